What follows belongs to an exercise in optimizing a design on an open flow for small area; a production flow would make more cautious choices.
The RTL was checked by simulation tests, not by an equivalence proof against the original design.
Runs are listed by start time; runs that overlapped did not see each other's results, and the first one shown may already differ from the original design.
Some runs may be left out. An edit can pass the tests and still lose a function that they never use.
Power figures rest on the tool's default switching activity, not on a simulated workload.

===== run.sh =====
#!/bin/bash
# synth_recipe.tcl (not shown) runs the flow's synth.tcl, then flattens the netlist and writes it again
# the make line also repeats each setting of config.mk as NAME=value (left out here)
make -C /OpenROAD-flow-scripts/flow DESIGN_CONFIG=/design/flow/config.mk WORK_HOME=/design/flow/orfs CLKGATE_MAP_FILE= SYNTH_SCRIPT=/design/flow/synth_recipe.tcl finish

===== config.mk =====
export PLATFORM = sky130hd
export DESIGN_NAME = usb_data_buffer
export DESIGN_NICKNAME = usb_data_buffer
export VERILOG_FILES = /design/flow/design.v
export SDC_FILE = /design/flow/constraint.sdc
export NUM_CORES = 4
export LEC_CHECK = 0
export CAP_MARGIN = 20
export CORE_MARGIN = 2
export CORE_UTILIZATION = 30
export SLEW_MARGIN = 20

===== constraint.sdc =====
create_clock -name core_clock -period 10.0 [get_ports {clk}]
set_input_delay 2.0000 -clock core_clock [delete_from_list [all_inputs] [get_ports {clk}]]
set_output_delay 2.0000 -clock core_clock [all_outputs]
set_load 0.01 [all_outputs]

===== design.v =====
package usb_pkg;
  localparam int BUFFER_DEPTH = 64;
  typedef enum logic [1:0] {
    SIZE_1B   = 2'd0,
    SIZE_2B   = 2'd1,
    SIZE_4B   = 2'd2,
    SIZE_RSVD = 2'd3
  } xfer_size_t;
  function automatic logic [2:0] size_bytes(input xfer_size_t size);
    case (size)
      2'd0:    size_bytes = 3'd1;
      2'd1:    size_bytes = 3'd2;
      2'd2:    size_bytes = 3'd4;
      default: size_bytes = 3'd0;
    endcase
  endfunction
endpackage
module usb_buffer_mem
#(
  parameter int DEPTH = usb_pkg::BUFFER_DEPTH,
  localparam int AW   = $clog2(DEPTH)
) (
  input  logic          clk,
  input  logic [3:0]    wrEn,
  input  logic [AW-1:0] wrBase,
  input  logic [31:0]   wrData,
  input  logic [AW-1:0] rdBase,
  output logic [31:0]   rdData
);
  logic [7:0] mem [DEPTH];
  always_ff @(posedge clk) begin
    for (int k = 0; k < 4; k++) begin
      if (wrEn[k]) begin
        mem[wrBase + AW'(k)] <= wrData[8*k +: 8];
      end
    end
  end
  always_comb begin
    rdData = '0;
    for (int k = 0; k < 4; k++) begin
      rdData[8*k +: 8] = mem[rdBase + AW'(k)];
    end
  end
endmodule
module usb_data_buffer
#(
  parameter int DEPTH     = usb_pkg::BUFFER_DEPTH,
  parameter int OCC_WIDTH = $clog2(DEPTH) + 1
) (
  input  logic                 clk,
  input  logic                 rst,
  input  logic                 Clear,
  input  logic                 Store_Host_Data,
  input  logic                 Get_Host_Data,
  input  logic [1:0]           Host_Size,
  input  logic [31:0]          Host_Data_In,
  output logic [31:0]          Host_Data_Out,
  input  logic                 Store_RX_Packet_Data,
  input  logic [7:0]           RX_Packet_Data,
  input  logic                 Get_TX_Packet_Data,
  output logic [7:0]           TX_Packet_Data,
  output logic [OCC_WIDTH-1:0] Buffer_Occupancy,
  output logic                 Buffer_Error
);
  localparam int AW = $clog2(DEPTH);
  logic [AW-1:0]        rdPtr, wrPtr;
  logic [OCC_WIDTH-1:0] occ;
  logic                 errFlag;
  usb_pkg::xfer_size_t hostSize;
  logic [2:0] hostBytes;
  logic       hostSizeBad;
  logic [2:0]         popN, popAcc, pushN, pushAcc;
  logic               popOk, popErr, pushOk, pushErr;
  logic [OCC_WIDTH:0] occAfterPop;
  logic               pushFits;
  logic [3:0]         wrEn;
  logic [31:0]        wrData, rdData;
  assign hostSize    = usb_pkg::xfer_size_t'(Host_Size);
  assign hostBytes   = usb_pkg::size_bytes(hostSize);
  assign hostSizeBad = (hostSize == usb_pkg::SIZE_RSVD);
  always_comb begin
    popN   = 3'd0;
    popOk  = 1'b0;
    popErr = 1'b0;
    if (Get_TX_Packet_Data) begin
      popN   = 3'd1;
      popOk  = (OCC_WIDTH'(popN) <= occ);
      popErr = Get_Host_Data | ~popOk;
    end else if (Get_Host_Data) begin
      popN = hostBytes;
      if (hostSizeBad) begin
        popErr = 1'b1;
      end else begin
        popOk  = (OCC_WIDTH'(popN) <= occ);
        popErr = ~popOk;
      end
    end
    popAcc = popOk ? popN : 3'd0;
  end
  always_comb begin
    pushN       = 3'd0;
    pushOk      = 1'b0;
    pushErr     = 1'b0;
    wrData      = Host_Data_In;
    occAfterPop = {1'b0, occ} - (OCC_WIDTH+1)'(popAcc);
    if (Store_RX_Packet_Data) begin
      pushN  = 3'd1;
      wrData = {24'h0, RX_Packet_Data};
    end else if (Store_Host_Data) begin
      pushN = hostBytes;
    end
    pushFits = ((occAfterPop + (OCC_WIDTH+1)'(pushN)) <= (OCC_WIDTH+1)'(DEPTH));
    if (Store_RX_Packet_Data) begin
      pushOk  = pushFits;
      pushErr = Store_Host_Data | ~pushFits;
    end else if (Store_Host_Data) begin
      if (hostSizeBad) begin
        pushErr = 1'b1;
      end else begin
        pushOk  = pushFits;
        pushErr = ~pushFits;
      end
    end
    pushAcc = pushOk ? pushN : 3'd0;
  end
  always_comb begin
    wrEn = '0;
    for (int k = 0; k < 4; k++) begin
      wrEn[k] = ~Clear & (3'(k) < pushAcc);
    end
  end
  usb_buffer_mem #(.DEPTH(DEPTH)) u_mem (
    .clk    (clk),
    .wrEn   (wrEn),
    .wrBase (wrPtr),
    .wrData (wrData),
    .rdBase (rdPtr),
    .rdData (rdData)
  );
  always_ff @(posedge clk) begin
    if (rst || Clear) begin
      rdPtr   <= '0;
      wrPtr   <= '0;
      occ     <= '0;
      errFlag <= 1'b0;
    end else begin
      rdPtr   <= rdPtr + AW'(popAcc);
      wrPtr   <= wrPtr + AW'(pushAcc);
      occ     <= occ - OCC_WIDTH'(popAcc) + OCC_WIDTH'(pushAcc);
      errFlag <= popErr | pushErr;
    end
  end
  always_comb begin
    Host_Data_Out = '0;
    for (int k = 0; k < 4; k++) begin
      if (occ > OCC_WIDTH'(k)) begin
        Host_Data_Out[8*k +: 8] = rdData[8*k +: 8];
      end
    end
  end
  assign TX_Packet_Data   = (occ != '0) ? rdData[7:0] : 8'h00;
  assign Buffer_Occupancy = occ;
  assign Buffer_Error     = errFlag;
endmodule

==> results of run 1 <==
report_power, final:
part           total [mW]  internal [mW]  switching, mW
Combinational        6.25           1.85           4.40
Clock                2.65           1.52           1.13
Sequential           2.56           2.50         0.0655
worst paths after layout:
| path | startpoint | to | slack, ns | depth (start not counted) |
|---|---|---|---|---|
| setup / recovery | Host_Size[0] | u_mem.mem[47][0] | 1.59 | 20 |
| hold / removal | wrPtr[5] | wrPtr[5] | 0.52 | 2 |
| setup reg to reg | occ[1] | u_mem.mem[47][0] | 3.08 | 19 |
| hold reg to reg | wrPtr[5] | wrPtr[5] | 0.52 | 2 |
cells by family after synthesis:
| logic type | after synthesis | synth area share (%) |
|---|---|---|
| and+or+nand+nor | 1341 | 10.9 |
| AOI/OAI and AO/OA | 1245 | 19.7 |
| muxes | 971 | 32.9 |
| buffers and inverters | 645 | 5.32 |
| DFF | 532 | 29.6 |
| adders and majority gates | 40 | 1.05 |
| xor gates and xnor gates | 29 | 0.512 |
area by class of cell:
cell class                      instances  share of cell area [%]
Multi-Input combinational cell       3626                    59.7
Sequential cell                       532                    26.6
Tap cell                             2340                    4.93
Timing Repair Buffer                  313                    4.62
Clock buffer                           85                    3.05
Clock inverter                         35                   0.744
Inverter                               39                   0.247
Antenna cell                           22                  0.0928
worst register-to-register path, delay by kind of cell, from the launching register on:
kind / cells / cell delay, ns
buf+inv: 4 / 1.06
simple gates: 6 / 1.12
xor+xnor: 1 / 0.18
compound gates: 5 / 2.43
fa+ha+maj: 3 / 1.25
flops: 1 / 0.48
state kept, by name, summed over array words and instances (netlist names):
signal and count:
errFlag 1, u_mem.mem 512, wrPtr 6, rdPtr 6, occ 7
per-stage QoR:
step           power (mW)  setup slack [ns]  area (um2)
2_1_floorplan        6.28              2.25       53300
3_3_place_gp         8.41              1.16       56800
3_5_place_dp         8.45              1.12       56900
4_1_cts              11.0              1.77       59200
5_1_grt              11.5              1.37       59300
6_report             11.5              1.59       59300
routing by layer:
metal	global-route usage, %	part of all wire (%)	vias to the layer above	wire (um)
li1	-	-	19176	-
met4	22.6	8.8	38	27600
met3	18.7	18	1491	58000
met5	0.608	0.12	-	372
met2	44.8	39	5947	122000
met1	40.6	34	26214	105000
layout by cell type (no fill, tap or decap), types with 14 or more instances in the layout:
| cell type | n |
|---|---|
| nand2_1 | 816 |
| mux4_2 | 624 |
| edfxtp_1 | 512 |
| o211ai_1 | 378 |
| mux2i_1 | 330 |
| buf_4 | 203 |
| o221ai_1 | 182 |
| nand3_1 | 172 |
| nor2_1 | 118 |
| o21ai_0 | 117 |
| a21oi_1 | 96 |
| clkdlybuf4s50_1 | 95 |
| clkbuf_16 | 69 |
| a211oi_1 | 66 |
| a22oi_1 | 52 |
| o22ai_1 | 45 |
| a2111oi_4 | 37 |
| inv_1 | 36 |
| nor2b_1 | 36 |
| nor3_1 | 36 |
| ha_1 | 30 |
| a22o_1 | 25 |
| nand4_1 | 23 |
| diode_2 | 22 |
| o2111ai_1 | 22 |
| nand2b_1 | 20 |
| nor2b_4 | 19 |
| and2_1 | 18 |
| a2111o_1 | 15 |
| a21o_1 | 14 |
| o21ai_1 | 14 |
| clkbuf_1 | 14 |
| dfxtp_1 | 14 |
cell usage after synthesis, types with 18 or more instances:
master     instances
nand4_1           23
nor2b_1           56
nand2b_1          34
clkbuf_1         358
a211oi_1          68
a21oi_1           96
nand3_1          172
a2111oi_4         37
buf_2            121
inv_1             36
dfxtp_1           20
buf_4             19
mux2i_1          338
buf_1             80
mux4_2           624
nor2_1           128
a22o_1            25
a22oi_1           52
o2111ai_1         34
o211ai_1         378
buf_6             23
nand2_1          817
edfxtp_1         512
ha_1              32
and2_1            18
nor3_1            40
o22ai_1           46
o221ai_1         182
o21ai_0          117
==> results.txt, run 1 <==
Run status
The run finished with no timing, DRC or antenna violations.

Clock tree
The master cell of the clock root buffer is clkbuf_16. The clock input transition at the sequential cells of the worst setup and hold paths is 0.06 ns. TritonCTS built the clock tree. Clock tree synthesis found a total of 532 sinks. The number of levels the H-tree was split into is 3.

The later pin in the worst-skew pair is clocked with a latency of 0.72 ns. Gates resized during post-CTS repair numbered 0. In this run the deepest clock path goes through 3 buffers. The post-CTS setup-driven buffer insertion count is 0. The number of hold buffers added after cts is 0. In this run, CTS created clock tree buffers numbering 67.

Power
For this design the ratio of total power to cell area is 193 mW/mm2. The leakage power total is 18.2 nW. Across the VDD grid, the largest voltage drop is 0.537 mV.

Timing
The worst hold slack is 0.521 ns. Clock skew on the completed layout was measured at 0.0266 ns. The share of the clock period used by the worst path after layout is 84.1%. For the pin with the worst max-slew slack, the measured transition is 1.32 ns.

Setup repair after global routing left no endpoint under its margin. The number of pins with negative max-slew slack in the final report is 0. The final count of negative-setup-slack endpoints is 0. The hold violation total from the final report is 0. Measured against its own limit, the worst slew margin works out to 11.6%. The worst path needs 8.41 ns of the cycle, external delays included. Based on the critical path, the design can be clocked at up to 0.119 GHz. The total negative slack is 0 ns.

Floorplanning
The count of pins on the block boundary is 97. The die is 425 um wide. From bottom edge to top edge, the die measures 425 um. The die covers 0.181 mm2. The initial core utilization is 30.2%. The number of rows created at floorplan is 154. The area of the placeable core is 0.176 mm2.

GRT
The number of global-route vias before repair is 47,175. The number of antenna violations at the first check in global routing is 39. For this run, the total global-route usage over all layers was measured as 33.5%.

The total overflow left after global routing is 0. The first global-routing pass estimated 418,000 um of wire. Entering global routing, the biggest net connects 129 pins.

Critical path
The kind of critical path is in -> reg. The cell with the largest stage delay on the worst path is o211ai_1. For the worst setup path, the data required time is 10.31 ns.

For the worst setup path, the data arrival time is 8.71 ns. The highest cell delay on the worst timing path is 0.94 ns. The category of cells accounting for the largest share of critical-path delay is compound AO/OA/AOI/OAI gates. The number of buffer and inverter instances along the worst setup path is 4. The worst setup path is captured at a flip-flop.

The sort of element at the start of the critical path is an input pin. The critical path goes through clkdlybuf4s50_1, nor2b_1, ha_1, nand4_1, nand3_1, o21a_1, and3_1, and2_1, fa_1, inv_1, fa_1, xor2_1, nor3_1, o21ai_0, a211o_4, buf_4, a211oi_4, buf_4, nand2b_1, o211ai_1. Of all nets on the critical path, the largest fanout is 28.

Synth
The biggest area consumer among synthesized cells is edfxtp_1. The cell count after synthesis is 4,803. The post-synthesis average cell area is 11.1 um2. The synthesized design contains 512 enable-type register cells.

The netlist uses 98 different library cells. The area share of the largest cell type after synthesis is 28.9%. The total nets after synthesis is 4,892.

The synthesis-stage register bit count is 532. The register area share after synthesis is 29.6%. In the synthesized netlist the dominant register cell turns out to be edfxtp_1. The Yosys step of the flow raised 2 warnings. The async set-reset flop share out of synthesis is 0%. The combined area of all synthesized cells is 0.0533 mm2. By area the synthesized netlist is led by edfxtp_1, mux4_2, mux2i_1.

Cells and area
The area overhead of the layout relative to synthesis is 11.3%. The area occupied by multi-input gates is 0.0354 mm2. The finished layout holds 6,992 standard cells, fillers aside. Registers take 0.0158 mm2. In the final layout, the share of cells above drive strength 1 is 25.6%. In the final design database the tool counted 4,668 nets. After filler insertion, the fill cell instance count of the layout stands at 17,441. The core occupancy in the finished layout is 33.7%.

Route
The number of DRC markers in iteration 0 is 11,290. Using the TritonRoute via totals, the vias-per-cell ratio works out to 7.56. After detailed routing, the average wire length per cell comes to 44.9 um.

The count of antenna-violating nets left after detailed routing is 0. For this run, the detailed router's first-pass iteration total came to 13. The routed layout has 52,866 vias. The routed wire length is 314,000 um. After detailed routing, the number of remaining DRC violations is 0.

Placement
Buffers placed on the I/O ports in this run total 96. Detailed placement finished with a half-perimeter wire length of 211,000 um. In this run, placement finished with an instance count of 6,847. The routability-driven placement congestion ratio is 1.08.

Flow run
The max capacitance violation total is 0.

Hold path
In this run the worst hold path is classified as reg -> reg.
==> inputs of run 2 (changes only) <==
--- a/design.v
+++ b/design.v
@@ -18,27 +18,30 @@
 module usb_buffer_mem
 #(
   parameter int DEPTH = usb_pkg::BUFFER_DEPTH,
-  localparam int AW   = $clog2(DEPTH)
+  localparam int R    = DEPTH / 4
 ) (
-  input  logic          clk,
-  input  logic [3:0]    wrEn,
-  input  logic [AW-1:0] wrBase,
-  input  logic [31:0]   wrData,
-  input  logic [AW-1:0] rdBase,
-  output logic [31:0]   rdData
+  input  logic           clk,
+  input  logic [4*R-1:0] wrSel,
+  input  logic [31:0]    wrData,
+  input  logic [4*R-1:0] rdSel,
+  output logic [31:0]    rdData
 );
-  logic [7:0] mem [DEPTH];
+  logic [7:0] mem [4][R];
   always_ff @(posedge clk) begin
-    for (int k = 0; k < 4; k++) begin
-      if (wrEn[k]) begin
-        mem[wrBase + AW'(k)] <= wrData[8*k +: 8];
+    for (int b = 0; b < 4; b++) begin
+      for (int r = 0; r < R; r++) begin
+        if (wrSel[R*b + r]) begin
+          mem[b][r] <= wrData[8*b +: 8];
+        end
       end
     end
   end
   always_comb begin
     rdData = '0;
-    for (int k = 0; k < 4; k++) begin
-      rdData[8*k +: 8] = mem[rdBase + AW'(k)];
+    for (int b = 0; b < 4; b++) begin
+      for (int r = 0; r < R; r++) begin
+        rdData[8*b +: 8] = rdData[8*b +: 8] | (mem[b][r] & {8{rdSel[R*b + r]}});
+      end
     end
   end
 endmodule
@@ -63,6 +66,8 @@
   output logic                 Buffer_Error
 );
   localparam int AW = $clog2(DEPTH);
+  localparam int R  = DEPTH / 4;
+  localparam int RW = AW - 2;
   logic [AW-1:0]        rdPtr, wrPtr;
   logic [OCC_WIDTH-1:0] occ;
   logic                 errFlag;
@@ -73,8 +78,6 @@
   logic               popOk, popErr, pushOk, pushErr;
   logic [OCC_WIDTH:0] occAfterPop;
   logic               pushFits;
-  logic [3:0]         wrEn;
-  logic [31:0]        wrData, rdData;
   assign hostSize    = usb_pkg::xfer_size_t'(Host_Size);
   assign hostBytes   = usb_pkg::size_bytes(hostSize);
   assign hostSizeBad = (hostSize == usb_pkg::SIZE_RSVD);
@@ -101,11 +104,9 @@
     pushN       = 3'd0;
     pushOk      = 1'b0;
     pushErr     = 1'b0;
-    wrData      = Host_Data_In;
     occAfterPop = {1'b0, occ} - (OCC_WIDTH+1)'(popAcc);
     if (Store_RX_Packet_Data) begin
-      pushN  = 3'd1;
-      wrData = {24'h0, RX_Packet_Data};
+      pushN = 3'd1;
     end else if (Store_Host_Data) begin
       pushN = hostBytes;
     end
@@ -123,29 +124,82 @@
     end
     pushAcc = pushOk ? pushN : 3'd0;
   end
-  always_comb begin
-    wrEn = '0;
+  assign wrPtr = rdPtr + occ[AW-1:0];
+  logic [1:0]      wo;
+  logic [RW-1:0]   wr;
+  logic [R-1:0]    wRow;
+  logic [3:0]      laneEn, woHot;
+  logic [7:0]      lane0;
+  logic [4*R-1:0]  wrSel;
+  logic [31:0]     bankWrData;
+  assign wo     = wrPtr[1:0];
+  assign wr     = wrPtr[AW-1:2];
+  assign lane0  = Store_RX_Packet_Data ? RX_Packet_Data : Host_Data_In[7:0];
+  always_comb begin
     for (int k = 0; k < 4; k++) begin
-      wrEn[k] = ~Clear & (3'(k) < pushAcc);
+      laneEn[k] = (3'(k) < pushAcc);
+      woHot[k]  = (wo == 2'(k));
+    end
+    for (int r = 0; r < R; r++) begin
+      wRow[r] = (wr == RW'(r));
+    end
+    bankWrData = '0;
+    wrSel      = '0;
+    for (int b = 0; b < 4; b++) begin
+      for (int k = 0; k < 4; k++) begin
+        if (k == 0) begin
+          bankWrData[8*b +: 8] = bankWrData[8*b +: 8] | (lane0 & {8{woHot[(b-k)&3]}});
+        end else begin
+          bankWrData[8*b +: 8] = bankWrData[8*b +: 8] |
+                                 (Host_Data_In[8*k +: 8] & {8{woHot[(b-k)&3]}});
+        end
+      end
+      for (int r = 0; r < R; r++) begin
+        for (int k = 0; k < 4; k++) begin
+          if (((b - k) & 3) > b) begin
+            wrSel[R*b + r] = wrSel[R*b + r] |
+                             (laneEn[k] & woHot[(b-k)&3] & wRow[(r-1)&(R-1)]);
+          end else begin
+            wrSel[R*b + r] = wrSel[R*b + r] |
+                             (laneEn[k] & woHot[(b-k)&3] & wRow[r]);
+          end
+        end
+      end
+    end
+  end
+  logic [1:0]      ro;
+  logic [RW-1:0]   rr;
+  logic [R-1:0]    rRow;
+  logic [3:0]      rHi;
+  logic [4*R-1:0]  rdSel;
+  logic [31:0]     bankRdData;
+  assign ro = rdPtr[1:0];
+  assign rr = rdPtr[AW-1:2];
+  always_comb begin
+    for (int r = 0; r < R; r++) begin
+      rRow[r] = (rr == RW'(r));
+    end
+    for (int b = 0; b < 4; b++) begin
+      rHi[b] = (2'(b) < ro);
+      for (int r = 0; r < R; r++) begin
+        rdSel[R*b + r] = rHi[b] ? rRow[(r-1)&(R-1)] : rRow[r];
+      end
     end
   end
   usb_buffer_mem #(.DEPTH(DEPTH)) u_mem (
     .clk    (clk),
-    .wrEn   (wrEn),
-    .wrBase (wrPtr),
-    .wrData (wrData),
-    .rdBase (rdPtr),
-    .rdData (rdData)
+    .wrSel  (wrSel),
+    .wrData (bankWrData),
+    .rdSel  (rdSel),
+    .rdData (bankRdData)
   );
   always_ff @(posedge clk) begin
     if (rst || Clear) begin
       rdPtr   <= '0;
-      wrPtr   <= '0;
       occ     <= '0;
       errFlag <= 1'b0;
     end else begin
       rdPtr   <= rdPtr + AW'(popAcc);
-      wrPtr   <= wrPtr + AW'(pushAcc);
       occ     <= occ - OCC_WIDTH'(popAcc) + OCC_WIDTH'(pushAcc);
       errFlag <= popErr | pushErr;
     end
@@ -153,12 +207,14 @@
   always_comb begin
     Host_Data_Out = '0;
     for (int k = 0; k < 4; k++) begin
-      if (occ > OCC_WIDTH'(k)) begin
-        Host_Data_Out[8*k +: 8] = rdData[8*k +: 8];
-      end
-    end
-  end
-  assign TX_Packet_Data   = (occ != '0) ? rdData[7:0] : 8'h00;
+      for (int b = 0; b < 4; b++) begin
+        if ((occ > OCC_WIDTH'(k)) && (ro == 2'((b - k) & 3))) begin
+          Host_Data_Out[8*k +: 8] = Host_Data_Out[8*k +: 8] | bankRdData[8*b +: 8];
+        end
+      end
+    end
+  end
+  assign TX_Packet_Data   = Host_Data_Out[7:0];
   assign Buffer_Occupancy = occ;
   assign Buffer_Error     = errFlag;
 endmodule
--- a/config.mk
+++ b/config.mk
@@ -5,6 +5,7 @@
 export SDC_FILE = /design/flow/constraint.sdc
 export NUM_CORES = 4
 export LEC_CHECK = 0
+export ABC_AREA = 1
 export CAP_MARGIN = 20
 export CORE_MARGIN = 2
 export CORE_UTILIZATION = 30
==> results.txt, run 2 <==
Run status
The run finished with no timing, DRC or antenna violations.

GRT
The number of antenna violations at the first check in global routing is 1 (-97%). The wire length of the first global-routing pass is 110,000 um (-74%). The number of global-route vias before repair is 16,766 (-64%). The total overflow reported by the global router is 0 (unchanged). The total routing usage reported by global routing is 18.0% (-16 points). The largest net degree at the start of global routing came to 33 (-74%).

Hold path
The path with the worst hold slack has its endpoint at rdPtr[4]. The path class of the tightest hold or removal check is reg -> reg. The number of stages on the worst hold path is 2 (unchanged). The startpoint identified for the worst hold timing path is rdPtr[4].

Timing
The worst max-slew margin expressed relative to the limit came to 24.7% (+13 points). Setup repair after global routing left no endpoint under its margin. The maximum clock frequency was 0.135 GHz (+14%).

The worst clock skew came to 0.0236 ns (-0.00303 ns). The hold violation total from the final report is 0 (unchanged). The slew at the pin closest to its max-slew limit is 1.12 ns (-0.201 ns). The total negative slack is 0 ns (unchanged). The number of pins with negative max-slew slack in the final report came to 0 (unchanged).

The worst hold slack is 0.623 ns (+0.102 ns). The share of the clock period used by the worst path after layout is 73.9% (-10 points). The final period demand of the worst path is 7.39 ns (-1.02 ns).

The final count of negative-setup-slack endpoints is 0 (unchanged).

Critical path
The capturing point of the worst reg2reg path is occ[6]. The data arrival time at the worst-slack endpoint is 7.87 ns (-0.84 ns). On the critical path the largest part of the delay comes from simple AND/OR/NAND/NOR gates. The cell repeated most along the worst path is nand3_1. The kind of end point of the critical path is a flip-flop. The highest cell delay on the worst timing path is 0.57 ns (-0.37 ns). In this run the critical register-to-register path is launched from occ[2]. The cell depth of the worst flop-to-flop path is 32 (+13). The required time at the endpoint of the critical path came to 10.48 ns (+0.17 ns). The kind of critical path is in -> reg. The cell with the largest stage delay on the worst path is nor3_1. STA classifies the critical path startpoint as an input pin. The critical-path maximum fanout is 7 (-75%). The register-to-register setup slack is 3.84 ns (+0.76 ns).

The number of buffer and inverter instances along the worst setup path was 6 (+2).

Floorplanning
The die footprint is 0.0821 mm2 (-55%). The height of the die was 287 um (-33%). The area of the placeable core is 0.0790 mm2 (-55%). The initial core utilization is 30.3% (+0.081 points). The floorplan die width is 287 um (-33%). The count of pins on the block boundary came to 97 (unchanged). The number of rows created at floorplan is 103 (-33%).

Route
The detailed-router iteration count before antenna repair is 6 (-7). The vias after detailed routing is 17,868 (-66%). The DRC violation count after routing is 0 (unchanged). The number of vias per cell after detailed routing is 4.94 (-35%). The average wire length per cell after detail routing came to 20.7 um (-54%).

The count of antenna-violating nets left after detailed routing came to 0 (unchanged). The number of DRC markers in iteration 0 is 2,349 (-79%). The routed wire length was 74,700 um (-76%).

Synth
The most used flip-flop cell after synthesis is edfxtp_1. In the post-synthesis netlist, the biggest area contributors are edfxtp_1, nand2_1, nor2_1. The unique cell type count in the Yosys netlist came to 46 (-53%). By instance count, the leading cell after synthesis is nand2_1. The total nets after synthesis is 2,463 (-50%). The register area share after synthesis is 65.4% (+36 points).

The post-synthesis average cell area is 10.1 um2 (-9.3%). The cell count after synthesis was 2,378 (-50%). The synthesis-stage register bit count came to 526 (-1.1%).

The combined area of all synthesized cells is 0.0239 mm2 (-55%). The area share of the largest cell type after synthesis is 64.2% (+35 points). The commonest cells after synthesis are nand2_1, edfxtp_1, nor2_1. The yosys synthesis warning count is 3 (+1). The biggest area consumer among synthesized cells is edfxtp_1. The async set-reset flop share out of synthesis was 0% (unchanged).

The number of synthesized flops with an enable pin is 512 (unchanged).

Cells and area
The footprint of the flip-flops and latches is 0.0157 mm2 (-0.86%). The library cells used most frequently in the layout, excluding fill and tap cells, are nand2_1, edfxtp_1, nor2_1. The count of fill cells added during filler insertion is 7,775 (-55%). The library cell used most frequently in the layout, excluding fill and tap cells, is nand2_1. The final net count is 2,606 (-44%).

The fraction of final layout cells sized beyond drive strength 1 is 6.23% (-19 points). The area occupied by multi-input gates came to 0.00749 mm2 (-79%). The count of antenna diodes in the layout came to 0 (-100%). The largest registers in the layout are u_mem.mem: 512 flops, occ: 7 flops, rdPtr: 6 flops. More flip-flops sit in one register than any other, and that register is u_mem.mem.

The area overhead of the layout relative to synthesis is 16.9%. The flip-flop count of the largest register, all copies and words added is 512 (unchanged).

Clock tree
The post-CTS setup-driven buffer insertion count is 0 (unchanged). The number of clock sinks seen by CTS is 526 (-1.1%). The cell sitting at the root of the clock tree is a clkbuf_16.

The clock latency on the worst-skew pair is 0.62 ns (-0.10 ns). The CTS buffer count is 55 (-18%). The clock tree from TritonCTS is built. The post-cts gate resize count is 0 (unchanged).

The clock input transition at the sequential cells of the worst setup and hold paths is 0.06 ns (about the same). The number of levels the H-tree was split into came to 2 (-1). The number of hold buffers added after cts is 0 (unchanged). The worst-case clock buffer depth came to 3 (unchanged).

Flow run
The max capacitance violation total is 0 (unchanged).

Placement
The number of input and output port buffers inserted came to 96 (unchanged). The routability-driven placement congestion ratio is 0.899 (-16%). The half-perimeter wire length after placement came to 53,500 um (-75%).

Power
The power density over the cells is 265 mW/mm2 (+37%). The leakage power total came to 10.2 nW (-44%). The maximum resistive drop on vdd is 0.130 mV (-76%).
## run 2: cell count changes after synthesis, moves of 78 or more
cell	change
buf_1	-78
buf_2	-102
clkbuf_1	-344
inv_1	+104
mux2i_1	-338
mux4_2	-624
nand2_1	+140
nand3_1	-126
nand4_1	+88
nor2_1	+181
o211ai_1	-378
o21ai_0	-92
o221ai_1	-182
## run 2: logic make-up (layout without fill, tap and decap cells)
kind of cell	count (synthesis)	after routing	synth area share (%)
xor+xnor	3	3	0.110
fa+ha+maj	36	36	2.13
flops	526	526	65.4
buf+inv	203	393	3.45
simple gates	1470	1470	25.2
compound gates	140	140	3.72
## run 2: area by class of cell
cell class	instances	area share, %
Sequential cell	526	55.9
Tap cell	1050	4.69
Multi-Input combinational cell	1649	26.7
Clock buffer	74	5.25
Inverter	157	2.11
Clock inverter	30	0.827
Timing Repair Buffer	132	4.45
## run 2: stage by stage
| step | power, mW | worst slack [ns] | instances | area, um2 | util, % |
|---|---|---|---|---|---|
| 2_1_floorplan | 4.29 | 3.26 | 2378 | 23900 | - |
| 3_3_place_gp | 5.45 | 1.98 | 3510 | 26200 | 33.2 |
| 3_5_place_dp | 5.48 | 2.00 | 3511 | 26300 | 33.2 |
| 4_1_cts | 7.41 | 2.63 | 3615 | 28000 | 35.4 |
| 5_1_grt | 7.75 | 2.13 | 3618 | 28000 | 35.4 |
| 6_report | 7.42 | 2.61 | 3618 | 28000 | 35.4 |
## run 2: worst max-delay path by stage
stage / startpoint / end / slack [ns] / cells after the start
after floorplan: Host_Size[1] / occ[6] / 3.26 / 31
after global placement: Host_Size[1] / occ[5] / 1.98 / 33
after detailed placement: Host_Size[1] / occ[6] / 2.00 / 34
after CTS: Host_Size[1] / occ[6] / 2.63 / 34
after global routing: Host_Size[1] / occ[6] / 2.13 / 34
final: Host_Size[1] / occ[6] / 2.61 / 34
## run 2: worst min-delay path: stages, from the launching register on
cell     delay (ns)
dfxtp_1        0.38
inv_2          0.13
a21oi_1        0.07
## run 2: report_power, final
part / switching (mW) / internal (mW) / leakage (nW) / total, mW
Sequential: 0.0448 / 2.94 / 4.73 / 2.98
Clock: 0.845 / 1.11 / 0.831 / 1.95
Combinational: 1.76 / 0.724 / 4.60 / 2.49
## run 2: layer usage
layer / GRT usage (%) / up-vias / routed length [um]
met5: 0 / - / 0
met4: 4.97 / 0 / 1680
met3: 3.55 / 109 / 7320
met2: 27.7 / 844 / 32800
met1: 25.9 / 8551 / 32900
li1: - / 8364 / -
==> inputs of run 3 (changes only) <==
--- a/config.mk
+++ b/config.mk
@@ -9,4 +9,5 @@
 export CAP_MARGIN = 20
 export CORE_MARGIN = 2
 export CORE_UTILIZATION = 30
+export CTS_BUF_LIST = sky130_fd_sc_hd__clkbuf_4
 export SLEW_MARGIN = 20
==> results.txt, run 3 <==
Clock tree
The cell sitting at the root of the clock tree is a clkbuf_4. The post-CTS setup-driven buffer insertion count was 0 (unchanged). The worst-case clock buffer depth is 3 (unchanged). The clock input transition at the sequential cells of the worst setup and hold paths was 0.06 ns (about the same). The clock tree from TritonCTS is built. The post-cts gate resize count was 0 (unchanged). The number of clock sinks seen by CTS was 526 (unchanged). The CTS buffer count is 139 (+150%). The number of hold buffers added after cts is 0 (unchanged). The number of levels the H-tree was split into is 4 (+2). The clock latency on the worst-skew pair came to 0.99 ns (+0.37 ns).

Critical path
The data arrival time at the worst-slack endpoint came to 7.88 ns (about the same). Among all stages on the critical path, the largest delay is contributed by nor3_1. The cell depth of the worst flop-to-flop path came to 32 (unchanged). The most numerous cell type found on the critical path is nand3_1. The startpoint identified for the worst register-to-register timing path is occ[2]. The critical-path maximum fanout is 7 (unchanged). The required time at the endpoint of the critical path is 10.82 ns (+0.34 ns). In this run the critical register-to-register path is captured at occ[6]. The sort of element at the start of the critical path is an input pin.

The highest cell delay on the worst timing path was 0.60 ns (+0.03 ns). The kind of critical path is in -> reg. The register-to-register setup slack was 3.85 ns (about the same). STA classifies the critical path endpoint as a flip-flop.

Synth
The register area share after synthesis is 65.4% (unchanged). nand2_1 is the most common cell in the netlist. The async set-reset flop share out of synthesis is 0% (unchanged). In the synthesized netlist, the cells that appear most often are nand2_1, edfxtp_1, nor2_1.

The number of synthesized flops with an enable pin is 512 (unchanged). The yosys synthesis warning count is 3 (unchanged). The combined area of all synthesized cells is 0.0239 mm2 (unchanged). The total nets after synthesis is 2,463 (unchanged). The area share of the largest cell type after synthesis is 64.2% (unchanged). Yosys attributes the largest share of cell area to edfxtp_1, nand2_1, nor2_1. The post-synthesis average cell area is 10.1 um2 (unchanged). The unique cell type count in the Yosys netlist came to 46 (unchanged). The most used flip-flop cell after synthesis is edfxtp_1. The cell count after synthesis was 2,378 (unchanged). The biggest area consumer among synthesized cells is edfxtp_1. The synthesis-stage register bit count is 526 (unchanged).

Timing
The slew at the pin closest to its max-slew limit was 1.16 ns (+0.0384 ns). The total negative slack is 0 ns (unchanged). The worst max-slew margin expressed relative to the limit came to 22.1% (-2.7 points).

The worst hold slack is 0.618 ns (-0.00457 ns). The worst clock skew is 0.0668 ns (+0.0433 ns). The maximum clock frequency came to 0.142 GHz (+4.7%).

The final count of negative-setup-slack endpoints is 0 (unchanged). The share of the clock period used by the worst path after layout was 70.6% (-3.3 points). The hold violation total from the final report was 0 (unchanged).

Setup repair after global routing left no endpoint under its margin. The number of pins with negative max-slew slack in the final report was 0 (unchanged). The final period demand of the worst path is 7.06 ns (-0.330 ns).

Route
The number of DRC markers in iteration 0 was 2,125 (-9.5%). The vias after detailed routing was 18,426 (+3.1%). The number of vias per cell after detailed routing is 4.90 (-0.85%). The average wire length per cell after detail routing is 20.0 um (-3.0%). The DRC violation count after routing was 0 (unchanged).

The routed wire length came to 75,400 um (+0.94%). The count of antenna-violating nets left after detailed routing is 0 (unchanged). The detailed-router iteration count before antenna repair was 6 (unchanged).

GRT
The number of global-route vias before repair is 17,490 (+4.3%). The wire length of the first global-routing pass is 111,000 um (+1.3%). The total overflow reported by the global router was 0 (unchanged). The total routing usage reported by global routing came to 18.4% (+0.36 points).

The largest net degree at the start of global routing is 33 (unchanged). The number of antenna violations at the first check in global routing is 3 (+2).

Power
The power density over the cells was 264 mW/mm2 (-0.48%). The maximum resistive drop on vdd is 0.125 mV (-4.6%). The leakage power total is 10.5 nW (+2.8%).

Floorplanning
The height of the die is 287 um (unchanged). The die footprint is 0.0821 mm2 (unchanged). The count of pins on the block boundary is 97 (unchanged). The area of the placeable core is 0.0790 mm2 (unchanged). The initial core utilization is 30.3% (unchanged). The number of rows created at floorplan is 103 (unchanged). The floorplan die width was 287 um (unchanged).

Cells and area
The fraction of final layout cells sized beyond drive strength 1 is 11.9% (+5.7 points). The largest registers in the layout are u_mem.mem: 512 flops, occ: 7 flops, rdPtr: 6 flops. The area growth from synthesis to layout is 17.6%. The final net count is 2,690 (+3.2%). In the layout the commonest cells are nand2_1, edfxtp_1, nor2_1.

The number of cells in the finished layout apart from fillers is 3,763 (+4.0%). The most common cell after layout, fill and taps aside is nand2_1. The count of fill cells added during filler insertion is 7,876 (+1.3%). The flip-flop count of the largest register, all copies and words added is 512 (unchanged). The register with the highest flop count is u_mem.mem.

Hold path
The number of stages on the worst hold path is 2 (unchanged). The start point of the worst min-delay path is rdPtr[4]. The path class of the tightest hold or removal check is reg -> reg. The hold path endpoint is rdPtr[4].

Placement
The routability-driven placement congestion ratio is 0.899 (unchanged). The number of input and output port buffers inserted is 96 (unchanged). The half-perimeter wire length after placement is 53,500 um (unchanged). The number of placed instances with taps included came to 3,511 (unchanged).

Flow run
The max capacitance violation total came to 0 (unchanged).

Run status
The run finished with no timing, DRC or antenna violations.
[run 3: how the worst max path moves through the flow]
stage	start	endpoint	slack [ns]	cells after the start
finish	Host_Size[1]	occ[6]	2.94	34
global route	Host_Size[1]	occ[5]	2.52	33
CTS	Host_Size[1]	occ[5]	3.00	33
detailed placement	Host_Size[1]	occ[6]	2.00	34
global placement	Host_Size[1]	occ[5]	1.98	33
floorplan	Host_Size[1]	occ[6]	3.26	31
[run 3: per-stage QoR]
step           power, mW  area, um2  utilization, %  worst slack [ns]
2_1_floorplan       4.29      23900               -              3.26
3_3_place_gp        5.45      26200            33.2              1.98
3_5_place_dp        5.48      26300            33.2              2.00
4_1_cts             7.43      28100            35.6              3.00
5_1_grt             7.81      28200            35.7              2.52
6_report            7.43      28200            35.7              2.94
[run 3: kinds of logic (layout without fill, tap and decap cells)]
family / Yosys count / in the layout / synth area share [%]
other: 0 / 3 / 0
xor gates and xnor gates: 3 / 3 / 0.110
buffers and inverters: 203 / 535 / 3.45
and+or+nand+nor: 1470 / 1470 / 25.2
adders and majority gates: 36 / 36 / 2.13
DFF: 526 / 526 / 65.4
AOI/OAI and AO/OA: 140 / 140 / 3.72
[run 3: per-layer routing]
| layer | share of wire (%) | track usage (%) | wire length, um | vias to the layer above |
|---|---|---|---|---|
| met5 | 0.076 | 0.523 | 57 | - |
| met4 | 1.7 | 5.20 | 1300 | 2 |
| met3 | 9.1 | 4.86 | 6890 | 94 |
| met2 | 44 | 28.0 | 33500 | 857 |
| met1 | 45 | 25.8 | 33700 | 8842 |
| li1 | - | - | - | 8631 |
[run 3: power by group]
part / internal, mW / total, mW / switching (mW)
Sequential: 2.94 / 2.98 / 0.0445
Combinational: 0.724 / 2.49 / 1.76
Clock: 1.09 / 1.96 / 0.868
Total: 4.76 / 7.43 / 2.68
[run 3: worst max-delay path: cells and delay by family]
kind,cells,cell delay [ns]
buffers and inverters,6,0.92
AND/OR/NAND/NOR,16,2.20
adder cells (fa/ha/maj),6,2.07
AO/OA/AOI/OAI,6,0.70
[run 3: final cells by class]
| type | instances | area, um2 | area share, % |
|---|---|---|---|
| Antenna cell | 3 | 7.51 | 0.0267 |
| Clock buffer | 226 | 1700 | 6.02 |
| Clock inverter | 20 | 170 | 0.604 |
| Inverter | 157 | 589 | 2.09 |
| Multi-Input combinational cell | 1649 | 7490 | 26.6 |
| Sequential cell | 526 | 15700 | 55.6 |
| Tap cell | 1050 | 1310 | 4.66 |
| Timing Repair Buffer | 132 | 1250 | 4.42 |
==> inputs of run 4 (changes only) <==
--- a/config.mk
+++ b/config.mk
@@ -9,5 +9,5 @@
 export CAP_MARGIN = 20
 export CORE_MARGIN = 2
 export CORE_UTILIZATION = 30
-export CTS_BUF_LIST = sky130_fd_sc_hd__clkbuf_4
+export CTS_BUF_LIST = sky130_fd_sc_hd__clkbuf_2
 export SLEW_MARGIN = 20
==> results.txt, run 4 <==
Timing
The worst max-slew margin expressed relative to the limit is 23.9% (+1.9 points). The share of the clock period used by the worst path after layout is 70.8% (+0.22 points). The hold violation total from the final report is 0 (unchanged).

The smallest setup slack after layout was 2.92 ns (-0.0217 ns). The maximum clock frequency was 0.141 GHz (-0.31%). The worst hold slack is 0.630 ns (+0.0120 ns). The total negative slack was 0 ns (unchanged).

Setup repair after global routing left no endpoint under its margin. The worst clock skew was 0.126 ns (+0.0592 ns). The final period demand of the worst path came to 7.08 ns (+0.0217 ns). The number of pins with negative max-slew slack in the final report came to 0 (unchanged). The slew at the pin closest to its max-slew limit was 1.13 ns (-0.0270 ns). The final count of negative-setup-slack endpoints was 0 (unchanged).

Clock tree
The post-cts gate resize count came to 0 (unchanged). TritonCTS built the clock tree. The number of clock sinks seen by CTS is 526 (unchanged).

The clock input transition at the sequential cells of the worst setup and hold paths is 0.10 ns (+0.04 ns). The post-CTS setup-driven buffer insertion count is 0 (unchanged). The number of levels the H-tree was split into is 4 (unchanged). The number of hold buffers added after cts is 0 (unchanged). The worst-case clock buffer depth was 3 (unchanged). The master cell of the clock root buffer is clkbuf_2. The CTS buffer count was 136 (-2.2%). The clock latency on the worst-skew pair is 1.35 ns (+0.36 ns).

Route
The number of vias per cell after detailed routing was 4.89 (about the same). The number of DRC markers in iteration 0 is 2,240 (+5.4%). The count of antenna-violating nets left after detailed routing is 0 (unchanged).

The detailed-router iteration count before antenna repair was 6 (unchanged). The routed wire length came to 75,400 um (about the same). The average wire length per cell after detail routing is 20.1 um (+0.45%). The DRC violation count after routing is 0 (unchanged). The vias after detailed routing was 18,334 (-0.50%).

Critical path
The sort of element at the start of the critical path is a flip-flop. The critical-path maximum fanout came to 26 (+19). The required time at the endpoint of the critical path is 8.00 ns (-2.82 ns).

The critical path is of the reg -> out type. The kind of end point of the critical path is an output port. The data arrival time at the worst-slack endpoint is 5.08 ns (-2.80 ns).

Power
The power density over the cells is 253 mW/mm2 (-4.2%). The clock share of power is 21.4% (-5.0 points). The cell-internal power is 4.26 mW (-10%). The leakage power total is 10.3 nW (-1.7%). The maximum resistive drop on vdd is 0.126 mV (+0.82%). The fraction of power consumed by combinational cells is 35.7% (+2.2 points). The proportion of power drawn by flip-flops and latches came to 42.8% (+2.7 points). The switching portion of total power is 38.8% (+2.7 points). The sum of internal, switching and leakage power came to 6.96 mW (-6.4%). The net switching power figure was 2.70 mW (+0.79%).

Run status
The run finished with no timing, DRC or antenna violations.

Synth
The combined area of all synthesized cells is 0.0239 mm2 (unchanged). The synthesis-stage register bit count was 526 (unchanged). The register area share after synthesis is 65.4% (unchanged). The total nets after synthesis was 2,463 (unchanged). The cell count after synthesis is 2,378 (unchanged).

The area share of the largest cell type after synthesis was 64.2% (unchanged). Sorting the synthesized cells by area gives the leading types as edfxtp_1, nand2_1, nor2_1. The biggest area consumer among synthesized cells is edfxtp_1. The yosys synthesis warning count is 3 (unchanged). The unique cell type count in the Yosys netlist came to 46 (unchanged). The post-synthesis average cell area is 10.1 um2 (unchanged).

The commonest cells after synthesis are nand2_1, edfxtp_1, nor2_1. The number of synthesized flops with an enable pin is 512 (unchanged). The async set-reset flop share out of synthesis is 0% (unchanged). The most used flip-flop cell after synthesis is edfxtp_1.

The most frequently used cell type in the post-synthesis netlist is nand2_1.

Cells and area
The final instance area came to 0.0275 mm2 (-2.3%). The library cell used most frequently in the layout, excluding fill and tap cells, is nand2_1. The fraction of final layout cells sized beyond drive strength 1 was 11.4% (-0.44 points). The count of fill cells added during filler insertion is 7,956 (+1.0%).

The area overhead of the layout relative to synthesis is 15.0%. In the layout the commonest cells are nand2_1, edfxtp_1, nor2_1. The footprint of the flip-flops and latches is 0.0157 mm2 (unchanged). The register with the highest flop count is u_mem.mem. The area occupied by multi-input gates was 0.00749 mm2 (unchanged). The flip-flop count of the largest register, all copies and words added came to 512 (unchanged).

The largest registers in the layout are u_mem.mem: 512 flops, occ: 7 flops, rdPtr: 6 flops. The final net count was 2,687 (-0.11%).

Hold path
The type of the worst min-delay path is reg -> reg.

Placement
The routability-driven placement congestion ratio is 0.899 (unchanged). The half-perimeter wire length after placement is 53,500 um (unchanged). The placement-stage cell area was 0.0263 mm2 (unchanged). The worst slack after detailed placement is 2.00 ns (unchanged).

The number of input and output port buffers inserted is 96 (unchanged).

GRT
The wire length of the first global-routing pass is 112,000 um (about the same). The largest net degree at the start of global routing is 33 (unchanged). The total routing usage reported by global routing is 18.4% (+0.024 points). The number of antenna violations at the first check in global routing came to 3 (unchanged). The number of global-route vias before repair is 17,373 (-0.67%). The total overflow reported by the global router is 0 (unchanged).

Floorplanning
The floorplan die width came to 287 um (unchanged). The die footprint is 0.0821 mm2 (unchanged). The initial core utilization is 30.3% (unchanged). The height of the die is 287 um (unchanged). The count of pins on the block boundary was 97 (unchanged). The area of the placeable core is 0.0790 mm2 (unchanged). The number of rows created at floorplan is 103 (unchanged).

Flow run
The max capacitance violation total came to 0 (unchanged).
==> run 4: final cells by class <==
class,count,area share [%]
Multi-Input combinational cell,1649,27.2
Clock buffer,206,3.75
Sequential cell,526,56.9
Tap cell,1050,4.77
Antenna cell,5,0.0455
Clock inverter,21,0.682
Timing Repair Buffer,132,4.53
Inverter,157,2.14
==> run 4: power by group through the flow <==
stage          combinational, mW  clock [mW]  sequential, mW
2_1_floorplan               1.28           0            3.00
3_3_place_gp                2.42           0            3.03
3_5_place_dp                2.45           0            3.03
4_1_cts                     2.45        1.52            2.98
5_1_grt                     2.71        1.63            2.99
6_report                    2.49        1.49            2.98
==> run 4: kinds of logic after synthesis <==
logic type,synth area share (%)
AOI/OAI and AO/OA,3.72
xor gates and xnor gates,0.110
adders and majority gates,2.13
buffers and inverters,3.45
DFF,65.4
and+or+nand+nor,25.2
==> run 4: final timing paths <==
path | from | endpoint | slack (ns) | depth (start not counted)
worst max-delay path | rdPtr[0] | TX_Packet_Data[2] | 2.92 | 9
worst min-delay path | rdPtr[4] | rdPtr[4] | 0.63 | 2
worst max register to register | occ[2] | occ[5] | 3.81 | 31
worst min register to register | rdPtr[4] | rdPtr[4] | 0.63 | 2
==> run 4: worst max-delay path, stage by stage (launching register included) <==
cell and delay [ns]:
dfxtp_1 0.59, nand2_1 0.58, inv_2 0.43, o21ai_1 0.42
and2_1 0.28, nor4_1 0.26, nand3_1 0.27, a21oi_1 0.22
nand2_1 0.19, clkdlybuf4s50_1 0.53
==> run 4: stage by stage <==
stage,utilization [%],cells
floorplan,-,2378
global placement,33.2,3510
detailed placement,33.2,3511
CTS,34.8,3738
global route,34.8,3746
finish,34.8,3746
==> run 4: metal layers <==
layer	routed length (um)	share of wire, %	up-vias	track usage, %
met5	57	0.076	-	0.523
met4	1440	1.9	2	5.39
met3	6990	9.3	112	4.50
met2	33300	44	840	27.8
met1	33600	45	8786	26.1
li1	-	-	8594	-
==> inputs of run 5 (changes only) <==
==> flow/run.sh (new file) <==
#!/bin/bash
# Standard synthesis, then an area re-map of its combinational logic (the
# registers stay exactly as the standard synthesis made them), then the
# standard layout steps with one small buffer on every port.
set -euo pipefail
R=orfs/results/sky130hd/usb_data_buffer/base
L=orfs/logs/sky130hd/usb_data_buffer/base
LIB=$FLOW_HOME/platforms/sky130hd/lib/sky130_fd_sc_hd__tt_025C_1v80.lib

bash standard.sh synth > synth_standard.log 2>&1
cp $R/1_2_yosys.v synth_standard.v

DU=$(grep -o -- "-dont_use [^ ]*" $L/1_2_yosys.log | sort -u | tr '\n' ' ')
SEQ=$(grep -o "sky130_fd_sc_hd__[a-z0-9_]*" synth_standard.v | sort -u | grep -E "__(e|s)?df|__dl" | sed 's/^/=/' | tr '\n' ' ')
sed -e "s#@LIB@#$LIB#g" -e "s#@DU@#$DU#" -e "s#@SEQ@#$SEQ#" \
    -e "s#@IN@#synth_standard.v#" -e "s#@OUT@#$R/1_2_yosys.v#" \
    -e "s#@SCRIPT@#flow/area.abc#" -e "s#@STAT@#remap_stat.txt#" flow/remap.ys > remap_run.ys
yosys -s remap_run.ys > remap.log 2>&1
rm -f $R/1_synth.odb
bash standard.sh synth > synth_odb.log 2>&1

export CTS_ARGS="-sink_clustering_enable -repair_clock_nets -dont_use_dummy_load -buf_list sky130_fd_sc_hd__clkbuf_8 -sink_clustering_size 20 -sink_clustering_max_diameter 40"
export BUFFER_PORTS_ARGS="-buffer_cell sky130_fd_sc_hd__buf_1"
bash standard.sh ${FLOW_LOCAL_TARGET:-finish} > layout.log 2>&1
==> flow/area.abc (new file) <==
strash
dch -f
amap -F 4 -A 8 -C 1000
topo
==> flow/remap.ys (new file) <==
# Re-map the combinational logic of the standard synthesis netlist for area.
# The registers (every flip-flop instance, with its name and cell type) are
# kept as they are; only the logic between them is re-mapped by ABC.
read_liberty -overwrite -setattr liberty_cell -unit_delay -wb -ignore_miss_func -ignore_buses @LIB@
read_verilog -noautowire @IN@
hierarchy -top usb_data_buffer
setattr -mod -set keep_hierarchy 1 @SEQ@
flatten -wb
delete t:$specify2 t:$specify3 t:$scopeinfo
opt_clean -purge
opt -fast
abc -script @SCRIPT@ -liberty @LIB@ @DU@
opt_clean -purge
hilomap -singleton -hicell sky130_fd_sc_hd__conb_1 HI -locell sky130_fd_sc_hd__conb_1 LO
insbuf -buf sky130_fd_sc_hd__buf_1 A X
splitnets
opt_clean -purge
rename -hide w:* i:* o:* %u %d
read_liberty -overwrite -setattr liberty_cell -lib @LIB@
hierarchy -top usb_data_buffer
check -assert
tee -o @STAT@ stat -liberty @LIB@
write_verilog -noattr -nohex -nodec @OUT@
==> standard.sh (new file) <==
#!/bin/bash
# synth_recipe.tcl (not shown) runs the flow's synth.tcl, then flattens the netlist and writes it again
# the make line also repeats each setting of config.mk as NAME=value (left out here)
make -C /OpenROAD-flow-scripts/flow DESIGN_CONFIG=/design/flow/config.mk WORK_HOME=/design/flow/orfs CLKGATE_MAP_FILE= SYNTH_SCRIPT=/design/flow/synth_recipe.tcl "${@:-finish}"
--- a/config.mk
+++ b/config.mk
@@ -8,6 +8,5 @@
 export ABC_AREA = 1
 export CAP_MARGIN = 20
 export CORE_MARGIN = 2
-export CORE_UTILIZATION = 30
-export CTS_BUF_LIST = sky130_fd_sc_hd__clkbuf_2
+export CORE_UTILIZATION = 60
 export SLEW_MARGIN = 20
removed: run.sh
==> results.txt, run 5 <==
Timing
Setup repair after global routing left no endpoint under its margin. The hold violation total from the final report was 0 (unchanged). The worst max-slew margin expressed relative to the limit is 18.1% (-5.8 points). The number of pins with negative max-slew slack in the final report is 0 (unchanged). The slew at the pin closest to its max-slew limit is 1.22 ns (+0.0917 ns). The maximum clock frequency was 0.117 GHz (-17%). The share of the clock period used by the worst path after layout came to 85.4% (+15 points).

The final period demand of the worst path is 8.54 ns (+1.47 ns). The total negative slack is 0 ns (unchanged). The final count of negative-setup-slack endpoints is 0 (unchanged). The worst hold slack was 0.568 ns (-0.0626 ns). The worst clock skew is 0.0987 ns (-0.0274 ns).

Critical path
The required time at the endpoint of the critical path is 8.00 ns (about the same). The sort of element at the start of the critical path is a flip-flop. The cell with the largest stage delay on the worst path is nor2_1. The setup path with the least slack is of type reg -> out.

The number of buffer and inverter instances along the worst setup path is 4 (+2). The startpoint identified for the worst register-to-register timing path is occ[2]. The critical path goes through clkinv_1, nor2_1, clkinv_1, o22a_1, a222oi_1, clkinv_1, a221oi_1, nand3_1, a222oi_1, o21ai_0, buf_1.

The cell repeated most along the worst path is clkinv_1. The critical-path maximum fanout was 22 (-15%). Broken down by cell family, the worst path's largest delay share belongs to compound AO/OA/AOI/OAI gates.

The data arrival time at the worst-slack endpoint is 6.54 ns (+1.46 ns). The highest cell delay on the worst timing path is 0.99 ns (+0.40 ns). STA classifies the critical path endpoint as an output port. In this run the worst setup path begins at rdPtr[1].

Clock tree
The worst-case clock buffer depth came to 3 (unchanged). The clock latency on the worst-skew pair is 0.70 ns (-0.65 ns). The number of levels the H-tree was split into is 2 (-2). The number of clock sinks seen by CTS is 526 (unchanged). The post-CTS setup-driven buffer insertion count was 0 (unchanged). The CTS buffer count is 53 (-61%). TritonCTS built the clock tree. The post-cts gate resize count is 0 (unchanged). The number of hold buffers added after cts is 0 (unchanged). The clock input transition at the sequential cells of the worst setup and hold paths came to 0.05 ns (-0.05 ns). The tree is rooted in a clkbuf_8.

Route
The number of DRC markers in iteration 0 came to 3,757 (+68%). The routed wire length is 72,600 um (-3.7%). The routed length on met2 is 32,100 um (-3.7%).

The average wire length per cell after detail routing is 34.9 um (+73%). The count of antenna-violating nets left after detailed routing was 0 (unchanged). The routed length on met1 came to 25,100 um (-25%). The vias after detailed routing came to 16,183 (-12%).

The number of vias per cell after detailed routing came to 7.77 (+59%). The met3 wirelength from detailed routing is 11,000 um (+57%). The DRC violation count after routing is 0 (unchanged). The detailed router used layers up to and including met4. The detailed-router iteration count before antenna repair was 14 (+8).

Floorplanning
The die footprint is 0.0371 mm2 (-55%). The area of the placeable core was 0.0353 mm2 (-55%). The number of rows created at floorplan is 69 (-33%). The count of pins on the block boundary is 97 (unchanged).

The initial core utilization is 60.5% (+30 points). The floorplan die width is 193 um (-33%). The height of the die is 193 um (-33%).

Cells and area
The register with the highest flop count is u_mem.mem. The area occupied by multi-input gates is 0.00539 mm2 (-28%). The fraction of final layout cells sized beyond drive strength 1 is 6.85% (-4.6 points).

The most common cell after layout, fill and taps aside is edfxtp_1. The top cell types in the final layout, fill and taps aside, are edfxtp_1, a222oi_1, nor2_1. The final net count is 1,672 (-38%). The area growth from synthesis to layout is 9.20%. The footprint of the flip-flops and latches is 0.0157 mm2 (unchanged). The count of fill cells added during filler insertion is 2,564 (-68%).

The flip-flop count of the largest register, all copies and words added is 512 (unchanged). The core occupancy in the finished layout is 66.1% (+31 points). The largest registers in the layout are u_mem.mem: 512 flops, occ: 7 flops, rdPtr: 6 flops.

Synth
The post-synthesis average cell area is 14.7 um2 (+46%). The total nets after synthesis was 1,502 (-39%). The yosys synthesis warning count is 3 (unchanged). The cell count after synthesis came to 1,453 (-39%). The combined area of all synthesized cells is 0.0214 mm2 (-11%).

GRT
The total overflow reported by the global router is 0 (unchanged). The wire length of the first global-routing pass came to 103,000 um (-8.0%). The largest net degree at the start of global routing is 27 (-18%). The total routing usage reported by global routing is 39.6% (+21 points).

The number of global-route vias before repair is 14,800 (-15%). The number of antenna violations at the first check in global routing is 2 (-1).

Power
The maximum resistive drop on vdd was 0.242 mV (+92%). The power density over the cells is 270 mW/mm2 (+6.6%). The leakage power total is 6.92 nW (-33%).

Placement
The half-perimeter wire length after placement is 49,600 um (-7.2%). The routability-driven placement congestion ratio is 1.01 (+12%). The number of input and output port buffers inserted is 96 (unchanged).

Hold path
The worst hold path belongs to the class reg -> reg. The start point of the worst min-delay path is rdPtr[3].

Flow run
The max capacitance violation total was 0 (unchanged).

Run status
The flow ran to the end and the layout has no timing, DRC or antenna violations.
==> run 5: changes by cell type in the layout (fill, tap and decap cells not counted), sizes merged, moves of 91 or more <==
cell           change
clkdlybuf4s50     -96
buf               +94
a222oi           +162
inv              -164
nor2             -182
clkinv            +91
clkbuf           -153
nand2            -878
==> run 5: area by class of cell <==
| cell class | count | area share, % |
|---|---|---|
| Inverter | 99 | 1.59 |
| Multi-Input combinational cell | 813 | 23.1 |
| Timing Repair Buffer | 130 | 2.64 |
| Clock buffer | 53 | 3.13 |
| Antenna cell | 1 | 0.0107 |
| Sequential cell | 526 | 67.1 |
| Tap cell | 461 | 2.47 |
==> run 5: path summary, 6_finish.rpt <==
kind | endpoint | slack (ns) | cells past startpoint
worst max-delay path | TX_Packet_Data[7] | 1.46 | 11
worst min register to register | rdPtr[3] | 0.57 | 2
worst min-delay path | rdPtr[3] | 0.57 | 2
worst max register to register | u_mem.mem[7][4] | 2.59 | 28
==> run 5: worst min-delay path: cells and delay by family (launching register included) <==
| kind | cells | cell delay [ns] |
|---|---|---|
| AND/OR/NAND/NOR | 2 | 0.16 |
| flip-flops | 1 | 0.36 |
==> run 5: metal layers <==
layer  vias to the layer above  GRT usage, %
met3                       262          10.2
met2                      1590          58.9
li1                       6544             -
met5                         -             0
met1                      7787          53.9
met4                         0          20.8
==> run 5: report_power, final <==
| group | internal [mW] | switching (mW) |
|---|---|---|
| clock network | 0.469 | 0.683 |
| registers | 2.90 | 0.0580 |
| logic | 0.483 | 1.70 |
==> run 5: stage by stage <==
stage	setup slack (ns)	total power [mW]	instances	area [um2]
2_1_floorplan	2.41	4.10	1453	21400
3_3_place_gp	1.26	5.09	2029	22600
3_5_place_dp	1.08	5.10	2029	22600
4_1_cts	1.74	6.19	2082	23300
5_1_grt	0.842	6.46	2083	23300
6_report	1.46	6.29	2083	23300
==> inputs of run 6 (changes only) <==
--- a/flow/run.sh
+++ b/flow/run.sh
@@ -19,6 +19,6 @@
 rm -f $R/1_synth.odb
 bash standard.sh synth > synth_odb.log 2>&1
 
-export CTS_ARGS="-sink_clustering_enable -repair_clock_nets -dont_use_dummy_load -buf_list sky130_fd_sc_hd__clkbuf_8 -sink_clustering_size 20 -sink_clustering_max_diameter 40"
+export CTS_ARGS="-sink_clustering_enable -repair_clock_nets -dont_use_dummy_load -buf_list sky130_fd_sc_hd__clkbuf_8 -sink_clustering_size 16 -sink_clustering_max_diameter 40"
 export BUFFER_PORTS_ARGS="-buffer_cell sky130_fd_sc_hd__buf_1"
 bash standard.sh ${FLOW_LOCAL_TARGET:-finish} > layout.log 2>&1
==> flow/area.abc (replaced) <==
strash
&get -n
&deepsyn -T 120
&put
dch -f
amap -F 4 -A 8 -C 1000
strash
dch -f
amap -F 4 -A 8 -C 1000
topo
==> results.txt, run 6 <==
Clock tree
The number of hold buffers added after cts was 0 (unchanged). The clock input transition at the sequential cells of the worst setup and hold paths is 0.06 ns (about the same). The post-cts gate resize count came to 0 (unchanged).

In this run the clock root is driven by a clkbuf_8. The worst-case clock buffer depth came to 3 (unchanged). The clock latency on the worst-skew pair is 0.68 ns (-0.02 ns). The number of clock sinks seen by CTS is 526 (unchanged).

The clock tree from TritonCTS is built. The post-CTS setup-driven buffer insertion count is 0 (unchanged). The CTS buffer count is 56 (+5.7%). The number of levels the H-tree was split into was 2 (unchanged).

Cells and area
In the final layout, the registers with the most flip-flops are u_mem.mem: 512 flops, occ: 7 flops, rdPtr: 6 flops. The fraction of final layout cells sized beyond drive strength 1 is 7.34% (+0.49 points). The most common cell after layout, fill and taps aside is edfxtp_1. The library cells used most frequently in the layout, excluding fill and tap cells, are edfxtp_1, nor2_1, a222oi_1. The area overhead of the layout relative to synthesis is 9.70%. The number of cells in the finished layout apart from fillers is 1,999 (-4.0%). The final net count is 1,590 (-4.9%). The core occupancy in the finished layout is 66.5% (+0.35 points). The flip-flop count of the largest register, all copies and words added is 512 (unchanged). The register with the highest flop count is u_mem.mem.

Route
The met3 wirelength from detailed routing is 9910 um (-9.6%). The vias after detailed routing is 14,856 (-8.2%). The number of DRC markers in iteration 0 is 2,677 (-29%).

The average wire length per cell after detail routing was 34.1 um (-2.2%). The routed length on met2 is 30,300 um (-5.4%). The count of antenna-violating nets left after detailed routing is 0 (unchanged).

The highest metal layer carrying signal wires in the routed design is met4. The detailed-router iteration count before antenna repair was 10 (-4). The number of vias per cell after detailed routing came to 7.43 (-4.3%). The routed length on met1 was 25,000 um (-0.49%). The routed wire length is 68,100 um (-6.2%). The DRC violation count after routing was 0 (unchanged).

GRT
The number of antenna violations at the first check in global routing is 5 (+3). The largest net degree at the start of global routing was 40 (+48%). The total overflow reported by the global router is 0 (unchanged). The total routing usage reported by global routing is 38.1% (-1.5 points). The number of global-route vias before repair was 13,952 (-5.7%). The wire length of the first global-routing pass came to 97,300 um (-5.1%).

Timing
The worst max-slew margin expressed relative to the limit is 18.4% (+0.32 points). The total negative slack was 0 ns (unchanged). The slew at the pin closest to its max-slew limit came to 1.22 ns (-0.00113 ns). The share of the clock period used by the worst path after layout is 78.1% (-7.3 points). The worst clock skew came to 0.0572 ns (-0.0415 ns).

The number of pins with negative max-slew slack in the final report came to 0 (unchanged). The maximum clock frequency is 0.128 GHz (+9.4%). The final period demand of the worst path was 7.81 ns (-0.732 ns). The final count of negative-setup-slack endpoints came to 0 (unchanged). The hold violation total from the final report came to 0 (unchanged).

Setup repair after global routing left no endpoint under its margin. The smallest setup slack after layout was 2.19 ns (+0.732 ns).

Critical path
The worst register-to-register path begins at rdPtr[1]. The kind of end point of the critical path is a flip-flop. The register-to-register setup slack is 2.99 ns (+0.40 ns). The critical-path maximum fanout is 17 (-23%).

The required time at the endpoint of the critical path is 10.26 ns (+2.26 ns). The kind of critical path is in -> reg. Among cell families on the critical path, the largest total delay comes from compound AO/OA/AOI/OAI gates. The cell with the largest stage delay on the worst path is nand3_1. The highest cell delay on the worst timing path was 0.82 ns (-0.17 ns). The worst setup path is launched from an input pin. The number of buffer and inverter instances along the worst setup path came to 5 (+1). The data arrival time at the worst-slack endpoint is 8.07 ns (+1.53 ns). The signal on the critical path passes through buf_1, nor2_1, clkinv_1, o22ai_1, o221ai_1, nor2_1, clkinv_1, o22ai_1, o21ai_0, o22a_1, o32a_1, a2111oi_0, o21ai_0, nor2_1, clkinv_1, nor3_1, o21ai_0, o21ai_0, clkinv_1, nand3_1, o22ai_1.

The cell depth of the worst flop-to-flop path is 13 (-54%). The capturing point of the worst reg2reg path is u_mem.mem[40][7].

Floorplanning
The floorplan die width is 190 um (-1.3%). The number of rows created at floorplan came to 68 (-1.4%). The count of pins on the block boundary is 97 (unchanged). The die footprint came to 0.0362 mm2 (-2.5%).

The height of the die is 190 um (-1.3%). The area of the placeable core was 0.0344 mm2 (-2.7%). The initial core utilization was 60.6% (about the same).

Placement
The routability-driven placement congestion ratio is 1.04 (+3.3%). The half-perimeter wire length after placement is 46,300 um (-6.7%). The number of placed instances with taps included is 1,938 (-4.5%). The number of input and output port buffers inserted came to 96 (unchanged). The worst slack after detailed placement came to 1.89 ns (+0.814 ns).

Power
The sum of internal, switching and leakage power is 4.91 mW (-22%). The power density over the cells is 215 mW/mm2 (-20%). The maximum resistive drop on vdd is 0.132 mV (-45%).

The leakage power total came to 6.91 nW (-0.17%).

Synth
The post-synthesis average cell area was 15.3 um2 (+3.7%). The yosys synthesis warning count is 3 (unchanged). The total nets after synthesis was 1,414 (-5.9%). The cell count after synthesis is 1,365 (-6.1%). The combined area of all synthesized cells is 0.0208 mm2 (-2.6%).

Hold path
The number of stages on the worst hold path is 2 (unchanged). The hold path endpoint is occ[5]. The start point of the worst min-delay path is occ[5]. The type of the worst min-delay path is reg -> reg.

Run status
The flow ran to the end and the layout has no timing, DRC or antenna violations.

Flow run
The max capacitance violation total was 0 (unchanged).
run 6: per-stage QoR:
stage | hold slack (ns) | instance area [um2]
2_1_floorplan | 0.479 | 20800
3_3_place_gp | 0.533 | 22100
3_5_place_dp | 0.560 | 22100
4_1_cts | 0.570 | 22800
5_1_grt | 0.608 | 22800
6_report | 0.589 | 22800
run 6: report_power, final:
part,internal [mW],switching (mW),leakage (nW)
logic,0.230,0.754,1.76
registers,2.70,0.0394,4.74
clock network,0.495,0.690,0.403
run 6: cell type report:
type                       instances  area [um2]
tap                              455         569
antenna                            5        12.5
sequential                       526       15700
clock buffer                      56         771
multi-input combinational        763        4970
timing repair buffer             133         638
inverter                          61         229
fill                            2506       11500
run 6: worst min-delay path, stage by stage, from the launching register on:
cell and delay (ns):
dfxtp_1 0.37, clkinv_1 0.10, a21oi_1 0.07
run 6: per-layer routing:
layer  GRT usage (%)  vias to the layer above
li1                -                     6124
met1            54.7                     7222
met2            55.7                     1334
met3            10.6                      176
met4            15.4                        0
met5               0                        -
run 6: worst max-delay path by stage:
stage | start | to | slack [ns] | cells past startpoint
after floorplan | Host_Size[1] | u_mem.mem[32][0] | 3.67 | 20
after global placement | Host_Size[1] | u_mem.mem[36][0] | 1.79 | 21
after detailed placement | Host_Size[1] | u_mem.mem[40][2] | 1.89 | 21
after CTS | Host_Size[1] | u_mem.mem[46][0] | 2.53 | 21
after global routing | Host_Size[1] | u_mem.mem[46][0] | 1.56 | 21
final | Host_Size[1] | u_mem.mem[40][7] | 2.19 | 21
==> inputs of run 7 (changes only) <==
--- a/config.mk
+++ b/config.mk
@@ -8,5 +8,6 @@
 export ABC_AREA = 1
 export CAP_MARGIN = 20
 export CORE_MARGIN = 2
-export CORE_UTILIZATION = 60
+export CORE_UTILIZATION = 75
+export GPL_TIMING_DRIVEN = 0
 export SLEW_MARGIN = 20
==> results.txt, run 7 <==
Run status
The flow ran to the end and the layout has no timing, DRC or antenna violations.

Placement
The number of input and output port buffers inserted was 96 (unchanged). The half-perimeter wire length after placement was 40,600 um (-12%). The worst slack after detailed placement is 1.80 ns (-0.0938 ns).

The placement-stage cell area is 0.0219 mm2 (-0.81%). The routability-driven placement congestion ratio is 1.05 (+1.5%).

Floorplanning
The height of the die was 171 um (-10%). The floorplan die width was 171 um (-10%). The area of the placeable core is 0.0271 mm2 (-21%).

The initial core utilization is 76.8% (+16 points). The count of pins on the block boundary was 97 (unchanged). The die footprint was 0.0291 mm2 (-20%). The number of rows created at floorplan is 60 (-12%).

Hold path
The min-delay analysis places its worst path in the category reg -> reg.

Critical path
The critical-path maximum fanout is 39 (+22). The required time at the endpoint of the critical path is 8.00 ns (-2.26 ns). STA classifies the critical path startpoint as a flip-flop.

Counting stages on the worst path, the most repeated cell is o22ai_1. The register-to-register setup slack is 2.40 ns (-0.59 ns). The critical path goes through clkinv_1, o22ai_1, o22ai_1, clkinv_1, nor2_1, a222oi_1, nand4_1, a211oi_1, o22a_1, o22ai_1, buf_1, buf_1. The highest cell delay on the worst timing path is 1.07 ns (+0.25 ns). The cell with the largest stage delay on the worst path is o22ai_1. The data arrival time at the worst-slack endpoint is 6.56 ns (-1.51 ns). The worst setup path is of the reg -> out kind.

The kind of end point of the critical path is an output port.

Power
The leakage power total is 6.79 nW (-1.7%). The maximum resistive drop on vdd is 0.187 mV (+42%). The power density over the cells is 210 mW/mm2 (-2.5%).

The sum of internal, switching and leakage power was 4.75 mW (-3.4%).

Timing
The number of pins with negative max-slew slack in the final report is 0 (unchanged). The total negative slack is 0 ns (unchanged). The smallest setup slack after layout was 1.44 ns (-0.748 ns). The slew at the pin closest to its max-slew limit is 1.29 ns (+0.0666 ns). The maximum clock frequency came to 0.117 GHz (-8.7%).

The hold violation total from the final report was 0 (unchanged). The worst max-slew margin expressed relative to the limit was 14.0% (-4.4 points). Setup repair after global routing left no endpoint under its margin. The worst clock skew came to 0.0507 ns (-0.00650 ns).

The final count of negative-setup-slack endpoints is 0 (unchanged). The share of the clock period used by the worst path after layout is 85.6% (+7.5 points). The final period demand of the worst path is 8.56 ns (+0.748 ns).

Cells and area
The fraction of final layout cells sized beyond drive strength 1 came to 6.61% (-0.74 points). The count of fill cells added during filler insertion is 1,336 (-47%). The most common cell after layout, fill and taps aside is edfxtp_1. The flip-flop count of the largest register, all copies and words added is 512 (unchanged).

The final instance area came to 0.0226 mm2 (-0.92%). The largest registers in the layout are u_mem.mem: 512 flops, occ: 7 flops, rdPtr: 6 flops. The top cell types in the final layout, fill and taps aside, are edfxtp_1, nor2_1, buf_1.

The final net count is 1,580 (-0.63%). The area overhead of the layout relative to synthesis is 8.70%. The register with the highest flop count is u_mem.mem. The area occupied by multi-input gates was 0.00504 mm2 (+1.4%). The footprint of the flip-flops and latches is 0.0157 mm2 (about the same).

Route
The count of antenna-violating nets left after detailed routing is 0 (unchanged). The DRC violation count after routing came to 0 (unchanged). The number of vias per cell after detailed routing is 8.02 (+8.0%). The vias after detailed routing is 15,262 (+2.7%). The number of DRC markers in iteration 0 came to 3,819 (+43%). The routed wire length came to 62,100 um (-8.8%). The average wire length per cell after detail routing was 32.7 um (-4.2%). The detailed-router iteration count before antenna repair came to 13 (+3).

Clock tree
The number of clock sinks seen by CTS is 526 (unchanged). The master cell of the clock root buffer is clkbuf_8. The clock latency on the worst-skew pair is 0.62 ns (-0.06 ns).

The post-CTS setup-driven buffer insertion count is 0 (unchanged). The number of hold buffers added after cts is 0 (unchanged). The clock tree from TritonCTS is built.

The CTS buffer count was 47 (-16%). The number of levels the H-tree was split into is 2 (unchanged). The post-cts gate resize count came to 0 (unchanged). The clock input transition at the sequential cells of the worst setup and hold paths is 0.07 ns (about the same). The worst-case clock buffer depth is 3 (unchanged).

Synth
The combined area of all synthesized cells was 0.0208 mm2 (unchanged). The yosys synthesis warning count came to 3 (unchanged). The cell count after synthesis is 1,365 (unchanged). The post-synthesis average cell area came to 15.3 um2 (unchanged). The total nets after synthesis was 1,414 (unchanged).

GRT
The wire length of the first global-routing pass is 88,200 um (-9.3%). The total overflow reported by the global router is 0 (unchanged). The number of global-route vias before repair is 14,123 (+1.2%). The total routing usage reported by global routing is 43.0% (+5.0 points). The number of antenna violations at the first check in global routing is 1 (-4).

The largest net degree at the start of global routing is 40 (unchanged).

Flow run
The max capacitance violation total came to 0 (unchanged).
==> run 7: path summary, 6_finish.rpt <==
check / cells past startpoint / endpoint / startpoint
worst max-delay path: 12 / TX_Packet_Data[4] / rdPtr[1]
worst min-delay path: 2 / occ[5] / occ[5]
worst max register to register: 11 / u_mem.mem[45][7] / rdPtr[1]
worst min register to register: 2 / occ[5] / occ[5]
==> run 7: layout make-up <==
cell class | count | share of cell area [%]
inverters | 61 | 1.01
flip-flops and latches | 526 | 69.2
clock buffers | 47 | 2.86
repair buffers | 117 | 2.37
diodes | 1 | 0.0111
well taps | 372 | 2.06
multi-input cells | 763 | 22.3
plain buffers | 15 | 0.249
==> run 7: metrics by stage <==
step	util, %	std cells	hold WS (ns)
global route	83.5	1902	0.589
finish	83.5	1902	0.560
detailed placement	80.7	1850	0.538
floorplan	-	1365	0.479
CTS	83.1	1897	0.546
global placement	79.9	1833	0.529
==> run 7: critical path: cells and delay by family (launching register included) <==
family	cells	cell delay [ns]
AND/OR/NAND/NOR	2	0.45
buffers and inverters	4	1.52
flip-flops	1	0.81
AO/OA/AOI/OAI	6	3.17
==> run 7: power breakdown <==
| group | switching [mW] | internal [mW] | leakage, nW |
|---|---|---|---|
| registers | 0.0400 | 2.70 | 4.74 |
| clock network | 0.638 | 0.419 | 0.338 |
| logic | 0.717 | 0.230 | 1.71 |
| total | 1.40 | 3.35 | 6.79 |
==> run 7: routing by layer <==
layer / vias to the layer above / track usage [%] / part of all wire (%)
met1: 7194 / 56.7 / 31
met2: 1640 / 66.5 / 45
li1: 6107 / - / -
met3: 321 / 14.0 / 17
met4: 0 / 19.7 / 5.9
met5: - / 0 / 0
==> inputs of run 8 (changes only) <==
--- a/flow/remap.ys
+++ b/flow/remap.ys
@@ -11,6 +11,23 @@
 opt -fast
 abc -script @SCRIPT@ -liberty @LIB@ @DU@
 opt_clean -purge
+# free upsizing: the stronger cell of the same area
+chtype -map sky130_fd_sc_hd__o21ai_0 sky130_fd_sc_hd__o21ai_1 t:sky130_fd_sc_hd__o21ai_0
+chtype -map sky130_fd_sc_hd__a21boi_0 sky130_fd_sc_hd__a21boi_1 t:sky130_fd_sc_hd__a21boi_0
+chtype -map sky130_fd_sc_hd__and2_0 sky130_fd_sc_hd__and2_1 t:sky130_fd_sc_hd__and2_0
+chtype -map sky130_fd_sc_hd__or2_0 sky130_fd_sc_hd__or2_2 t:sky130_fd_sc_hd__or2_0
+chtype -map sky130_fd_sc_hd__or2_1 sky130_fd_sc_hd__or2_2 t:sky130_fd_sc_hd__or2_1
+chtype -map sky130_fd_sc_hd__inv_1 sky130_fd_sc_hd__inv_2 t:sky130_fd_sc_hd__inv_1
+chtype -map sky130_fd_sc_hd__mux2_1 sky130_fd_sc_hd__mux2_2 t:sky130_fd_sc_hd__mux2_1
+chtype -map sky130_fd_sc_hd__o311ai_0 sky130_fd_sc_hd__o311ai_1 t:sky130_fd_sc_hd__o311ai_0
+chtype -map sky130_fd_sc_hd__a21bo_1 sky130_fd_sc_hd__a21bo_2 t:sky130_fd_sc_hd__a21bo_1
+chtype -map sky130_fd_sc_hd__a31o_1 sky130_fd_sc_hd__a31o_2 t:sky130_fd_sc_hd__a31o_1
+chtype -map sky130_fd_sc_hd__and4bb_1 sky130_fd_sc_hd__and4bb_2 t:sky130_fd_sc_hd__and4bb_1
+chtype -map sky130_fd_sc_hd__o211a_1 sky130_fd_sc_hd__o211a_2 t:sky130_fd_sc_hd__o211a_1
+chtype -map sky130_fd_sc_hd__o21ba_1 sky130_fd_sc_hd__o21ba_2 t:sky130_fd_sc_hd__o21ba_1
+chtype -map sky130_fd_sc_hd__o221a_1 sky130_fd_sc_hd__o221a_2 t:sky130_fd_sc_hd__o221a_1
+chtype -map sky130_fd_sc_hd__or3b_1 sky130_fd_sc_hd__or3b_2 t:sky130_fd_sc_hd__or3b_1
+chtype -map sky130_fd_sc_hd__or4b_1 sky130_fd_sc_hd__or4b_2 t:sky130_fd_sc_hd__or4b_1
 hilomap -singleton -hicell sky130_fd_sc_hd__conb_1 HI -locell sky130_fd_sc_hd__conb_1 LO
 insbuf -buf sky130_fd_sc_hd__buf_1 A X
 splitnets
==> results.txt, run 8 <==
Run status
The run finished with no timing, DRC or antenna violations.

Timing
The share of the clock period used by the worst path after layout is 86.5% (+0.84 points). The slew at the pin closest to its max-slew limit is 1.26 ns (-0.0266 ns). The final count of negative-setup-slack endpoints was 0 (unchanged). The worst clock skew was 0.0512 ns (+0.000499 ns).

The hold violation total from the final report is 0 (unchanged). The maximum clock frequency came to 0.116 GHz (-0.97%). The number of pins with negative max-slew slack in the final report is 0 (unchanged). Setup repair after global routing left no endpoint under its margin. The smallest setup slack after layout was 1.35 ns (-0.0839 ns). The final period demand of the worst path was 8.65 ns (+0.0839 ns). The worst max-slew margin expressed relative to the limit is 15.7% (+1.8 points). The total negative slack is 0 ns (unchanged).

Floorplanning
The initial core utilization is 76.8% (unchanged). The area of the placeable core was 0.0271 mm2 (unchanged). The height of the die is 171 um (unchanged). The die footprint is 0.0291 mm2 (unchanged). The count of pins on the block boundary is 97 (unchanged). The number of rows created at floorplan is 60 (unchanged).

The floorplan die width is 171 um (unchanged).

Cells and area
The register with the highest flop count is u_mem.mem. The count of fill cells added during filler insertion is 1,384 (+3.6%). The count of antenna diodes in the layout was 0 (-1).

From synthesis to final layout, the design area changed by 8.30%. The top cell types in the final layout, fill and taps aside, are edfxtp_1, nor2_1, buf_1. The largest registers in the layout are u_mem.mem: 512 flops, occ: 7 flops, rdPtr: 6 flops.

The flip-flop count of the largest register, all copies and words added came to 512 (unchanged). The final net count is 1,573 (-0.44%). The fraction of final layout cells sized beyond drive strength 1 is 7.75% (+1.1 points). The most common cell after layout, fill and taps aside is edfxtp_1.

Clock tree
The number of clock sinks seen by CTS is 526 (unchanged). The clock latency on the worst-skew pair came to 0.61 ns (about the same). The number of levels the H-tree was split into is 2 (unchanged). The worst-case clock buffer depth is 3 (unchanged).

The CTS buffer count is 46 (-2.1%). The clock tree from TritonCTS is built. The post-cts gate resize count came to 0 (unchanged). The number of hold buffers added after cts is 0 (unchanged). The post-CTS setup-driven buffer insertion count is 0 (unchanged).

The clock input transition at the sequential cells of the worst setup and hold paths is 0.07 ns (about the same). The root buffer cell chosen for the clock tree is clkbuf_8.

Critical path
The total number of cells along the worst setup path is 14 (+2). The critical-path maximum fanout was 39 (unchanged). The category of cells accounting for the largest share of critical-path delay is compound AO/OA/AOI/OAI gates. The kind of critical path is reg -> out. The number of buffer and inverter instances along the worst setup path is 4 (unchanged). The highest cell delay on the worst timing path is 1.06 ns (about the same). The worst setup path is launched from a flip-flop. The cell depth of the worst flop-to-flop path is 20 (+9).

The worst setup path is captured at an output port. The critical path goes through clkinv_1, o22ai_1, clkinv_1, nor2_1, a22oi_1, nand2_1, a21oi_1, nand3_1, nand3b_1, a21oi_1, o22a_1, o22ai_1, buf_1, buf_1. The data arrival time at the worst-slack endpoint is 6.65 ns (+0.09 ns). The required time at the endpoint of the critical path is 8.00 ns (about the same). The slowest stage of the critical path belongs to the cell o22ai_1.

Power
The maximum resistive drop on vdd is 0.178 mV (-4.7%). The power density over the cells was 210 mW/mm2 (about the same). The leakage power total was 6.78 nW (-0.23%).

Route
The number of vias per cell after detailed routing is 8.01 (-0.16%). The count of antenna-violating nets left after detailed routing is 0 (unchanged). The detailed-router iteration count before antenna repair is 13 (unchanged). The number of DRC markers in iteration 0 came to 3,610 (-5.5%).

The average wire length per cell after detail routing came to 32.4 um (-0.73%). The DRC violation count after routing is 0 (unchanged). The routed wire length came to 61,400 um (-1.1%). The vias after detailed routing is 15,174 (-0.58%).

GRT
The global routing's busiest layer is met2. The number of antenna violations at the first check in global routing is 0 (-1). The met2 track utilization from global routing is 65.4% (-1.1 points). The met1 global-route usage came to 56.6% (-0.095 points). The wire length of the first global-routing pass was 87,700 um (-0.59%). The total routing usage reported by global routing is 42.5% (-0.51 points). The number of global-route vias before repair is 14,184 (+0.43%). The met3 global-route usage was 12.1% (-1.9 points). The total overflow reported by the global router is 0 (unchanged). The largest net degree at the start of global routing is 40 (unchanged).

Flow run
The max capacitance violation total is 0 (unchanged).

Synth
The combined area of all synthesized cells is 0.0208 mm2 (unchanged). The total nets after synthesis is 1,414 (unchanged). The yosys synthesis warning count is 3 (unchanged). The post-synthesis average cell area is 15.3 um2 (unchanged). The cell count after synthesis is 1,365 (unchanged).

Placement
The routability-driven placement congestion ratio is 1.05 (-0.58%). The half-perimeter wire length after placement is 40,500 um (-0.28%). The worst slack after detailed placement came to 2.06 ns (+0.268 ns).

The number of input and output port buffers inserted was 96 (unchanged).

Hold path
The number of stages on the worst hold path is 2 (unchanged). The min-delay analysis places its worst path in the category reg -> reg.
run 8: worst min-delay path: stages, from the launching register on:
cell and delay, ns:
dfxtp_1 0.36, clkinv_1 0.09, a21oi_1 0.06
run 8: per-layer routing:
metal	share of wire [%]	vias to the layer above
met5	0.039	-
met4	6.4	2
met3	17	326
met2	45	1666
met1	31	7089
li1	-	6091
run 8: through the flow:
stage / hold slack [ns] / cell area (um2) / utilization, % / std cells / power [mW]
5_1_grt: 0.575 / 22600 / 83.2 / 1894 / 4.81
4_1_cts: 0.544 / 22400 / 82.7 / 1889 / 4.63
6_report: 0.549 / 22600 / 83.2 / 1894 / 4.73
3_5_place_dp: 0.532 / 21800 / 80.4 / 1843 / 3.65
2_1_floorplan: 0.483 / 20800 / - / 1365 / 3.28
3_3_place_gp: 0.535 / 21600 / 79.9 / 1833 / 3.60
run 8: report_power, final:
| part | internal [mW] | switching [mW] |
|---|---|---|
| Sequential | 2.70 | 0.0385 |
| Clock | 0.411 | 0.644 |
| Combinational | 0.225 | 0.705 |
run 8: worst paths after layout:
check                 from                 to  slack (ns)
hold / removal      occ[5]             occ[5]        0.55
setup / recovery  rdPtr[1]  TX_Packet_Data[3]        1.35
hold reg to reg     occ[5]             occ[5]        0.55
setup reg to reg    occ[1]   u_mem.mem[45][2]        3.17
run 8: layout make-up:
cell class	count	area (um2)	area share, %
flip-flops and latches	526	15700	69.4
multi-input cells	763	5030	22.3
clock buffers	46	633	2.81
plain buffers	15	56.3	0.250
inverters	61	229	1.02
repair buffers	111	478	2.12
well taps	372	465	2.06
==> inputs of run 9 (changes only) <==
--- a/config.mk
+++ b/config.mk
@@ -10,4 +10,4 @@
 export CORE_MARGIN = 2
 export CORE_UTILIZATION = 75
 export GPL_TIMING_DRIVEN = 0
-export SLEW_MARGIN = 20
+export SLEW_MARGIN = 5
==> results.txt, run 9 <==
Run status
The run finished with no timing, DRC or antenna violations.

Route
The DRC violation count after routing is 0 (unchanged). The number of vias per cell after detailed routing is 7.91 (-1.2%). The count of antenna-violating nets left after detailed routing is 0 (unchanged). The average wire length per cell after detail routing was 31.6 um (-2.5%). The detailed-router iteration count before antenna repair is 17 (+4). The number of DRC markers in iteration 0 is 3,627 (+0.47%).

The routed wire length is 61,000 um (-0.70%). The vias after detailed routing came to 15,262 (+0.58%).

Cells and area
The top cell types in the final layout, fill and taps aside, are edfxtp_1, nor2_1, buf_1. The register with the highest flop count is u_mem.mem. The footprint of the flip-flops and latches was 0.0157 mm2 (about the same). The most common cell after layout, fill and taps aside is edfxtp_1. The final net count is 1,608 (+2.2%). The number of cells in the finished layout apart from fillers is 1,929 (+1.8%). In the final layout, the registers with the most flip-flops are u_mem.mem: 512 flops, occ: 7 flops, rdPtr: 6 flops. The fraction of final layout cells sized beyond drive strength 1 is 7.71% (-0.046 points). The count of fill cells added during filler insertion is 1,355 (-2.1%). From synthesis to final layout, the design area changed by 9.18%. The count of antenna diodes in the layout came to 0 (unchanged). The area occupied by multi-input gates is 0.00489 mm2 (-2.8%).

The flip-flop count of the largest register, all copies and words added came to 512 (unchanged).

Synth
The combined area of all synthesized cells is 0.0208 mm2 (unchanged). The cell count after synthesis is 1,365 (unchanged). The total nets after synthesis is 1,414 (unchanged). The post-synthesis average cell area is 15.3 um2 (unchanged). The yosys synthesis warning count is 3 (unchanged).

Placement
The number of input and output port buffers inserted is 96 (unchanged). The routability-driven placement congestion ratio is 1.05 (unchanged). The number of placed instances with taps included was 1,853 (+0.54%). The half-perimeter wire length after placement is 40,700 um (+0.33%).

Clock tree
The post-cts gate resize count is 0 (unchanged). The number of clock sinks seen by CTS is 526 (unchanged). The clock input transition at the sequential cells of the worst setup and hold paths came to 0.08 ns (about the same). The CTS buffer count is 46 (unchanged). The post-CTS setup-driven buffer insertion count came to 0 (unchanged). The master cell of the clock root buffer is clkbuf_8. The clock latency on the worst-skew pair is 0.60 ns (about the same).

The number of hold buffers added after cts is 0 (unchanged). The worst-case clock buffer depth is 3 (unchanged). The number of levels the H-tree was split into is 2 (unchanged).

The clock tree from TritonCTS is built.

Floorplanning
The count of pins on the block boundary came to 97 (unchanged). The die footprint is 0.0291 mm2 (unchanged). The initial core utilization is 76.8% (unchanged).

The floorplan die width is 171 um (unchanged). The area of the placeable core was 0.0271 mm2 (unchanged). The number of rows created at floorplan is 60 (unchanged). The height of the die is 171 um (unchanged).

GRT
The largest net degree at the start of global routing is 35 (-13%). The global routing's busiest layer is met2. The number of antenna violations at the first check in global routing is 0 (unchanged).

The met3 global-route usage is 14.2% (+2.2 points). The met2 track utilization from global routing was 64.4% (-1.0 points). The wire length of the first global-routing pass is 86,600 um (-1.2%). The number of global-route vias before repair is 14,010 (-1.2%). The total overflow reported by the global router came to 0 (unchanged).

The met1 global-route usage was 55.7% (-0.90 points). The total routing usage reported by global routing is 42.1% (-0.44 points).

Critical path
The critical-path maximum fanout is 34 (-13%). The required time at the endpoint of the critical path is 8.00 ns (about the same). The sort of element at the start of the critical path is a flip-flop.

The data arrival time at the worst-slack endpoint was 6.30 ns (-0.35 ns). The critical path in this run is classified as reg -> out. The kind of end point of the critical path is an output port.

Timing
The final count of negative-setup-slack endpoints is 0 (unchanged). The number of pins with negative max-slew slack in the final report was 0 (unchanged). The worst clock skew is 0.0541 ns (+0.00290 ns). The slew at the pin closest to its max-slew limit is 1.33 ns (+0.0648 ns). Setup repair after global routing left no endpoint under its margin. The final period demand of the worst path is 8.30 ns (-0.345 ns). The hold violation total from the final report is 0 (unchanged). The maximum clock frequency is 0.120 GHz (+4.2%).

The share of the clock period used by the worst path after layout came to 83.0% (-3.5 points). The worst max-slew margin expressed relative to the limit is 11.4% (-4.3 points). The total negative slack came to 0 ns (unchanged).

Flow run
The max capacitance violation total came to 0 (unchanged).

Power
The clock share of power is 22.0% (-0.3 points). The fraction of power consumed by combinational cells was 20.3% (+0.6 points). The cell-internal power was 3.37 mW (+0.77%). The maximum resistive drop on vdd was 0.186 mV (+4.5%). The net switching power figure is 1.38 mW (-0.82%). The proportion of power drawn by flip-flops and latches was 57.7% (-0.3 points). The switching portion of total power is 29.0% (-0.33 points). The leakage power total is 6.94 nW (+2.4%). The power density over the cells was 209 mW/mm2 (-0.50%).

Hold path
The worst hold path belongs to the class reg -> reg.
run 9: area by class of cell:
type / instances / share of cell area [%]
buffer: 15 / 0.248
timing repair buffer: 146 / 3.52
sequential: 526 / 68.9
tap: 372 / 2.05
clock buffer: 46 / 2.78
multi-input combinational: 763 / 21.5
inverter: 61 / 1.01
run 9: power groups by stage:
stage	sequential [mW]	clock [mW]	combinational, mW
CTS	2.74	1.02	0.876
global route	2.74	1.09	0.998
global placement	2.78	0	0.818
finish	2.74	1.04	0.961
detailed placement	2.79	0	0.873
floorplan	2.77	0	0.508
run 9: layer usage:
metal  part of all wire (%)  vias up  routed length, um
met3                     17      343              10600
li1                       -     6160                  -
met2                     45     1631              27200
met1                     32     7128              19600
met4                    6.0        0               3660
met5                      0        -                  0
run 9: path summary, 6_finish.rpt:
kind | startpoint | end | slack (ns) | cells after the start
setup / recovery | rdPtr[1] | TX_Packet_Data[2] | 1.70 | 15
hold / removal | occ[5] | occ[5] | 0.55 | 2
setup reg to reg | occ[1] | u_mem.mem[44][4] | 3.38 | 20
hold reg to reg | occ[5] | occ[5] | 0.55 | 2
run 9: critical path: stages, from the launching register on:
cell      delay (ns)
dfxtp_1         0.65
buf_16          0.24
clkinv_1        0.75
o22ai_1         1.04
clkinv_1        0.44
nor2_1          0.70
a22oi_1         0.19
nand2_1         0.12
a21oi_1         0.05
nand3_1         0.15
nand3b_1        0.13
a21oi_1         0.16
o22a_1          0.34
o22ai_1         0.40
buf_1           0.19
buf_1           0.17
run 9: stage by stage:
stage | utilization [%] | setup slack [ns] | total power, mW | hold slack, ns | area [um2]
floorplan | - | 3.71 | 3.28 | 0.483 | 20800
global placement | 79.9 | 1.96 | 3.60 | 0.535 | 21600
CTS | 83.0 | 2.03 | 4.63 | 0.542 | 22500
global route | 83.9 | 1.51 | 4.83 | 0.575 | 22700
detailed placement | 80.7 | 2.10 | 3.66 | 0.531 | 21900
finish | 83.9 | 1.70 | 4.74 | 0.547 | 22700
==> inputs of run 10 (changes only) <==
--- a/flow/run.sh
+++ b/flow/run.sh
@@ -12,10 +12,25 @@
 
 DU=$(grep -o -- "-dont_use [^ ]*" $L/1_2_yosys.log | sort -u | tr '\n' ' ')
 SEQ=$(grep -o "sky130_fd_sc_hd__[a-z0-9_]*" synth_standard.v | sort -u | grep -E "__(e|s)?df|__dl" | sed 's/^/=/' | tr '\n' ' ')
-sed -e "s#@LIB@#$LIB#g" -e "s#@DU@#$DU#" -e "s#@SEQ@#$SEQ#" \
-    -e "s#@IN@#synth_standard.v#" -e "s#@OUT@#$R/1_2_yosys.v#" \
-    -e "s#@SCRIPT@#flow/area.abc#" -e "s#@STAT@#remap_stat.txt#" flow/remap.ys > remap_run.ys
-yosys -s remap_run.ys > remap.log 2>&1
+# the area re-map is run from four random seeds of ABC's &deepsyn at once;
+# the smallest result is kept
+for S in 0 1 2 3; do
+  sed "s/&deepsyn -T 120/\&deepsyn -T 120 -S $S/" flow/area.abc > area_$S.abc
+  sed -e "s#@LIB@#$LIB#g" -e "s#@DU@#$DU#" -e "s#@SEQ@#$SEQ#" \
+      -e "s#@IN@#synth_standard.v#" -e "s#@OUT@#remap_$S.v#" \
+      -e "s#@SCRIPT@#area_$S.abc#" -e "s#@STAT@#remap_stat_$S.txt#" flow/remap.ys > remap_run_$S.ys
+  yosys -s remap_run_$S.ys > remap_$S.log 2>&1 &
+done
+wait
+best=$(for S in 0 1 2 3; do
+  if [[ -s remap_$S.v && -f remap_stat_$S.txt ]]; then
+    echo "$(grep 'Chip area' remap_stat_$S.txt | grep -o '[0-9.]*$') $S"
+  fi
+done | sort -g | head -1 | cut -d' ' -f2)
+echo "kept seed $best" > remap_choice.txt
+cat remap_stat_*.txt | grep "Chip area" >> remap_choice.txt
+cp remap_$best.v $R/1_2_yosys.v
+cp remap_stat_$best.txt remap_stat.txt
 rm -f $R/1_synth.odb
 bash standard.sh synth > synth_odb.log 2>&1
 
--- a/config.mk
+++ b/config.mk
@@ -10,4 +10,4 @@
 export CORE_MARGIN = 2
 export CORE_UTILIZATION = 75
 export GPL_TIMING_DRIVEN = 0
-export SLEW_MARGIN = 5
+export SLEW_MARGIN = 20
==> results.txt, run 10 <==
Run status
The flow ran to the end and the layout has no timing, DRC or antenna violations.

Synth
The post-synthesis average cell area is 15.3 um2 (+0.17%). The yosys synthesis warning count is 3 (unchanged). The total nets after synthesis is 1,407 (-0.50%). The cell count after synthesis was 1,358 (-0.51%). The combined area of all synthesized cells is 0.0208 mm2 (-0.34%).

Floorplanning
The number of rows created at floorplan is 60 (unchanged). The height of the die is 170 um (-0.17%). The count of pins on the block boundary was 97 (unchanged).

The floorplan die width is 170 um (-0.17%). The area of the placeable core is 0.0270 mm2 (-0.28%). The initial core utilization is 76.8% (about the same). The die footprint is 0.0290 mm2 (-0.34%).

Timing
The worst max-slew margin expressed relative to the limit is 18.0% (+6.6 points). The share of the clock period used by the worst path after layout is 84.1% (+1.1 points). The final period demand of the worst path is 8.41 ns (+0.115 ns). The maximum clock frequency was 0.119 GHz (-1.4%). The final count of negative-setup-slack endpoints is 0 (unchanged). The total negative slack came to 0 ns (unchanged). The slew at the pin closest to its max-slew limit is 1.23 ns (-0.0990 ns).

The number of pins with negative max-slew slack in the final report is 0 (unchanged). The worst clock skew is 0.0546 ns (+0.000546 ns). The hold violation total from the final report is 0 (unchanged). Setup repair after global routing left no endpoint under its margin.

Placement
The placement-stage cell area is 0.0216 mm2 (-0.98%). The routability-driven placement congestion ratio is 1.06 (+0.70%). The number of input and output port buffers inserted is 96 (unchanged). The half-perimeter wire length after placement is 39,800 um (-2.2%). The number of placed instances with taps included is 1,800 (-2.9%).

Clock tree
The clock input transition at the sequential cells of the worst setup and hold paths is 0.09 ns (about the same). The number of hold buffers added after cts is 0 (unchanged). The master cell of the clock root buffer is clkbuf_8. TritonCTS built the clock tree. The post-cts gate resize count is 0 (unchanged). The clock latency on the worst-skew pair was 0.61 ns (about the same).

The post-CTS setup-driven buffer insertion count is 0 (unchanged). The number of clock sinks seen by CTS is 526 (unchanged). The worst-case clock buffer depth is 3 (unchanged). The number of levels the H-tree was split into is 2 (unchanged).

The CTS buffer count is 49 (+6.5%).

Cells and area
The flip-flop count of the largest register, all copies and words added was 512 (unchanged). The fraction of final layout cells sized beyond drive strength 1 was 6.29% (-1.4 points). The final net count is 1,562 (-2.9%). The core occupancy in the finished layout was 82.9% (-0.96 points).

The register with the most flip-flops in the final layout is u_mem.mem. The most common cell after layout, fill and taps aside is edfxtp_1. From synthesis to final layout, the design area changed by 8.00%. The final instance area is 0.0224 mm2 (-1.4%). The number of cells in the finished layout apart from fillers is 1,852 (-4.0%). The count of antenna diodes in the layout is 0 (unchanged).

The top cell types in the final layout, fill and taps aside, are edfxtp_1, nor2_1, a222oi_1. The largest registers in the layout are u_mem.mem: 512 flops, occ: 7 flops, rdPtr: 6 flops.

Critical path
The highest cell delay on the worst timing path is 1.01 ns (-0.03 ns). The critical-path maximum fanout is 36 (+5.9%). STA classifies the critical path startpoint as a flip-flop. The kind of critical path is reg -> out. The critical path goes through clkinv_1, o22ai_1, clkinv_1, o22ai_1, clkinv_1, nand2_1, nor2_1, a222oi_1, nand3_1, nor4_1, o22a_1, o22ai_1, buf_1, buf_1.

The data arrival time at the worst-slack endpoint came to 6.41 ns (+0.11 ns). The number of buffer and inverter instances along the worst setup path is 5 (unchanged). The required time at the endpoint of the critical path came to 8.00 ns (about the same).

The slowest stage of the critical path belongs to the cell clkinv_1. STA classifies the critical path endpoint as an output port. The kind of cell with the highest combined delay along the critical path is buffers and inverters.

GRT
The wire length of the first global-routing pass is 87,800 um (+1.3%). The total overflow reported by the global router is 0 (unchanged). The largest net degree at the start of global routing came to 37 (+5.7%). The number of antenna violations at the first check in global routing came to 0 (unchanged).

The total routing usage reported by global routing is 42.7% (+0.59 points). The number of global-route vias before repair is 14,051 (+0.29%).

Route
The average wire length per cell after detail routing is 32.9 um (+4.2%). The detailed-router iteration count before antenna repair came to 10 (-7). The count of antenna-violating nets left after detailed routing is 0 (unchanged). The DRC violation count after routing is 0 (unchanged). The vias after detailed routing came to 14,973 (-1.9%).

The routed wire length is 61,000 um (about the same). The number of DRC markers in iteration 0 is 3,927 (+8.3%). The number of vias per cell after detailed routing is 8.08 (+2.2%).

Power
The leakage power total is 6.75 nW (-2.8%). The sum of internal, switching and leakage power was 4.51 mW (-4.8%). The power density over the cells was 201 mW/mm2 (-3.4%). The maximum resistive drop on vdd is 0.153 mV (-18%).

Hold path
The type of the worst min-delay path is reg -> reg.

Flow run
The max capacitance violation total was 0 (unchanged).
run 10: cell types whose count changed in the layout (fill, tap and decap cells not counted), moves of 6 or more:
cell | previous run | this run
or2_2 | 21 | 11
o22ai_2 | 0 | 11
buf_4 | 40 | 4
o21ai_2 | 0 | 6
a21oi_1 | 26 | 13
nor2_1 | 135 | 128
clkinv_1 | 61 | 50
o21ai_1 | 54 | 27
a222oi_1 | 107 | 121
a22oi_1 | 102 | 77
o22ai_1 | 102 | 93
nand2_1 | 57 | 114
a22o_1 | 5 | 16
run 10: final timing paths:
kind,startpoint,endpoint,slack [ns],cells past startpoint
setup / recovery,rdPtr[1],TX_Packet_Data[6],1.59,14
hold / removal,rdPtr[5],rdPtr[5],0.56,1
setup reg to reg,occ[2],u_mem.mem[7][6],3.38,19
hold reg to reg,rdPtr[5],rdPtr[5],0.56,1
run 10: layer usage:
metal,track usage [%],share of wire (%),up-vias
li1,-,-,6071
met4,20.0,5.7,0
met1,56.6,32,7056
met3,14.3,17,293
met5,0,0,-
met2,65.0,45,1553
run 10: worst reg2reg max path, stage by stage, from the launching register on:
cell and delay [ns]:
dfxtp_1 0.54, nor3_1 0.13, nand2_1 0.13, or2_2 0.21
nor2_1 0.13, nor2_1 0.15, o21ai_1 0.11, nor2b_1 0.22
clkinv_1 0.18, o32ai_1 0.58, clkinv_1 0.33, nand2_1 0.21
a21oi_1 0.06, o22ai_1 0.25, o221ai_1 0.28, a21oi_1 0.43
o21ai_1 0.14, o21bai_2 0.38, or3_1 0.70, o22ai_1 1.04
run 10: cell type report:
| class | instances | area (um2) |
|---|---|---|
| multi-input combinational | 767 | 4980 |
| inverter | 50 | 188 |
| fill | 1380 | 4610 |
| tap | 341 | 427 |
| buffer | 15 | 56.3 |
| sequential | 526 | 15700 |
| clock buffer | 49 | 674 |
| timing repair buffer | 104 | 432 |
run 10: per-stage QoR:
step	hold WS, ns	worst slack, ns
4_1_cts	0.552	1.39
2_1_floorplan	0.473	3.65
5_1_grt	0.573	1.34
3_3_place_gp	0.498	1.36
3_5_place_dp	0.531	2.03
6_report	0.559	1.59
run 10: report_power, final:
part           internal, mW  switching (mW)
clock                 0.436           0.651
combinational         0.176           0.578
sequential             2.65          0.0272
==> inputs of run 11 (changes only) <==
--- a/flow/run.sh
+++ b/flow/run.sh
@@ -12,17 +12,22 @@
 
 DU=$(grep -o -- "-dont_use [^ ]*" $L/1_2_yosys.log | sort -u | tr '\n' ' ')
 SEQ=$(grep -o "sky130_fd_sc_hd__[a-z0-9_]*" synth_standard.v | sort -u | grep -E "__(e|s)?df|__dl" | sed 's/^/=/' | tr '\n' ' ')
-# the area re-map is run from four random seeds of ABC's &deepsyn at once;
-# the smallest result is kept
-for S in 0 1 2 3; do
-  sed "s/&deepsyn -T 120/\&deepsyn -T 120 -S $S/" flow/area.abc > area_$S.abc
+# the area re-map is run from eight starts of ABC's &deepsyn (four random
+# seeds, each with and without two-input LUTs), four at a time; the smallest
+# result is kept
+run_remap() {
+  local C=$1 OPTS=$2
+  sed "s/&deepsyn -T 120/\&deepsyn -T 120 $OPTS/" flow/area.abc > area_$C.abc
   sed -e "s#@LIB@#$LIB#g" -e "s#@DU@#$DU#" -e "s#@SEQ@#$SEQ#" \
-      -e "s#@IN@#synth_standard.v#" -e "s#@OUT@#remap_$S.v#" \
-      -e "s#@SCRIPT@#area_$S.abc#" -e "s#@STAT@#remap_stat_$S.txt#" flow/remap.ys > remap_run_$S.ys
-  yosys -s remap_run_$S.ys > remap_$S.log 2>&1 &
-done
+      -e "s#@IN@#synth_standard.v#" -e "s#@OUT@#remap_$C.v#" \
+      -e "s#@SCRIPT@#area_$C.abc#" -e "s#@STAT@#remap_stat_$C.txt#" flow/remap.ys > remap_run_$C.ys
+  yosys -s remap_run_$C.ys > remap_$C.log 2>&1
+}
+for S in 0 1 2 3; do run_remap $S "-S $S" & done
 wait
-best=$(for S in 0 1 2 3; do
+for S in 0 1 2 3; do run_remap $((S + 4)) "-t -S $S" & done
+wait
+best=$(for S in 0 1 2 3 4 5 6 7; do
   if [[ -s remap_$S.v && -f remap_stat_$S.txt ]]; then
     echo "$(grep 'Chip area' remap_stat_$S.txt | grep -o '[0-9.]*$') $S"
   fi
==> results.txt, run 11 <==
Run status
The flow ran to the end and the layout has no timing, DRC or antenna violations.

Clock tree
The number of hold buffers added after cts is 0 (unchanged). The clock latency on the worst-skew pair is 0.60 ns (about the same). The number of clock sinks seen by CTS is 526 (unchanged). The tree is rooted in a clkbuf_8. The clock input transition at the sequential cells of the worst setup and hold paths is 0.09 ns (about the same). The post-cts gate resize count was 0 (unchanged). The post-CTS setup-driven buffer insertion count was 0 (unchanged). The number of levels the H-tree was split into came to 2 (unchanged). The CTS buffer count is 49 (unchanged). The clock tree from TritonCTS is built. The worst-case clock buffer depth is 3 (unchanged).

Critical path
The cell depth of the worst flop-to-flop path was 10 (-9). The capturing point of the worst reg2reg path is u_mem.mem[9][0]. The required time at the endpoint of the critical path is 8.00 ns (about the same). The critical-path maximum fanout is 39 (+8.3%). The critical path in this run is classified as reg -> out. The highest cell delay on the worst timing path is 0.99 ns (-0.02 ns).

The cell that appears most often on the critical path is o22ai_1. The sort of element at the start of the critical path is a flip-flop. The data arrival time at the worst-slack endpoint is 6.13 ns (-0.28 ns).

The signal on the critical path passes through clkinv_1, o22ai_1, o22ai_1, nand3b_1, nor2_1, a222oi_1, nand2_1, a21oi_1, nand4_1, o22ai_1, o22ai_1, buf_1, buf_1. The reg-to-reg startpoint is rdPtr[1]. STA classifies the critical path endpoint as an output port. The cell with the largest stage delay on the worst path is clkinv_1. The register-to-register setup slack was 3.26 ns (-0.12 ns).

Cells and area
Ranked by flip-flop count, first place goes to u_mem.mem. The most common cell after layout, fill and taps aside is edfxtp_1. The largest registers in the layout are u_mem.mem: 512 flops, occ: 7 flops, rdPtr: 6 flops.

The final net count is 1,544 (-1.2%). The flip-flop count of the largest register, all copies and words added is 512 (unchanged). From synthesis to final layout, the design area changed by 8.32%. The fraction of final layout cells sized beyond drive strength 1 is 6.56% (+0.28 points). In the layout the commonest cells are edfxtp_1, nor2_1, o22ai_1. The core occupancy in the finished layout was 82.8% (-0.14 points).

The final instance area is 0.0224 mm2 (-0.17%).

Power
The maximum resistive drop on vdd is 0.195 mV (+27%). The power density over the cells is 193 mW/mm2 (-4.1%). The sum of internal, switching and leakage power is 4.32 mW (-4.2%). The leakage power total is 6.60 nW (-2.2%).

Route
The detailed-router iteration count before antenna repair is 9 (-1). The number of DRC markers in iteration 0 was 3,484 (-11%). The vias after detailed routing is 14,913 (-0.40%). The average wire length per cell after detail routing is 33.0 um (+0.24%). The number of vias per cell after detailed routing is 8.12 (+0.47%).

The count of antenna-violating nets left after detailed routing is 0 (unchanged). The routed wire length is 60,600 um (-0.62%). The DRC violation count after routing was 0 (unchanged).

Timing
The hold violation total from the final report is 0 (unchanged). The final count of negative-setup-slack endpoints is 0 (unchanged). The maximum clock frequency is 0.123 GHz (+3.4%). Setup repair after global routing left no endpoint under its margin. The share of the clock period used by the worst path after layout is 81.3% (-2.8 points). The worst max-slew margin expressed relative to the limit is 20.5% (+2.5 points). The total negative slack was 0 ns (unchanged). The final period demand of the worst path is 8.13 ns (-0.280 ns).

The number of pins with negative max-slew slack in the final report is 0 (unchanged). The worst clock skew is 0.0528 ns (-0.00183 ns). The slew at the pin closest to its max-slew limit is 1.19 ns (-0.0378 ns).

Placement
The half-perimeter wire length after placement is 39,600 um (-0.49%). The placement-stage cell area was 0.0216 mm2 (-0.40%). The routability-driven placement congestion ratio is 0.983 (-6.9%). The number of input and output port buffers inserted is 96 (unchanged).

Floorplanning
The number of rows created at floorplan was 60 (unchanged). The floorplan die width is 170 um (-0.23%). The initial core utilization came to 76.4% (-0.36 points). The die footprint was 0.0289 mm2 (-0.46%). The count of pins on the block boundary was 97 (unchanged). The area of the placeable core came to 0.0270 mm2 (unchanged). The height of the die is 170 um (-0.23%).

GRT
The number of antenna violations at the first check in global routing was 2 (+2). The largest net degree at the start of global routing is 40 (+8.1%). The number of global-route vias before repair was 13,707 (-2.4%). The wire length of the first global-routing pass came to 86,400 um (-1.6%). The total overflow reported by the global router is 0 (unchanged). The total routing usage reported by global routing is 42.0% (-0.69 points).

Hold path
The startpoint identified for the worst hold timing path is rdPtr[5]. In this run the worst hold path is classified as reg -> reg. For hold timing, the worst endpoint is rdPtr[5]. The number of stages on the worst hold path is 1 (unchanged).

Synth
The post-synthesis average cell area came to 15.4 um2 (+0.87%). The yosys synthesis warning count is 3 (unchanged). The total nets after synthesis was 1,389 (-1.3%). The cell count after synthesis is 1,340 (-1.3%). The combined area of all synthesized cells is 0.0207 mm2 (-0.47%).

Flow run
The max capacitance violation total was 0 (unchanged).
==> run 11: cell type report <==
class                           instances  area [um2]
Antenna cell                            2        5.00
Tap cell                              341         427
Clock buffer                           49         674
Timing Repair Buffer                  104         428
Buffer                                 15        56.3
Fill cell                            1395        4650
Sequential cell                       526       15700
Inverter                               61         229
Multi-Input combinational cell        738        4900
==> run 11: worst max path at each step <==
stage            startpoint           endpoint
2_1_floorplan      rdPtr[1]  TX_Packet_Data[5]
3_3_place_gp   Host_Size[1]   u_mem.mem[15][4]
3_5_place_dp   Host_Size[0]   u_mem.mem[14][4]
4_1_cts            rdPtr[1]  TX_Packet_Data[0]
5_1_grt            rdPtr[1]  TX_Packet_Data[6]
6_report           rdPtr[1]  TX_Packet_Data[7]
==> run 11: power breakdown <==
part,total [mW],internal [mW],switching (mW),leakage (nW)
clock,1.10,0.436,0.659,0.352
combinational,0.604,0.134,0.470,1.51
sequential,2.62,2.60,0.0202,4.74
==> run 11: metal layers <==
metal	routed length, um	global-route usage, %
met3	10200	12.7
met2	27600	63.9
met5	0	0
met1	19200	56.1
met4	3520	21.2
==> run 11: stage by stage <==
stage          setup WS, ns  instances  hold WS, ns
3_5_place_dp           2.14       1780        0.542
2_1_floorplan          4.03       1340        0.483
4_1_cts                2.19       1829        0.549
5_1_grt                1.60       1834        0.587
3_3_place_gp           2.04       1777        0.513
6_report               1.87       1836        0.554
==> run 11: critical path, delay by kind of cell, from the launching register on <==
kind | cells | cell delay [ns]
AOI/OAI and AO/OA | 6 | 1.81
buffers and inverters | 3 | 1.24
DFF | 1 | 0.83
and+or+nand+nor | 4 | 1.61

[separate check: timing with driven ports]
Ports are ideal in the flow. The routed layouts listed here were re-timed in OpenROAD. Step 1 assumes that a clkbuf_16 drives the clock port and a buf_2 every other input. Step 2 adds t to the input delays and takes it off the output delays; t is the mean of the earliest and latest rising clock arrival at the registers after step 1. Input paths then give back, and output paths get back, about the clock's delay inside the block. Slacks: ideal / step 1 / step 2; pairs: ideal / step 1.
run	shift t [ns]	setup WS [ns]	slew at the worst register clock pin (ns)	cell pins on the clock port's net
run 1	0.778	1.592 / 1.591 / 0.813	0.07 / 0.07	1
run 2	0.663	2.613 / 2.639 / 1.976	0.07 / 0.07	1
run 3	1.012	2.943 / 2.971 / 1.959	0.07 / 0.07	1
run 4	1.342	2.921 / 2.865 / 1.943	0.11 / 0.11	1
run 5	0.704	1.455 / 1.403 / 0.940	0.12 / 0.12	1
run 6	0.699	2.187 / 2.218 / 1.520	0.10 / 0.10	1
run 7	0.647	1.438 / 1.387 / 1.201	0.10 / 0.10	1
run 8	0.635	1.354 / 1.305 / 1.494	0.10 / 0.10	1
run 9	0.611	1.700 / 1.651 / 1.736	0.10 / 0.10	1
run 10	0.632	1.585 / 1.536 / 2.168	0.10 / 0.10	1
run 11	0.632	1.866 / 1.815 / 1.949	0.10 / 0.10	1
After both steps every run listed still meets setup and hold. For run 3, which loses most, drivers alone change the setup slack by +0.028 ns; drivers and shift together by -0.984 ns.
